Source: an optimization exercise on an open RTL-to-GDS flow (aim: small area, a short achievable clock period and few clock cycles). Production flows keep margins and buffers that such runs may drop.
The RTL was checked by simulation tests, not by an equivalence proof against the original design.
Runs are listed by start time; runs that overlapped did not see each other's results, and the first one shown may already differ from the original design.
Some runs may be left out. An edit can pass the tests and still lose a function that they never use.
Power figures rest on the tool's default switching activity, not on a simulated workload.

==> design/flow/design.v <==
module mac_ctrl
(
  input  logic        i_clk,
  input  logic        i_rst_n,
  input  logic        i_clear,
  input  logic        i_start,
  input  logic [14:0] i_instr,
  output logic        o_busy,
  output logic        o_done,
  output logic        o_issue_valid,
  output logic [1:0]  o_issue_op,
  output logic [2:0]  o_issue_step,
  output logic        o_issue_first,
  output logic [15:0] o_issue_mask
);
  localparam int MAT_DIM     = 4;
  localparam int STEP_W      = 3;
  localparam int MUL_STAGES  = 2;
  localparam int ADD_LATENCY = 2;
  localparam int MUL_LATENCY = MUL_STAGES + 2;
  localparam logic [1:0] OP_ADD    = 2'd0;
  localparam logic [1:0] OP_EWMUL  = 2'd1;
  localparam logic [1:0] OP_MATMUL = 2'd2;
  localparam logic ST_IDLE = 1'b0;
  localparam logic ST_BUSY = 1'b1;
  logic [1:0]        in_op;
  logic              in_init_acc;
  logic [3:0]        in_row_mask;
  logic [3:0]        in_col_mask;
  logic [STEP_W-1:0] in_dim;
  assign in_op       = i_instr[14:13];
  assign in_init_acc = i_instr[11];
  assign in_row_mask = i_instr[10:7];
  assign in_col_mask = i_instr[6:3];
  assign in_dim      = i_instr[2:0];
  logic              state_q;
  logic [1:0]        op_q;
  logic              init_acc_q;
  logic [15:0]       mask_q;
  logic [STEP_W-1:0] nsteps_q;
  logic [STEP_W-1:0] step_q;
  logic [STEP_W-1:0] lat_q;
  logic              done_q;
  logic [15:0]       start_mask;
  logic [STEP_W-1:0] start_nsteps;
  logic [STEP_W-1:0] start_lat;
  logic              issuing;
  always_comb
  begin
    for (int r = 0; r < MAT_DIM; r++)
    begin
      for (int c = 0; c < MAT_DIM; c++)
      begin
        start_mask[r*MAT_DIM+c] = in_row_mask[r] & in_col_mask[c];
      end
    end
  end
  always_comb
  begin
    case (in_op)
      OP_MATMUL:
      begin
        start_nsteps = in_dim;
        start_lat    = in_dim + STEP_W'(MUL_LATENCY - 1);
      end
      OP_EWMUL:
      begin
        start_nsteps = STEP_W'(1);
        start_lat    = STEP_W'(MUL_LATENCY);
      end
      default:
      begin
        start_nsteps = STEP_W'(1);
        start_lat    = STEP_W'(ADD_LATENCY);
      end
    endcase
  end
  always_ff @(posedge i_clk or negedge i_rst_n)
  begin
    if (!i_rst_n)
    begin
      op_q       <= OP_ADD;
      init_acc_q <= 1'b0;
      mask_q     <= '0;
      nsteps_q   <= '0;
    end
    else if (i_start && state_q == ST_IDLE)
    begin
      op_q       <= in_op;
      init_acc_q <= in_init_acc;
      mask_q     <= start_mask;
      nsteps_q   <= start_nsteps;
    end
  end
  assign issuing = (state_q == ST_BUSY) && (step_q < nsteps_q);
  always_ff @(posedge i_clk or negedge i_rst_n)
  begin
    if (!i_rst_n)
    begin
      state_q <= ST_IDLE;
      step_q  <= '0;
      lat_q   <= '0;
      done_q  <= 1'b0;
    end
    else if (i_clear)
    begin
      state_q <= ST_IDLE;
      step_q  <= '0;
      lat_q   <= '0;
      done_q  <= 1'b0;
    end
    else
    begin
      done_q <= 1'b0;
      case (state_q)
        ST_IDLE:
        begin
          if (i_start)
          begin
            state_q <= ST_BUSY;
            step_q  <= '0;
            lat_q   <= start_lat;
          end
        end
        default:
        begin
          if (issuing)
            step_q <= step_q + STEP_W'(1);
          if (done_q)
            state_q <= ST_IDLE;
          else
          begin
            lat_q  <= lat_q - STEP_W'(1);
            done_q <= (lat_q == STEP_W'(1));
          end
        end
      endcase
    end
  end
  assign o_busy = (state_q == ST_BUSY);
  assign o_done = done_q;
  assign o_issue_valid = issuing;
  assign o_issue_op    = op_q;
  assign o_issue_step  = step_q;
  assign o_issue_first = (step_q == '0) && ((op_q != OP_MATMUL) || init_acc_q);
  assign o_issue_mask  = mask_q;
endmodule
module operand_route
(
  input  logic         i_clk,
  input  logic         i_rst_n,
  input  logic         i_clear,
  input  logic         i_start,
  input  logic [14:0]  i_instr,
  input  logic [255:0] i_mat_a,
  input  logic [255:0] i_mat_b,
  input  logic         i_issue_valid,
  input  logic [1:0]   i_issue_op,
  input  logic [2:0]   i_issue_step,
  input  logic         i_issue_first,
  input  logic [15:0]  i_issue_mask,
  output logic [255:0] o_mul_a,
  output logic [255:0] o_mul_b,
  output logic [255:0] o_add_a,
  output logic [255:0] o_add_b,
  output logic         o_sub,
  output logic         o_issue_valid,
  output logic [1:0]   o_issue_op,
  output logic [2:0]   o_issue_step,
  output logic         o_issue_first,
  output logic [15:0]  o_issue_mask
);
  localparam int MAT_DIM = 4;
  localparam int ELEM_W  = 16;
  localparam int IDX_W   = 2;
  localparam logic [1:0] OP_MATMUL = 2'd2;
  logic [255:0]     a_q;
  logic [255:0]     b_q;
  logic             sub_q;
  logic [255:0]     mul_a_d;
  logic [255:0]     mul_b_d;
  logic [255:0]     mul_a_q;
  logic [255:0]     mul_b_q;
  logic             issue_valid_q;
  logic [1:0]       issue_op_q;
  logic [2:0]       issue_step_q;
  logic             issue_first_q;
  logic [15:0]      issue_mask_q;
  logic [IDX_W-1:0] k;
  always_ff @(posedge i_clk)
  begin
    if (i_start)
    begin
      a_q <= i_mat_a;
      b_q <= i_mat_b;
    end
  end
  always_ff @(posedge i_clk or negedge i_rst_n)
  begin
    if (!i_rst_n)
      sub_q <= 1'b0;
    else if (i_start)
      sub_q <= i_instr[12];
  end
  assign k = i_issue_step[IDX_W-1:0];
  always_comb
  begin
    mul_a_d = a_q;
    mul_b_d = b_q;
    if (i_issue_op == OP_MATMUL)
    begin
      for (int m = 0; m < MAT_DIM; m++)
      begin
        for (int n = 0; n < MAT_DIM; n++)
        begin
          mul_a_d[(m*MAT_DIM+n)*ELEM_W +: ELEM_W] = a_q[(m*MAT_DIM+k)*ELEM_W +: ELEM_W];
          mul_b_d[(m*MAT_DIM+n)*ELEM_W +: ELEM_W] = b_q[(k*MAT_DIM+n)*ELEM_W +: ELEM_W];
        end
      end
    end
  end
  always_ff @(posedge i_clk)
  begin
    if (i_issue_valid)
    begin
      mul_a_q <= mul_a_d;
      mul_b_q <= mul_b_d;
    end
  end
  always_ff @(posedge i_clk or negedge i_rst_n)
  begin
    if (!i_rst_n)
    begin
      issue_valid_q <= 1'b0;
      issue_op_q    <= '0;
      issue_step_q  <= '0;
      issue_first_q <= 1'b0;
      issue_mask_q  <= '0;
    end
    else if (i_clear)
    begin
      issue_valid_q <= 1'b0;
      issue_op_q    <= '0;
      issue_step_q  <= '0;
      issue_first_q <= 1'b0;
      issue_mask_q  <= '0;
    end
    else
    begin
      issue_valid_q <= i_issue_valid;
      issue_op_q    <= i_issue_op;
      issue_step_q  <= i_issue_step;
      issue_first_q <= i_issue_first;
      issue_mask_q  <= i_issue_mask;
    end
  end
  assign o_mul_a       = mul_a_q;
  assign o_mul_b       = mul_b_q;
  assign o_add_a       = a_q;
  assign o_add_b       = b_q;
  assign o_sub         = sub_q;
  assign o_issue_valid = issue_valid_q;
  assign o_issue_op    = issue_op_q;
  assign o_issue_step  = issue_step_q;
  assign o_issue_first = issue_first_q;
  assign o_issue_mask  = issue_mask_q;
endmodule
module mul_array
(
  input  logic         i_clk,
  input  logic         i_rst_n,
  input  logic         i_clear,
  input  logic [255:0] i_a,
  input  logic [255:0] i_b,
  input  logic         i_issue_valid,
  input  logic [1:0]   i_issue_op,
  input  logic [2:0]   i_issue_step,
  input  logic         i_issue_first,
  input  logic [15:0]  i_issue_mask,
  output logic [255:0] o_prod,
  output logic         o_issue_valid,
  output logic [1:0]   o_issue_op,
  output logic [2:0]   o_issue_step,
  output logic         o_issue_first,
  output logic [15:0]  o_issue_mask
);
  localparam int MAT_DIM = 4;
  localparam int ELEM_W  = 16;
  logic [255:0] prod_d;
  logic [255:0] prod_q0;
  logic [255:0] prod_q1;
  logic         valid_q0,  valid_q1;
  logic [1:0]   op_q0,     op_q1;
  logic [2:0]   step_q0,   step_q1;
  logic         first_q0,  first_q1;
  logic [15:0]  mask_q0,   mask_q1;
  always_comb
  begin
    for (int e = 0; e < MAT_DIM*MAT_DIM; e++)
    begin
      prod_d[e*ELEM_W +: ELEM_W] = i_a[e*ELEM_W +: ELEM_W] * i_b[e*ELEM_W +: ELEM_W];
    end
  end
  always_ff @(posedge i_clk)
  begin
    if (i_issue_valid)
      prod_q0 <= prod_d;
    if (valid_q0)
      prod_q1 <= prod_q0;
  end
  always_ff @(posedge i_clk or negedge i_rst_n)
  begin
    if (!i_rst_n)
    begin
      valid_q0 <= 1'b0; op_q0 <= '0; step_q0 <= '0; first_q0 <= 1'b0; mask_q0 <= '0;
      valid_q1 <= 1'b0; op_q1 <= '0; step_q1 <= '0; first_q1 <= 1'b0; mask_q1 <= '0;
    end
    else if (i_clear)
    begin
      valid_q0 <= 1'b0; op_q0 <= '0; step_q0 <= '0; first_q0 <= 1'b0; mask_q0 <= '0;
      valid_q1 <= 1'b0; op_q1 <= '0; step_q1 <= '0; first_q1 <= 1'b0; mask_q1 <= '0;
    end
    else
    begin
      valid_q0 <= i_issue_valid; op_q0 <= i_issue_op; step_q0 <= i_issue_step;
      first_q0 <= i_issue_first; mask_q0 <= i_issue_mask;
      valid_q1 <= valid_q0; op_q1 <= op_q0; step_q1 <= step_q0;
      first_q1 <= first_q0; mask_q1 <= mask_q0;
    end
  end
  assign o_prod        = prod_q1;
  assign o_issue_valid = valid_q1;
  assign o_issue_op    = op_q1;
  assign o_issue_step  = step_q1;
  assign o_issue_first = first_q1;
  assign o_issue_mask  = mask_q1;
endmodule
module acc_array
(
  input  logic         i_clk,
  input  logic         i_rst_n,
  input  logic         i_clear,
  input  logic [255:0] i_add_a,
  input  logic [255:0] i_add_b,
  input  logic [255:0] i_prod,
  input  logic         i_sub,
  input  logic         i_add_valid,
  input  logic [1:0]   i_add_op,
  input  logic [15:0]  i_add_mask,
  input  logic         i_mul_valid,
  input  logic [1:0]   i_mul_op,
  input  logic         i_mul_first,
  input  logic [15:0]  i_mul_mask,
  output logic [255:0] o_result
);
  localparam int MAT_DIM = 4;
  localparam int ELEM_W  = 16;
  localparam logic [1:0] OP_ADD = 2'd0;
  logic [255:0] acc_q;
  logic [255:0] acc_d;
  logic [255:0] rhs;
  logic         add_fire;
  logic         mul_fire;
  assign add_fire = i_add_valid && (i_add_op == OP_ADD);
  assign mul_fire = i_mul_valid && (i_mul_op != OP_ADD);
  assign rhs = i_sub ? ~i_add_b : i_add_b;
  always_comb
  begin
    acc_d = acc_q;
    for (int e = 0; e < MAT_DIM*MAT_DIM; e++)
    begin
      if (add_fire && i_add_mask[e])
        acc_d[e*ELEM_W +: ELEM_W] = i_add_a[e*ELEM_W +: ELEM_W] + rhs[e*ELEM_W +: ELEM_W]
                                    + {{(ELEM_W-1){1'b0}}, i_sub};
      else if (mul_fire && i_mul_mask[e])
        acc_d[e*ELEM_W +: ELEM_W] = (i_mul_first ? {ELEM_W{1'b0}} : acc_q[e*ELEM_W +: ELEM_W])
                                    + i_prod[e*ELEM_W +: ELEM_W];
    end
  end
  always_ff @(posedge i_clk or negedge i_rst_n)
  begin
    if (!i_rst_n)
      acc_q <= '0;
    else if (!i_clear)
      acc_q <= acc_d;
  end
  assign o_result = acc_q;
endmodule
module matrix_mac
(
  input  logic         i_clk,
  input  logic         i_rst_n,
  input  logic         i_clear,
  input  logic         i_start,
  input  logic [14:0]  i_instr,
  input  logic [255:0] i_mat_a,
  input  logic [255:0] i_mat_b,
  output logic         o_busy,
  output logic         o_done,
  output logic [15:0]  o_wenable,
  output logic [255:0] o_result
);
  logic         ctrl_valid, route_valid, mul_valid;
  logic [1:0]   ctrl_op,    route_op,    mul_op;
  logic [2:0]   ctrl_step,  route_step,  mul_step;
  logic         ctrl_first, route_first, mul_first;
  logic [15:0]  ctrl_mask,  route_mask,  mul_mask;
  logic [255:0] mul_a;
  logic [255:0] mul_b;
  logic [255:0] add_a;
  logic [255:0] add_b;
  logic [255:0] prod;
  logic         sub;
  mac_ctrl mac_ctrl_inst (
    .i_clk         (i_clk),
    .i_rst_n       (i_rst_n),
    .i_clear       (i_clear),
    .i_start       (i_start),
    .i_instr       (i_instr),
    .o_busy        (o_busy),
    .o_done        (o_done),
    .o_issue_valid (ctrl_valid),
    .o_issue_op    (ctrl_op),
    .o_issue_step  (ctrl_step),
    .o_issue_first (ctrl_first),
    .o_issue_mask  (ctrl_mask)
  );
  operand_route operand_route_inst (
    .i_clk         (i_clk),
    .i_rst_n       (i_rst_n),
    .i_clear       (i_clear),
    .i_start       (i_start),
    .i_instr       (i_instr),
    .i_mat_a       (i_mat_a),
    .i_mat_b       (i_mat_b),
    .i_issue_valid (ctrl_valid),
    .i_issue_op    (ctrl_op),
    .i_issue_step  (ctrl_step),
    .i_issue_first (ctrl_first),
    .i_issue_mask  (ctrl_mask),
    .o_mul_a       (mul_a),
    .o_mul_b       (mul_b),
    .o_add_a       (add_a),
    .o_add_b       (add_b),
    .o_sub         (sub),
    .o_issue_valid (route_valid),
    .o_issue_op    (route_op),
    .o_issue_step  (route_step),
    .o_issue_first (route_first),
    .o_issue_mask  (route_mask)
  );
  mul_array mul_array_inst (
    .i_clk         (i_clk),
    .i_rst_n       (i_rst_n),
    .i_clear       (i_clear),
    .i_a           (mul_a),
    .i_b           (mul_b),
    .i_issue_valid (route_valid),
    .i_issue_op    (route_op),
    .i_issue_step  (route_step),
    .i_issue_first (route_first),
    .i_issue_mask  (route_mask),
    .o_prod        (prod),
    .o_issue_valid (mul_valid),
    .o_issue_op    (mul_op),
    .o_issue_step  (mul_step),
    .o_issue_first (mul_first),
    .o_issue_mask  (mul_mask)
  );
  acc_array acc_array_inst (
    .i_clk       (i_clk),
    .i_rst_n     (i_rst_n),
    .i_clear     (i_clear),
    .i_add_a     (add_a),
    .i_add_b     (add_b),
    .i_prod      (prod),
    .i_sub       (sub),
    .i_add_valid (route_valid),
    .i_add_op    (route_op),
    .i_add_mask  (route_mask),
    .i_mul_valid (mul_valid),
    .i_mul_op    (mul_op),
    .i_mul_first (mul_first),
    .i_mul_mask  (mul_mask),
    .o_result    (o_result)
  );
  assign o_wenable = o_done ? ctrl_mask : '0;
endmodule
==> design/flow/run.sh <==
#!/bin/bash
# synth_recipe.tcl (not shown) runs the flow's synth.tcl, then flattens the netlist and writes it again
# the make line also repeats each setting of config.mk as NAME=value (left out here)
make -C /OpenROAD-flow-scripts/flow DESIGN_CONFIG=/design/flow/config.mk WORK_HOME=/design/flow/orfs CLKGATE_MAP_FILE= SYNTH_SCRIPT=/design/flow/synth_recipe.tcl finish
==> design/flow/config.mk <==
export PLATFORM = sky130hd
export DESIGN_NAME = matrix_mac
export DESIGN_NICKNAME = matrix_mac
export VERILOG_FILES = /design/flow/design.v
export SDC_FILE = /design/flow/constraint.sdc
export NUM_CORES = 4
export LEC_CHECK = 0
export CAP_MARGIN = 20
export CORE_MARGIN = 2
export CORE_UTILIZATION = 40
export SLEW_MARGIN = 20
==> design/flow/constraint.sdc <==
create_clock -name core_clock -period 6.2 [get_ports {i_clk}]
set_input_delay 1.2400 -clock core_clock [delete_from_list [all_inputs] [get_ports {i_clk}]]
set_output_delay 1.2400 -clock core_clock [all_outputs]
set_load 0.01 [all_outputs]
==> metrics.md, run 1 <==
| Metric | Value |
|---|---|
| Global-route wire length before repair | 822 mm |
| Detailed Place HPWL | 468 mm |
| Clock share of power | 0.156 |
| H-tree Lvls | 4 |
| Initial antenna violation count | 55 |
| Final setup TNS | 0 ns |
| Post-synth top area cell | edfxtp_1 |
| CP Capture Type | register |
| Dpl cells | 20.7k |
| Final Hold Fails | 0 |
| DRT Pass-1 Iters | 8 |
| Post-Synthesis Cells | 15.1k |
| Status | finished clean |
| Post-layout util | 0.458 |
| Post-CTS Setup Inserts | 0 |
| Fillers | 36.3k |
| Placed inst area | 0.169 mm2 |
| Tcrit/Tclk final | 0.919 |
| Share of the synthesized area in the top cell type | 0.298 |
| Crit path launch type | register |
| Net Sw Frac | 0.435 |
| DP Worst Slack | 0.530 ns |
| Row count | 228 |
| DR iter-0 viols | 12.0k |
| Unrepaired setup endpoints after global routing | false |
| WP data arrival | 6.39 ns |
| EDFF count, synth | 1536 |
| DR WL/cell | 27.7 um |
| Top cells by area, synth | edfxtp_1 30%, fa_1 17%, ha_1 10% |
| DIE AREA | 0.391 mm2 |
| Nets@finish | 18.9k |
| Input/output buffers | 804 |
| Final Wtd Congestion | 0.985 |
| Post-synthesis sequential area ratio | 0.355 |
| Least-Margin Pin Slew | 1.38 ns |
| All-Layer GR Usage | 0.297 |
| Power per Cell Area | 510 mW/mm2 |
| R2R setup slack | 0.50 ns |
| Largest net degree at the start of global routing | 177 |
| Ports | 805 |
| Overflow after GRT | 0 |
| CP max stage cell | edfxtp_1 |
| DR DRC count | 0 |
| Root Buffer | clkbuf_16 |
| Syn Area/Cell | 10.2 um2 |
| Cell count along the critical path | 17 |
| Clk slew on worst S/H paths | 0.07 ns |
| Share of cells above drive strength 1 | 0.0440 |
| Final Cell Area | 0.176 mm2 |
| Clock Latency Late Sink | 1.00 ns |
| Max Slew Vio Count | 0 |
| Finish-stage setup viols | 0 |
| Sw Pwr | 39.2 mW |
| Vias in the first global route | 110k |
| Main flop type after synthesis | edfxtp_1 |
| Crit Path Class | register to register |
| Synth Cell Area | 0.155 mm2 |
| Reg2Reg Depth | 17 |
| Commonest cells in the synthesized netlist | 2801 x nand2_1, 1992 x inv_1, 1536 x edfxtp_1, 1312 x fa_1, 1257 x ha_1 |
| Slew HR | 0.0830 |
| Skew final | 0.0923 ns |
| Layout Cells excl Fill | 21.2k |
| Peak supply drop | 618 uV |
| Max_cap viols | 0 |
| Initial core utilization | 0.401 |
| Number of antenna-violating nets in the routed design | 0 |
| Critical path's largest stage delay | 0.60 ns |
| CTS max path bufs | 4 |
| Routed wire length | 587 mm |
| PostCTS Resize Cnt | 0 |
| CTS Hold Bufs | 0 |
| Synth warn | 4 |
| Synthesis-stage register bit count | 1883 |
| CP cell instances | and2_1, fa_1, inv_1, fa_1, inv_1, fa_1, fa_1, inv_1, fa_1, fa_1, xor2_1, xnor2_1, xnor2_1, xnor2_1, xnor2_1, xnor2_1, xnor2_1 |
| Total number of vias | 113k |
| Vias per cell | 5.35 |
| HP Class | input pin to asynchronous set/reset pin |
| Core area | 0.385 mm2 |
| Cell with the most instances after synthesis | nand2_1 |
| Die W | 626 um |
| Tmin final | 5.70 ns |
| Clock net sink count | 1883 |
| Chip height | 626 um |
| Power share of the combinational group | 0.613 |
| CP Data Required Time | 6.90 ns |
| Netlist cell types | 83 |
| Num CTS Buffers | 226 |
| Area delta synth->final | 14.2% |
| Bufs and invs on worst path | 3 |
| Leak pwr | 77.3 nW |
| Seq pwr share | 0.231 |
| P_int | 50.9 mW |
| CTS tree | built |
| Async SR Flop Fraction | 0.184 |
| CP max FO | 15 |
| FMAX | 176 MHz |
| Fin worst setup slack | 0.503 ns |
| Worst path top cell family by delay | adder cells |
## state kept, by name, summed over array words and instances (netlist names), 256 cells and up
register and flops:
operand_route_inst.mul_a_q 256, operand_route_inst.a_q 256, mul_array_inst.prod_q1 256, acc_array_inst.acc_q 256, operand_route_inst.b_q 256, mul_array_inst.prod_q0 256
operand_route_inst.mul_b_q 256
## power by group through the flow
| stage | logic [mW] | clock network (mW) | registers (mW) |
|---|---|---|---|
| after CTS | 55.3 | 14.2 | 20.7 |
| after floorplan | 41.0 | 0 | 19.4 |
| final | 55.2 | 14.0 | 20.8 |
| after detailed placement | 54.7 | 0 | 20.9 |
| after global placement | 54.3 | 0 | 20.9 |
| after global routing | 62.4 | 14.7 | 20.8 |
## cell usage in the layout, fill, tap and decap left out, drive strengths merged, types with 16 or more instances in the layout
master / instances
nand2: 2801
inv: 2001
edfxtp: 1536
fa: 1312
ha: 1257
and2: 1102
xnor2: 806
clkdlybuf4s50: 801
a21oi: 541
xor2: 474
o21ai: 451
nor2: 430
nor2b: 357
dfrtp: 347
clkbuf: 294
a21o: 155
buf: 150
mux4: 128
o21bai: 108
nor3: 106
diode: 93
clkinv: 84
nand2b: 72
o21a: 66
nand3: 59
a31oi: 56
or3: 42
o211ai: 37
and3: 33
a211oi: 32
o41ai: 25
mux2: 24
bufinv: 22
mux2i: 21
o311ai: 16
o31a: 16
clkinvlp: 16
o31ai: 16
## logic make-up after synthesis
family	after synthesis	synth area share
adder cells (fa/ha/maj)	2569	0.272
multiplexers	173	0.0218
AND/OR/NAND/NOR	5066	0.152
buffers and inverters	2485	0.0604
flip-flops	1883	0.355
XOR/XNOR	1280	0.0725
AO/OA/AOI/OAI	1679	0.0671
## metrics by stage
stage / hold WS [ns] / total power [mW]
finish: 0.285 / 90.1
global route: 0.295 / 97.8
CTS: 0.235 / 90.2
detailed placement: 0.405 / 75.6
global placement: 0.401 / 75.2
floorplan: 0.400 / 60.4
## layer usage
layer / GRT usage / vias to the layer above / wire length (um)
met5: 0 / - / 194
met4: 0.194 / 30 / 44800
met3: 0.0590 / 1161 / 50000
met2: 0.454 / 5080 / 260000
met1: 0.384 / 56300 / 232000
li1: - / 50600 / -
## worst paths after layout
kind,from,to
worst max-delay path,operand_route_inst.mul_b_q[17]$_DFFE_PP_,mul_array_inst.prod_q0[31]$_DFFE_PP_
worst min-delay path,i_rst_n,acc_array_inst.acc_q[4]$_DFFE_PN0P_
worst max register to register,operand_route_inst.mul_b_q[17]$_DFFE_PP_,mul_array_inst.prod_q0[31]$_DFFE_PP_
worst min register to register,mul_array_inst.prod_q0[214]$_DFFE_PP_,mul_array_inst.prod_q1[214]$_DFFE_PP_
max in group asynchronous,i_rst_n,acc_array_inst.acc_q[231]$_DFFE_PN0P_
min in group core_clock,mul_array_inst.prod_q0[214]$_DFFE_PP_,mul_array_inst.prod_q1[214]$_DFFE_PP_
## cell type report
cell class / instances / area (um2) / share of cell area
Antenna cell: 93 / 233 / 0.00132
Sequential cell: 1883 / 54800 / 0.311
Tap cell: 5060 / 6330 / 0.0359
Multi-Input combinational cell: 10800 / 90500 / 0.513
Clock inverter: 131 / 1600 / 0.00906
Inverter: 1992 / 7480 / 0.0424
Timing Repair Buffer: 951 / 9440 / 0.0535
Clock buffer: 294 / 6060 / 0.0344
Testbench counts, summed over its fixed seeds: cycles 5,938.
==> run 2, diff against run 1 <==
==> design/flow/design.v (replaced) <==
module mac_ctrl
(
  input  logic        i_clk,
  input  logic        i_rst_n,
  input  logic        i_clear,
  input  logic        i_start,
  input  logic [14:0] i_instr,
  output logic        o_accept,
  output logic        o_busy,
  output logic        o_done,
  output logic [3:0]  o_step_row,
  output logic [3:0]  o_step_col,
  output logic [15:0] o_wenable
);
  localparam logic [1:0] OP_MATMUL = 2'd2;
  logic       busy_q;
  logic       done_q;
  logic [1:0] left_q;
  logic [3:0] row_q;
  logic [3:0] col_q;
  logic [3:0] srow_q;
  logic [3:0] scol_q;
  logic [15:0] mask;
  logic       accept;
  logic       multi;
  assign accept = i_start && !busy_q;
  assign multi  = (i_instr[14:13] == OP_MATMUL) && (i_instr[2:0] > 3'd1);
  always_ff @(posedge i_clk or negedge i_rst_n)
  begin
    if (!i_rst_n)
    begin
      busy_q <= 1'b0;
      done_q <= 1'b0;
      left_q <= '0;
    end
    else if (i_clear)
    begin
      busy_q <= 1'b0;
      done_q <= 1'b0;
      left_q <= '0;
    end
    else if (accept)
    begin
      busy_q <= multi;
      done_q <= !multi;
      left_q <= 2'(i_instr[2:0] - 3'd1);
    end
    else
    begin
      done_q <= busy_q && (left_q == 2'd1);
      if (busy_q)
      begin
        left_q <= left_q - 2'd1;
        if (left_q == 2'd1)
          busy_q <= 1'b0;
      end
    end
  end
  always_ff @(posedge i_clk or negedge i_rst_n)
  begin
    if (!i_rst_n)
    begin
      srow_q <= '0;
      scol_q <= '0;
    end
    else if (i_clear)
    begin
      srow_q <= '0;
      scol_q <= '0;
    end
    else if (accept)
    begin
      srow_q <= multi ? i_instr[10:7] : 4'd0;
      scol_q <= multi ? i_instr[6:3] : 4'd0;
    end
    else if (busy_q && (left_q == 2'd1))
    begin
      srow_q <= '0;
      scol_q <= '0;
    end
  end
  always_ff @(posedge i_clk or negedge i_rst_n)
  begin
    if (!i_rst_n)
    begin
      row_q <= '0;
      col_q <= '0;
    end
    else if (accept)
    begin
      row_q <= i_instr[10:7];
      col_q <= i_instr[6:3];
    end
  end
  always_comb
  begin
    for (int r = 0; r < 4; r++)
      for (int c = 0; c < 4; c++)
        mask[r*4+c] = row_q[r] & col_q[c];
  end
  assign o_accept  = accept;
  assign o_busy    = busy_q;
  assign o_done    = done_q;
  assign o_step_row = srow_q;
  assign o_step_col = scol_q;
  assign o_wenable  = done_q ? mask : '0;
endmodule
module operand_route
(
  input  logic         i_clk,
  input  logic         i_accept,
  input  logic [255:0] i_mat_a,
  input  logic [255:0] i_mat_b,
  output logic [63:0]  o_a_row,    
  output logic [63:0]  o_b_col     
);
  logic [15:0] a0_q [4];
  logic [15:0] a1_q [4];
  logic [15:0] a2_q [4];
  logic [15:0] b0_q [4];
  logic [15:0] b1_q [4];
  logic [15:0] b2_q [4];
  always_ff @(posedge i_clk)
  begin
    for (int i = 0; i < 4; i++)
    begin
      a2_q[i] <= i_mat_a[(i*4+3)*16 +: 16];
      b2_q[i] <= i_mat_b[(3*4+i)*16 +: 16];
      if (i_accept)
      begin
        a0_q[i] <= i_mat_a[(i*4+1)*16 +: 16];
        a1_q[i] <= i_mat_a[(i*4+2)*16 +: 16];
        b0_q[i] <= i_mat_b[(1*4+i)*16 +: 16];
        b1_q[i] <= i_mat_b[(2*4+i)*16 +: 16];
      end
      else
      begin
        a0_q[i] <= a1_q[i];
        a1_q[i] <= a2_q[i];
        b0_q[i] <= b1_q[i];
        b1_q[i] <= b2_q[i];
      end
    end
  end
  always_comb
  begin
    for (int i = 0; i < 4; i++)
    begin
      o_a_row[i*16 +: 16] = a0_q[i];
      o_b_col[i*16 +: 16] = b0_q[i];
    end
  end
endmodule
module mul_array
(
  input  logic         i_start,
  input  logic [14:0]  i_instr,
  input  logic [3:0]   i_step_row,
  input  logic [3:0]   i_step_col,
  input  logic [255:0] i_mat_a,
  input  logic [255:0] i_mat_b,
  input  logic [63:0]  i_a_row,
  input  logic [63:0]  i_b_col,
  input  logic [255:0] i_acc,
  output logic [255:0] o_next_s,
  output logic [255:0] o_next_c
);
  localparam logic [1:0] OP_ADD   = 2'd0;
  localparam logic [1:0] OP_EWMUL = 2'd1;
  localparam logic [1:0] OP_MATMUL = 2'd2;
  logic        op_ew;
  logic        op_add;
  logic        ew;
  logic        add;
  logic        mm;
  logic        zero_base;
  logic [15:0] one;
  logic [63:0] xr;
  logic [63:0] yr;
  assign op_ew     = (i_instr[14:13] == OP_EWMUL);
  assign op_add    = (i_instr[14:13] == OP_ADD);
  assign ew        = i_start && op_ew;
  assign add       = i_start && op_add;
  assign mm        = i_start && (i_instr[14:13] == OP_MATMUL);
  assign one       = {{15{i_instr[12]}}, 1'b1};
  assign zero_base = ew || (mm && i_instr[11]);
  always_comb
  begin
    for (int i = 0; i < 4; i++)
    begin
      xr[i*16 +: 16] = i_step_row[i] ? i_a_row[i*16 +: 16] : i_mat_a[(i*4)*16 +: 16];
      yr[i*16 +: 16] = i_step_col[i] ? i_b_col[i*16 +: 16] : i_mat_b[i*16 +: 16];
    end
  end
  for (genvar r = 0; r < 4; r++)
  begin : g_row
    for (genvar c = 0; c < 4; c++)
    begin : g_col
      localparam int E = r*4 + c;
      logic start_e, step_e;
      assign start_e = i_start && i_instr[7+r] && i_instr[3+c];
      assign step_e  = i_step_row[r] && i_step_col[c];
      mac_cs mac_cs_inst (
        .i_ea     (i_mat_a[E*16 +: 16]),
        .i_eb     (i_mat_b[E*16 +: 16]),
        .i_xr     (xr[r*16 +: 16]),
        .i_yr     (yr[c*16 +: 16]),
        .i_one    (one),
        .i_acc    (i_acc[E*16 +: 16]),
        .i_x_e    (op_ew && !i_step_row[r]),
        .i_x_r    (!((op_ew || op_add) && !i_step_row[r])),
        .i_x_one  (op_add && !i_step_row[r]),
        .i_y_e    (start_e && (ew || add)),
        .i_y_r    ((start_e && mm) || step_e),
        .i_b_e    (start_e && add),
        .i_b_keep (!(start_e && (add || zero_base))),
        .s        (o_next_s[E*16 +: 16]),
        .c        (o_next_c[E*16 +: 16])
      );
    end
  end
endmodule
module mac_cs
(
  input  logic [15:0] i_ea,      
  input  logic [15:0] i_eb,      
  input  logic [15:0] i_xr,      
  input  logic [15:0] i_yr,      
  input  logic [15:0] i_one,     
  input  logic [15:0] i_acc,     
  input  logic        i_x_e,     
  input  logic        i_x_r,     
  input  logic        i_x_one,   
  input  logic        i_y_e,     
  input  logic        i_y_r,     
  input  logic        i_b_e,     
  input  logic        i_b_keep,  
  output logic [15:0] s,
  output logic [15:0] c
);
  logic [15:0] x, y, bs;
  always_comb
  begin
    for (int b = 0; b < 16; b++)
    begin
      x[b]  = (i_x_e && i_ea[b]) || (i_x_r && i_xr[b]) || (i_x_one && i_one[b]);
      y[b]  = (i_y_e && i_eb[b]) || (i_y_r && i_yr[b]);
      bs[b] = (i_b_e && i_ea[b]) || (i_b_keep && i_acc[b]);
    end
  end
  logic t0_s, t0_c, t1_s, t1_c, t2_s, t2_c, t3_s, t3_c;
  logic t4_s, t4_c, t5_s, t5_c, t6_s, t7_s, t8_s, t9_s;
  logic t10_s, t10_c, t11_s, t11_c, t12_s, t12_c, t13_s, t13_c;
  logic t14_s, t14_c, t15_s, t15_c, t16_s, t16_c, t17_s, t17_c;
  logic t18_s, t18_c, t19_s, t19_c, t20_s, t20_c, t21_s, t21_c;
  logic t22_s, t22_c, t23_s, t23_c, t24_s, t24_c, t25_s, t25_c;
  logic t26_s, t26_c, t27_s, t27_c, t28_s, t28_c, t29_s, t29_c;
  logic t30_s, t30_c, t31_s, t31_c, t32_s, t33_s, t34_s, t35_s;
  logic t36_s, t36_c, t37_s, t37_c, t38_s, t38_c, t39_s, t39_c;
  logic t40_s, t40_c, t41_s, t41_c, t42_s, t42_c, t43_s, t43_c;
  logic t44_s, t44_c, t45_s, t45_c, t46_s, t46_c, t47_s, t47_c;
  logic t48_s, t48_c, t49_s, t49_c, t50_s, t50_c, t51_s, t51_c;
  logic t52_s, t52_c, t53_s, t53_c, t54_s, t54_c, t55_s, t55_c;
  logic t56_s, t56_c, t57_s, t57_c, t58_s, t58_c, t59_s, t59_c;
  logic t60_s, t60_c, t61_s, t61_c, t62_s, t62_c, t63_s, t64_s;
  logic t65_s, t66_s, t66_c, t67_s, t67_c, t68_s, t68_c, t69_s;
  logic t69_c, t70_s, t70_c, t71_s, t71_c, t72_s, t72_c, t73_s;
  logic t73_c, t74_s, t74_c, t75_s, t75_c, t76_s, t76_c, t77_s;
  logic t77_c, t78_s, t78_c, t79_s, t79_c, t80_s, t80_c, t81_s;
  logic t81_c, t82_s, t82_c, t83_s, t83_c, t84_s, t84_c, t85_s;
  logic t85_c, t86_s, t86_c, t87_s, t87_c, t88_s, t88_c, t89_s;
  logic t90_s, t91_s, t91_c, t92_s, t92_c, t93_s, t93_c, t94_s;
  logic t94_c, t95_s, t95_c, t96_s, t96_c, t97_s, t97_c, t98_s;
  logic t98_c, t99_s, t99_c, t100_s, t100_c, t101_s, t101_c, t102_s;
  logic t102_c, t103_s, t103_c, t104_s, t105_s, t105_c, t106_s, t106_c;
  logic t107_s, t107_c, t108_s, t108_c, t109_s, t109_c, t110_s, t110_c;
  logic t111_s, t111_c, t112_s, t112_c, t113_s, t113_c, t114_s, t114_c;
  logic t115_s, t115_c, t116_s, t116_c, t117_s, t117_c, t118_s, t118_c;
  logic t119_s;
  mac_ha u1 (.a(x[0] & y[12]), .b(x[1] & y[11]), .s(t0_s), .co(t0_c));
  mac_fa u2 (.a(x[0] & y[13]), .b(x[1] & y[12]), .c(x[2] & y[11]), .s(t1_s), .co(t1_c));
  mac_ha u3 (.a(x[3] & y[10]), .b(x[4] & y[9]), .s(t2_s), .co(t2_c));
  mac_fa u4 (.a(x[0] & y[14]), .b(x[1] & y[13]), .c(x[2] & y[12]), .s(t3_s), .co(t3_c));
  mac_fa u5 (.a(x[3] & y[11]), .b(x[4] & y[10]), .c(x[5] & y[9]), .s(t4_s), .co(t4_c));
  mac_ha u6 (.a(x[6] & y[8]), .b(x[7] & y[7]), .s(t5_s), .co(t5_c));
  mac_x3 u7 (.a(x[0] & y[15]), .b(x[1] & y[14]), .c(x[2] & y[13]), .y(t6_s));
  mac_x3 u8 (.a(x[3] & y[12]), .b(x[4] & y[11]), .c(x[5] & y[10]), .y(t7_s));
  mac_x3 u9 (.a(x[6] & y[9]), .b(x[7] & y[8]), .c(x[8] & y[7]), .y(t8_s));
  mac_x2 u10 (.a(x[9] & y[6]), .b(x[10] & y[5]), .y(t9_s));
  mac_ha u11 (.a(x[0] & y[8]), .b(x[1] & y[7]), .s(t10_s), .co(t10_c));
  mac_fa u12 (.a(x[0] & y[9]), .b(x[1] & y[8]), .c(x[2] & y[7]), .s(t11_s), .co(t11_c));
  mac_ha u13 (.a(x[3] & y[6]), .b(x[4] & y[5]), .s(t12_s), .co(t12_c));
  mac_fa u14 (.a(x[0] & y[10]), .b(x[1] & y[9]), .c(x[2] & y[8]), .s(t13_s), .co(t13_c));
  mac_fa u15 (.a(x[3] & y[7]), .b(x[4] & y[6]), .c(x[5] & y[5]), .s(t14_s), .co(t14_c));
  mac_ha u16 (.a(x[6] & y[4]), .b(x[7] & y[3]), .s(t15_s), .co(t15_c));
  mac_fa u17 (.a(x[0] & y[11]), .b(x[1] & y[10]), .c(x[2] & y[9]), .s(t16_s), .co(t16_c));
  mac_fa u18 (.a(x[3] & y[8]), .b(x[4] & y[7]), .c(x[5] & y[6]), .s(t17_s), .co(t17_c));
  mac_fa u19 (.a(x[6] & y[5]), .b(x[7] & y[4]), .c(x[8] & y[3]), .s(t18_s), .co(t18_c));
  mac_ha u20 (.a(x[9] & y[2]), .b(x[10] & y[1]), .s(t19_s), .co(t19_c));
  mac_fa u21 (.a(x[2] & y[10]), .b(x[3] & y[9]), .c(x[4] & y[8]), .s(t20_s), .co(t20_c));
  mac_fa u22 (.a(x[5] & y[7]), .b(x[6] & y[6]), .c(x[7] & y[5]), .s(t21_s), .co(t21_c));
  mac_fa u23 (.a(x[8] & y[4]), .b(x[9] & y[3]), .c(x[10] & y[2]), .s(t22_s), .co(t22_c));
  mac_fa u24 (.a(x[11] & y[1]), .b(x[12] & y[0]), .c(bs[12]), .s(t23_s), .co(t23_c));
  mac_fa u25 (.a(x[5] & y[8]), .b(x[6] & y[7]), .c(x[7] & y[6]), .s(t24_s), .co(t24_c));
  mac_fa u26 (.a(x[8] & y[5]), .b(x[9] & y[4]), .c(x[10] & y[3]), .s(t25_s), .co(t25_c));
  mac_fa u27 (.a(x[11] & y[2]), .b(x[12] & y[1]), .c(x[13] & y[0]), .s(t26_s), .co(t26_c));
  mac_fa u28 (.a(bs[13]), .b(t1_s), .c(t2_s), .s(t27_s), .co(t27_c));
  mac_fa u29 (.a(x[8] & y[6]), .b(x[9] & y[5]), .c(x[10] & y[4]), .s(t28_s), .co(t28_c));
  mac_fa u30 (.a(x[11] & y[3]), .b(x[12] & y[2]), .c(x[13] & y[1]), .s(t29_s), .co(t29_c));
  mac_fa u31 (.a(x[14] & y[0]), .b(bs[14]), .c(t3_s), .s(t30_s), .co(t30_c));
  mac_fa u32 (.a(t4_s), .b(t5_s), .c(t1_c), .s(t31_s), .co(t31_c));
  mac_x3 u33 (.a(x[11] & y[4]), .b(x[12] & y[3]), .c(x[13] & y[2]), .y(t32_s));
  mac_x3 u34 (.a(x[14] & y[1]), .b(x[15] & y[0]), .c(bs[15]), .y(t33_s));
  mac_x3 u35 (.a(t6_s), .b(t7_s), .c(t8_s), .y(t34_s));
  mac_x3 u36 (.a(t9_s), .b(t3_c), .c(t4_c), .y(t35_s));
  mac_ha u37 (.a(x[0] & y[5]), .b(x[1] & y[4]), .s(t36_s), .co(t36_c));
  mac_fa u38 (.a(x[0] & y[6]), .b(x[1] & y[5]), .c(x[2] & y[4]), .s(t37_s), .co(t37_c));
  mac_ha u39 (.a(x[3] & y[3]), .b(x[4] & y[2]), .s(t38_s), .co(t38_c));
  mac_fa u40 (.a(x[0] & y[7]), .b(x[1] & y[6]), .c(x[2] & y[5]), .s(t39_s), .co(t39_c));
  mac_fa u41 (.a(x[3] & y[4]), .b(x[4] & y[3]), .c(x[5] & y[2]), .s(t40_s), .co(t40_c));
  mac_ha u42 (.a(x[6] & y[1]), .b(x[7] & y[0]), .s(t41_s), .co(t41_c));
  mac_fa u43 (.a(x[2] & y[6]), .b(x[3] & y[5]), .c(x[4] & y[4]), .s(t42_s), .co(t42_c));
  mac_fa u44 (.a(x[5] & y[3]), .b(x[6] & y[2]), .c(x[7] & y[1]), .s(t43_s), .co(t43_c));
  mac_fa u45 (.a(x[8] & y[0]), .b(bs[8]), .c(t10_s), .s(t44_s), .co(t44_c));
  mac_fa u46 (.a(x[5] & y[4]), .b(x[6] & y[3]), .c(x[7] & y[2]), .s(t45_s), .co(t45_c));
  mac_fa u47 (.a(x[8] & y[1]), .b(x[9] & y[0]), .c(bs[9]), .s(t46_s), .co(t46_c));
  mac_fa u48 (.a(t11_s), .b(t12_s), .c(t10_c), .s(t47_s), .co(t47_c));
  mac_fa u49 (.a(x[8] & y[2]), .b(x[9] & y[1]), .c(x[10] & y[0]), .s(t48_s), .co(t48_c));
  mac_fa u50 (.a(bs[10]), .b(t13_s), .c(t14_s), .s(t49_s), .co(t49_c));
  mac_fa u51 (.a(t15_s), .b(t11_c), .c(t12_c), .s(t50_s), .co(t50_c));
  mac_fa u52 (.a(x[11] & y[0]), .b(bs[11]), .c(t16_s), .s(t51_s), .co(t51_c));
  mac_fa u53 (.a(t17_s), .b(t18_s), .c(t19_s), .s(t52_s), .co(t52_c));
  mac_fa u54 (.a(t13_c), .b(t14_c), .c(t15_c), .s(t53_s), .co(t53_c));
  mac_fa u55 (.a(t0_s), .b(t20_s), .c(t21_s), .s(t54_s), .co(t54_c));
  mac_fa u56 (.a(t22_s), .b(t23_s), .c(t16_c), .s(t55_s), .co(t55_c));
  mac_fa u57 (.a(t17_c), .b(t18_c), .c(t19_c), .s(t56_s), .co(t56_c));
  mac_fa u58 (.a(t0_c), .b(t24_s), .c(t25_s), .s(t57_s), .co(t57_c));
  mac_fa u59 (.a(t26_s), .b(t27_s), .c(t20_c), .s(t58_s), .co(t58_c));
  mac_fa u60 (.a(t21_c), .b(t22_c), .c(t23_c), .s(t59_s), .co(t59_c));
  mac_fa u61 (.a(t2_c), .b(t28_s), .c(t29_s), .s(t60_s), .co(t60_c));
  mac_fa u62 (.a(t30_s), .b(t31_s), .c(t24_c), .s(t61_s), .co(t61_c));
  mac_fa u63 (.a(t25_c), .b(t26_c), .c(t27_c), .s(t62_s), .co(t62_c));
  mac_x3 u64 (.a(t5_c), .b(t32_s), .c(t33_s), .y(t63_s));
  mac_x3 u65 (.a(t34_s), .b(t35_s), .c(t28_c), .y(t64_s));
  mac_x3 u66 (.a(t29_c), .b(t30_c), .c(t31_c), .y(t65_s));
  mac_ha u67 (.a(x[0] & y[3]), .b(x[1] & y[2]), .s(t66_s), .co(t66_c));
  mac_fa u68 (.a(x[0] & y[4]), .b(x[1] & y[3]), .c(x[2] & y[2]), .s(t67_s), .co(t67_c));
  mac_ha u69 (.a(x[3] & y[1]), .b(x[4] & y[0]), .s(t68_s), .co(t68_c));
  mac_fa u70 (.a(x[2] & y[3]), .b(x[3] & y[2]), .c(x[4] & y[1]), .s(t69_s), .co(t69_c));
  mac_fa u71 (.a(x[5] & y[0]), .b(bs[5]), .c(t36_s), .s(t70_s), .co(t70_c));
  mac_fa u72 (.a(x[5] & y[1]), .b(x[6] & y[0]), .c(bs[6]), .s(t71_s), .co(t71_c));
  mac_fa u73 (.a(t37_s), .b(t38_s), .c(t36_c), .s(t72_s), .co(t72_c));
  mac_fa u74 (.a(bs[7]), .b(t39_s), .c(t40_s), .s(t73_s), .co(t73_c));
  mac_fa u75 (.a(t41_s), .b(t37_c), .c(t38_c), .s(t74_s), .co(t74_c));
  mac_fa u76 (.a(t42_s), .b(t43_s), .c(t44_s), .s(t75_s), .co(t75_c));
  mac_fa u77 (.a(t39_c), .b(t40_c), .c(t41_c), .s(t76_s), .co(t76_c));
  mac_fa u78 (.a(t45_s), .b(t46_s), .c(t47_s), .s(t77_s), .co(t77_c));
  mac_fa u79 (.a(t42_c), .b(t43_c), .c(t44_c), .s(t78_s), .co(t78_c));
  mac_fa u80 (.a(t48_s), .b(t49_s), .c(t50_s), .s(t79_s), .co(t79_c));
  mac_fa u81 (.a(t45_c), .b(t46_c), .c(t47_c), .s(t80_s), .co(t80_c));
  mac_fa u82 (.a(t51_s), .b(t52_s), .c(t53_s), .s(t81_s), .co(t81_c));
  mac_fa u83 (.a(t48_c), .b(t49_c), .c(t50_c), .s(t82_s), .co(t82_c));
  mac_fa u84 (.a(t54_s), .b(t55_s), .c(t56_s), .s(t83_s), .co(t83_c));
  mac_fa u85 (.a(t51_c), .b(t52_c), .c(t53_c), .s(t84_s), .co(t84_c));
  mac_fa u86 (.a(t57_s), .b(t58_s), .c(t59_s), .s(t85_s), .co(t85_c));
  mac_fa u87 (.a(t54_c), .b(t55_c), .c(t56_c), .s(t86_s), .co(t86_c));
  mac_fa u88 (.a(t60_s), .b(t61_s), .c(t62_s), .s(t87_s), .co(t87_c));
  mac_fa u89 (.a(t57_c), .b(t58_c), .c(t59_c), .s(t88_s), .co(t88_c));
  mac_x3 u90 (.a(t63_s), .b(t64_s), .c(t65_s), .y(t89_s));
  mac_x3 u91 (.a(t60_c), .b(t61_c), .c(t62_c), .y(t90_s));
  mac_ha u92 (.a(x[0] & y[2]), .b(x[1] & y[1]), .s(t91_s), .co(t91_c));
  mac_fa u93 (.a(x[2] & y[1]), .b(x[3] & y[0]), .c(bs[3]), .s(t92_s), .co(t92_c));
  mac_fa u94 (.a(bs[4]), .b(t67_s), .c(t68_s), .s(t93_s), .co(t93_c));
  mac_fa u95 (.a(t69_s), .b(t70_s), .c(t67_c), .s(t94_s), .co(t94_c));
  mac_fa u96 (.a(t71_s), .b(t72_s), .c(t69_c), .s(t95_s), .co(t95_c));
  mac_fa u97 (.a(t73_s), .b(t74_s), .c(t71_c), .s(t96_s), .co(t96_c));
  mac_fa u98 (.a(t75_s), .b(t76_s), .c(t73_c), .s(t97_s), .co(t97_c));
  mac_fa u99 (.a(t77_s), .b(t78_s), .c(t75_c), .s(t98_s), .co(t98_c));
  mac_fa u100 (.a(t79_s), .b(t80_s), .c(t77_c), .s(t99_s), .co(t99_c));
  mac_fa u101 (.a(t81_s), .b(t82_s), .c(t79_c), .s(t100_s), .co(t100_c));
  mac_fa u102 (.a(t83_s), .b(t84_s), .c(t81_c), .s(t101_s), .co(t101_c));
  mac_fa u103 (.a(t85_s), .b(t86_s), .c(t83_c), .s(t102_s), .co(t102_c));
  mac_fa u104 (.a(t87_s), .b(t88_s), .c(t85_c), .s(t103_s), .co(t103_c));
  mac_x3 u105 (.a(t89_s), .b(t90_s), .c(t87_c), .y(t104_s));
  mac_ha u106 (.a(x[0] & y[1]), .b(x[1] & y[0]), .s(t105_s), .co(t105_c));
  mac_fa u107 (.a(x[2] & y[0]), .b(bs[2]), .c(t91_s), .s(t106_s), .co(t106_c));
  mac_fa u108 (.a(t66_s), .b(t92_s), .c(t91_c), .s(t107_s), .co(t107_c));
  mac_fa u109 (.a(t66_c), .b(t93_s), .c(t92_c), .s(t108_s), .co(t108_c));
  mac_fa u110 (.a(t68_c), .b(t94_s), .c(t93_c), .s(t109_s), .co(t109_c));
  mac_fa u111 (.a(t70_c), .b(t95_s), .c(t94_c), .s(t110_s), .co(t110_c));
  mac_fa u112 (.a(t72_c), .b(t96_s), .c(t95_c), .s(t111_s), .co(t111_c));
  mac_fa u113 (.a(t74_c), .b(t97_s), .c(t96_c), .s(t112_s), .co(t112_c));
  mac_fa u114 (.a(t76_c), .b(t98_s), .c(t97_c), .s(t113_s), .co(t113_c));
  mac_fa u115 (.a(t78_c), .b(t99_s), .c(t98_c), .s(t114_s), .co(t114_c));
  mac_fa u116 (.a(t80_c), .b(t100_s), .c(t99_c), .s(t115_s), .co(t115_c));
  mac_fa u117 (.a(t82_c), .b(t101_s), .c(t100_c), .s(t116_s), .co(t116_c));
  mac_fa u118 (.a(t84_c), .b(t102_s), .c(t101_c), .s(t117_s), .co(t117_c));
  mac_fa u119 (.a(t86_c), .b(t103_s), .c(t102_c), .s(t118_s), .co(t118_c));
  mac_x3 u120 (.a(t88_c), .b(t104_s), .c(t103_c), .y(t119_s));
  assign s[0] = x[0] & y[0];
  assign c[0] = bs[0];
  assign s[1] = bs[1];
  assign c[1] = t105_s;
  assign s[2] = t106_s;
  assign c[2] = t105_c;
  assign s[3] = t107_s;
  assign c[3] = t106_c;
  assign s[4] = t108_s;
  assign c[4] = t107_c;
  assign s[5] = t109_s;
  assign c[5] = t108_c;
  assign s[6] = t110_s;
  assign c[6] = t109_c;
  assign s[7] = t111_s;
  assign c[7] = t110_c;
  assign s[8] = t112_s;
  assign c[8] = t111_c;
  assign s[9] = t113_s;
  assign c[9] = t112_c;
  assign s[10] = t114_s;
  assign c[10] = t113_c;
  assign s[11] = t115_s;
  assign c[11] = t114_c;
  assign s[12] = t116_s;
  assign c[12] = t115_c;
  assign s[13] = t117_s;
  assign c[13] = t116_c;
  assign s[14] = t118_s;
  assign c[14] = t117_c;
  assign s[15] = t119_s;
  assign c[15] = t118_c;
endmodule
module mac_x3 (input logic a, input logic b, input logic c, output logic y);
  logic ab;
  mac_x2 u0 (.a(a), .b(b), .y(ab));
  mac_x2 u1 (.a(ab), .b(c), .y(y));
endmodule
module mac_fa (input logic a, input logic b, input logic c, output logic s, output logic co);
  assign s  = a ^ b ^ c;
  assign co = (a & b) | (a & c) | (b & c);
endmodule
module mac_ha (input logic a, input logic b, output logic s, output logic co);
  assign s  = a ^ b;
  assign co = a & b;
endmodule
module mac_x2 (input logic a, input logic b, output logic y);
  assign y = a ^ b;
endmodule
module acc_array
(
  input  logic         i_clk,
  input  logic         i_rst_n,
  input  logic [255:0] i_next_s,
  input  logic [255:0] i_next_c,
  output logic [255:0] o_result
);
  logic [255:0] s_q;
  logic [255:0] c_q;
  always_ff @(posedge i_clk or negedge i_rst_n)
  begin
    if (!i_rst_n)
    begin
      s_q <= '0;
      c_q <= '0;
    end
    else
    begin
      s_q <= i_next_s;
      c_q <= i_next_c;
    end
  end
  always_comb
  begin
    for (int e = 0; e < 16; e++)
    begin
      logic [15:0] g, p, h;
      g = s_q[e*16 +: 16] & c_q[e*16 +: 16];
      p = s_q[e*16 +: 16] ^ c_q[e*16 +: 16];
      h = p;
      for (int i = 1; i < 16; i += 2)
      begin
        g[i] = g[i] | (p[i] & g[i-1]);
        p[i] = p[i] & p[i-1];
      end
      for (int i = 3; i < 16; i += 4)
      begin
        g[i] = g[i] | (p[i] & g[i-2]);
        p[i] = p[i] & p[i-2];
      end
      for (int i = 7; i < 16; i += 8)
      begin
        g[i] = g[i] | (p[i] & g[i-4]);
        p[i] = p[i] & p[i-4];
      end
      g[15] = g[15] | (p[15] & g[7]);
      g[11] = g[11] | (p[11] & g[7]);
      for (int i = 5; i < 16; i += 4)
        g[i] = g[i] | (p[i] & g[i-2]);
      for (int i = 2; i < 16; i += 2)
        g[i] = g[i] | (p[i] & g[i-1]);
      o_result[e*16 +: 16] = h ^ {g[14:0], 1'b0};
    end
  end
endmodule
module matrix_mac
(
  input  logic         i_clk,
  input  logic         i_rst_n,
  input  logic         i_clear,
  input  logic         i_start,
  input  logic [14:0]  i_instr,
  input  logic [255:0] i_mat_a,
  input  logic [255:0] i_mat_b,
  output logic         o_busy,
  output logic         o_done,
  output logic [15:0]  o_wenable,
  output logic [255:0] o_result
);
  logic         accept;
  logic [3:0]   step_row;
  logic [3:0]   step_col;
  logic [63:0]  a_row;
  logic [63:0]  b_col;
  logic [255:0] next_s;
  logic [255:0] next_c;
  mac_ctrl mac_ctrl_inst (
    .i_clk     (i_clk),
    .i_rst_n   (i_rst_n),
    .i_clear   (i_clear),
    .i_start   (i_start),
    .i_instr   (i_instr),
    .o_accept  (accept),
    .o_busy    (o_busy),
    .o_done    (o_done),
    .o_step_row (step_row),
    .o_step_col (step_col),
    .o_wenable (o_wenable)
  );
  operand_route operand_route_inst (
    .i_clk    (i_clk),
    .i_accept (accept),
    .i_mat_a  (i_mat_a),
    .i_mat_b  (i_mat_b),
    .o_a_row  (a_row),
    .o_b_col  (b_col)
  );
  mul_array mul_array_inst (
    .i_start (i_start),
    .i_instr (i_instr),
    .i_step_row (step_row),
    .i_step_col (step_col),
    .i_mat_a (i_mat_a),
    .i_mat_b (i_mat_b),
    .i_a_row (a_row),
    .i_b_col (b_col),
    .i_acc   (o_result),
    .o_next_s (next_s),
    .o_next_c (next_c)
  );
  acc_array acc_array_inst (
    .i_clk   (i_clk),
    .i_rst_n (i_rst_n),
    .i_next_s (next_s),
    .i_next_c (next_c),
    .o_result (o_result)
  );
endmodule
--- a/design/flow/config.mk
+++ b/design/flow/config.mk
@@ -7,5 +7,8 @@
 export LEC_CHECK = 0
 export CAP_MARGIN = 20
 export CORE_MARGIN = 2
-export CORE_UTILIZATION = 40
+export CORE_UTILIZATION = 55
+export GPL_TIMING_DRIVEN = 0
+export SETUP_SLACK_MARGIN = 0.5
 export SLEW_MARGIN = 20
+export SYNTH_HIERARCHICAL = 1
==> run 2 against run 1 <==
Effect of this change:
- synthesized cell count down 43%
- sequential share of layout area down 12 points
- sequential cell count down 967
- maximum frequency down 1.4%
- synthesized area down 40%
- critical path type is now input pin to register
- highest routed layer unchanged
==> metrics.md, run 2 <==
| Metric | Value |
|---|---|
| Crit path launch type | input pin (was register) |
| Least-Margin Pin Slew | 1.38 ns (about the same) |
| Clk slew on worst S/H paths | 0.06 ns (was 0.07 ns) |
| Global-route wire length before repair | 534 mm (was 822 mm) |
| Most frequent cells in the layout | 2221 x nor2_1, 1584 x fa_1, 789 x clkdlybuf4s50_1, 737 x buf_4, 532 x dfrtp_1 (was 2801 x nand2_1, 1992 x inv_1, 1536 x edfxtp_1, 1312 x fa_1, 1257 x ha_1) |
| Routed wire length | 372 mm (was 587 mm) |
| Status | finished clean (unchanged) |
| Synth Cell Area | 0.0931 mm2 (was 0.155 mm2) |
| Vias per cell | 6.16 (was 5.35) |
| Total Power | 32.9 mW (was 90.1 mW) |
| DIE AREA | 0.173 mm2 (was 0.391 mm2) |
| Cell with the most instances after synthesis | nor2_1 (was nand2_1) |
| All-Layer GR Usage | 0.431 (was 0.297) |
| CP Capture Type | register (unchanged) |
| CP max FO | 10 (was 15) |
| Synthesis-stage register bit count | 916 (was 1883) |
| Power per Cell Area | 295 mW/mm2 (was 510 mW/mm2) |
| WP data arrival | 6.44 ns (was 6.39 ns) |
| Crit Path Class | input pin to register (was register to register) |
| HP Class | input pin to asynchronous set/reset pin (unchanged) |
| Nets@finish | 12.4k (was 18.9k) |
| Main flop type after synthesis | dfrtp_1 (was edfxtp_1) |
| Share of the synthesized area in the top cell type | 0.340 (was 0.298) |
| Multi-input gate area | 0.0660 mm2 (was 0.0905 mm2) |
| Most common cell after layout, fill and taps aside | nor2_1 (was nand2_1) |
| Core area | 0.169 mm2 (was 0.385 mm2) |
| CTS tree | built (unchanged) |
| Overflow after GRT | 0 (unchanged) |
| Synth warn | 17 (was 4) |
| EDFF count, synth | 0 (was 1536) |
| Final Hold Fails | 0 (unchanged) |
| CP Data Required Time | 6.86 ns (was 6.90 ns) |
| Num CTS Buffers | 109 (was 226) |
| Max_cap viols | 0 (unchanged) |
| Max Slew Vio Count | 0 (unchanged) |
| Final Wtd Congestion | 1.02 (was 0.985) |
| DR DRC count | 0 (unchanged) |
| Tmin final | 5.78 ns (was 5.70 ns) |
| Post-synthesis sequential area ratio | 0.225 (was 0.355) |
| DR iter-0 viols | 9535 (was 12.0k) |
| Finish-stage setup viols | 0 (unchanged) |
| DP Worst Slack | -2.41 ns (was 0.530 ns) |
| CTS max path bufs | 3 (was 4) |
| H-tree Lvls | 3 (was 4) |
| Fin worst setup slack | 0.422 ns (was 0.503 ns) |
| Fillers | 13.4k (was 36.3k) |
| Root Buffer | clkbuf_16 (unchanged) |
| Area delta synth->final | 19.9% (was 14.2%) |
| Die W | 416 um (was 626 um) |
| Number of antenna-violating nets in the routed design | 0 (unchanged) |
| Post-Synthesis Cells | 8666 (was 15.1k) |
| DRT Pass-1 Iters | 15 (was 8) |
| Peak supply drop | 258 uV (was 618 uV) |
| Input/output buffers | 804 (unchanged) |
| Vias in the first global route | 78.8k (was 110k) |
| Ports | 805 (unchanged) |
| Commonest cells in the synthesized netlist | 2233 x nor2_1, 1584 x fa_1, 532 x dfrtp_1, 513 x buf_4, 496 x xor2_1 (was 2801 x nand2_1, 1992 x inv_1, 1536 x edfxtp_1, 1312 x fa_1, 1257 x ha_1) |
| Syn Area/Cell | 10.7 um2 (was 10.2 um2) |
| Clock Latency Late Sink | 0.80 ns (was 1.00 ns) |
| DR WL/cell | 30.3 um (was 27.7 um) |
| Biggest regs | acc_array_inst.c_q: 256 flops, acc_array_inst.s_q: 256 flops |
| Total number of vias | 75.5k (was 113k) |
| Register area | 0.0210 mm2 (was 0.0548 mm2) |
| Skew final | 0.0381 ns (was 0.0923 ns) |
| Unrepaired setup endpoints after global routing | true (was false) |
| Post-synth top area cell | fa_1 (was edfxtp_1) |
| Share of cells above drive strength 1 | 0.189 (was 0.0440) |
| Detailed Place HPWL | 296 mm (was 468 mm) |
| Layout Cells excl Fill | 12.3k (was 21.2k) |
| Chip height | 416 um (was 626 um) |
| Slew HR | 0.0785 (was 0.0830) |
| Dpl cells | 11.8k (was 20.7k) |
| Initial core utilization | 0.552 (was 0.401) |
| Async SR Flop Fraction | 0.581 (was 0.184) |
| Netlist cell types | 56 (was 83) |
| Row count | 151 (was 228) |
| FMAX | 173 MHz (was 176 MHz) |
| Tcrit/Tclk final | 0.932 (was 0.919) |
| Largest net degree at the start of global routing | 127 (was 177) |
| Initial antenna violation count | 87 (was 55) |
| Top cells by area, synth | fa_1 34%, dfrtp_1 14%, nor2_1 9.0% (was edfxtp_1 30%, fa_1 17%, ha_1 10%) |
| Clock net sink count | 916 (was 1883) |
| Leak pwr | 56.3 nW (was 77.3 nW) |
[run 2: stage by stage]
| step | setup TNS (ns) | hold slack (ns) | instance area (um2) | util |
|---|---|---|---|---|
| 6_report | 0 | 0.436 | 112000 | 0.662 |
| 5_1_grt | 0 | 0.463 | 112000 | 0.662 |
| 4_1_cts | 0 | 0.437 | 110000 | 0.654 |
| 3_5_place_dp | -414.97 | 0.441 | 105000 | 0.621 |
| 3_3_place_gp | - | 0.439 | 104000 | 0.617 |
| 2_1_floorplan | 0 | 0.434 | 93300 | - |
[run 2: routing by layer]
metal	share of wire	vias to the layer above	GRT usage
li1	-	30900	-
met1	0.35	38300	0.518
met2	0.44	4953	0.642
met3	0.10	1341	0.113
met4	0.11	10	0.378
met5	0.00038	-	0.00222
[run 2: cell families after synthesis]
kind of cell	count (synthesis)	synth area share
AND/OR/NAND/NOR	2451	0.103
adder cells (fa/ha/maj)	2018	0.399
buffers and inverters	1239	0.0771
AO/OA/AOI/OAI	1055	0.0926
flip-flops	916	0.225
XOR/XNOR	592	0.0557
multiplexers	394	0.0476
other	1	0.0000403
[run 2: worst max-delay path: stages]
cell	delay, ns
clkdlybuf4s50_1	0.72
mux2_2	0.61
a22oi_2	0.49
clkbuf_1	0.49
nor2_1	0.15
fa_1	0.57
fa_1	0.46
fa_1	0.52
fa_1	0.59
fa_1	0.44
buf_4	0.14
[run 2: path summary, 6_finish.rpt]
| path | startpoint | endpoint | slack [ns] | cells after the start |
|---|---|---|---|---|
| setup reg to reg | mac_ctrl_inst.srow_q[0]$_DFFE_PN0P_ | acc_array_inst.s_q[46]$_DFF_PN0_ | 0.60 | 13 |
| max in group asynchronous | i_rst_n | acc_array_inst.s_q[253]$_DFF_PN0_ | 3.99 | 4 |
| min in group core_clock | operand_route_inst.a1_q[3][5]$_DFF_P_ | operand_route_inst.a0_q[3][5]$_DFF_P_ | 0.46 | 1 |
| hold reg to reg | operand_route_inst.a1_q[3][5]$_DFF_P_ | operand_route_inst.a0_q[3][5]$_DFF_P_ | 0.46 | 1 |
| setup / recovery | i_mat_b[35] | acc_array_inst.s_q[171]$_DFF_PN0_ | 0.42 | 11 |
| hold / removal | i_rst_n | acc_array_inst.s_q[90]$_DFF_PN0_ | 0.44 | 1 |
[run 2: per-module statistics from Yosys, one instance, submodules excluded, excerpt]
| module | times used | area [um2] | cells |
|---|---|---|---|
| mac_cs | 16 | 1300 | 243 |
| operand_route | 1 | 10900 | 668 |
| mac_fa | 1456 | 20.0 | 1 |
| mac_ha | 224 | 12.5 | 1 |
| mac_ctrl | 1 | 950 | 77 |
| mul_array | 1 | 2170 | 272 |
| acc_array | 1 | 22300 | 1617 |
| mac_x2 | 464 | 8.76 | 1 |
[run 2: repair_timing]
action                                  in CTS  in global routing
endpoints found under the hold margin        0                  0
setup buffers                              130                 78
resized for setup                          211                215
cloned                                       4                  1
endpoints found under the setup margin     342                125
pin swaps                                   84                 68
hold buffers                                 0                  0
[run 2: final cells by class]
| class | instances | area share |
|---|---|---|
| diodes | 79 | 0.00177 |
| inverters | 240 | 0.00812 |
| multi-input cells | 6531 | 0.591 |
| well taps | 2218 | 0.0249 |
| repair buffers | 1071 | 0.0924 |
| clock inverters | 62 | 0.00577 |
| clock buffers | 146 | 0.0290 |
| plain buffers | 999 | 0.0591 |
| flip-flops and latches | 916 | 0.188 |
[run 2: power by group]
part           switching (mW)  internal, mW
registers               0.606          7.14
clock network            2.99          4.07
logic                    9.29          8.80
Testbench counts for the RTL of run 2, summed over its fixed seeds: cycles 1,632.
==> run 3, diff against run 2 <==
==> design/flow/flow/run.sh (new file) <==
#!/bin/bash
# Layout: the standard flow (standard.sh, its synthesis unchanged), with one
# change: the port buffers that global placement inserts are sky130 buf_2 cells
# instead of the default clkdlybuf4s50_1 delay cells. Every port still gets its
# buffer. make's full output goes to make.log here; ORFS keeps each step's log
# under orfs/logs/.
set -euo pipefail
bash standard.sh "BUFFER_PORTS_ARGS=-buffer_cell sky130_fd_sc_hd__buf_2" finish > make.log 2>&1
==> design/flow/standard.sh (new file) <==
#!/bin/bash
# synth_recipe.tcl (not shown) runs the flow's synth.tcl, then flattens the netlist and writes it again
# the make line also repeats each setting of config.mk as NAME=value (left out here)
make -C /OpenROAD-flow-scripts/flow DESIGN_CONFIG=/design/flow/config.mk WORK_HOME=/design/flow/orfs CLKGATE_MAP_FILE= SYNTH_SCRIPT=/design/flow/synth_recipe.tcl "${@:-finish}"
--- a/design/flow/config.mk
+++ b/design/flow/config.mk
@@ -9,6 +9,6 @@
 export CORE_MARGIN = 2
 export CORE_UTILIZATION = 55
 export GPL_TIMING_DRIVEN = 0
-export SETUP_SLACK_MARGIN = 0.5
+export SETUP_SLACK_MARGIN = 0.3
 export SLEW_MARGIN = 20
 export SYNTH_HIERARCHICAL = 1
removed: design/flow/run.sh
==> run 3 against run 2 <==
Effect of this change:
- the layout now fails its checks (antenna rules)
- via count is 1.2% lower
- clock skew is 0.011 ns higher
- first-iteration DRC count is 5.5% lower
- critical endpoint is now acc_array_inst.s_q[222]$_DFF_PN0_
==> metrics.md, run 3 <==
| Metric | Value |
|---|---|
| Chip height | 416 um (unchanged) |
| Leak pwr | 55.9 nW (was 56.3 nW) |
| Share of cells above drive strength 1 | 0.254 (was 0.189) |
| Most frequent cells in the layout | 2225 x nor2_1, 1584 x fa_1, 935 x buf_2, 638 x buf_4, 532 x dfrtp_1 (was 2221 x nor2_1, 1584 x fa_1, 789 x clkdlybuf4s50_1, 737 x buf_4, 532 x dfrtp_1) |
| Max_cap viols | 0 (unchanged) |
| Initial antenna violation count | 109 (was 87) |
| Net Sw Frac | 0.406 (was 0.392) |
| Status | complete, but fails checks (was finished clean) |
| Total number of vias | 74.6k (was 75.5k) |
| Synth warn | 17 (unchanged) |
| Reg2Reg Depth | 12 (was 13) |
| Netlist cell types | 56 (unchanged) |
| Clock Latency Late Sink | 0.80 ns (about the same) |
| DR iter-0 viols | 9006 (was 9535) |
| Vias in the first global route | 77.1k (was 78.8k) |
| Num CTS Buffers | 109 (unchanged) |
| CTS Hold Bufs | 0 (unchanged) |
| Initial core utilization | 0.552 (unchanged) |
| Final Wtd Congestion | 1.01 (was 1.02) |
| Ports | 805 (unchanged) |
| CP max FO | 12 (was 10) |
| Reg2reg start | mac_ctrl_inst.srow_q[1]$_DFFE_PN0P_ (was mac_ctrl_inst.srow_q[0]$_DFFE_PN0P_) |
| CP Capture Type | register (unchanged) |
| Vias per cell | 6.12 (was 6.16) |
| Main flop type after synthesis | dfrtp_1 (unchanged) |
| Clock net sink count | 916 (unchanged) |
| Root Buffer | clkbuf_16 (unchanged) |
| Reg2reg end | acc_array_inst.s_q[78]$_DFF_PN0_ (was acc_array_inst.s_q[46]$_DFF_PN0_) |
| WP data arrival | 6.60 ns (was 6.44 ns) |
| Power per Cell Area | 294 mW/mm2 (was 295 mW/mm2) |
| Synthesis-stage register bit count | 916 (unchanged) |
| Overflow after GRT | 0 (unchanged) |
| DR DRC count | 0 (unchanged) |
| Least-Margin Pin Slew | 1.21 ns (was 1.38 ns) |
| H-tree Lvls | 3 (unchanged) |
| Share of the synthesized area in the top cell type | 0.340 (unchanged) |
| Crit path to | acc_array_inst.s_q[222]$_DFF_PN0_ (was acc_array_inst.s_q[171]$_DFF_PN0_) |
| Synth Cell Area | 0.0931 mm2 (unchanged) |
| Area delta synth->final | 14.4% (was 19.9%) |
| Final Hold Fails | 0 (unchanged) |
| Max Slew Vio Count | 0 (unchanged) |
| R2R setup slack | 0.40 ns (was 0.60 ns) |
| Detailed Place HPWL | 295 mm (was 296 mm) |
| Number of antenna-violating nets in the routed design | 1 (was 0) |
| Tcrit/Tclk final | 0.952 (was 0.932) |
| Row count | 151 (unchanged) |
| Syn Area/Cell | 10.7 um2 (unchanged) |
| All-Layer GR Usage | 0.424 (was 0.431) |
| CP Data Required Time | 6.90 ns (was 6.86 ns) |
| Clock share of power | 0.217 (was 0.215) |
| Top cells by area, synth | fa_1 34%, dfrtp_1 14%, nor2_1 9.0% (unchanged) |
| Setup crit start | i_instr[14] (was i_mat_b[35]) |
| Post-layout util | 0.632 (was 0.662) |
| Routed wire length | 367 mm (was 372 mm) |
| Cell with the most instances after synthesis | nor2_1 (unchanged) |
| Post-synthesis sequential area ratio | 0.225 (unchanged) |
| CTS tree | built (unchanged) |
| Core area | 0.169 mm2 (unchanged) |
| Unrepaired setup endpoints after global routing | true (unchanged) |
| Power share of the combinational group | 0.536 (was 0.550) |
| P_int | 18.6 mW (was 20.0 mW) |
| Input/output buffers | 804 (unchanged) |
| Critical path's largest stage delay | 0.60 ns (was 0.72 ns) |
| Most frequent CP cell | fa_1 (unchanged) |
| Sw Pwr | 12.7 mW (was 12.9 mW) |
| Seq pwr share | 0.247 (was 0.235) |
| Biggest regs | acc_array_inst.c_q: 256 flops, acc_array_inst.s_q: 256 flops (unchanged) |
| Commonest cells in the synthesized netlist | 2233 x nor2_1, 1584 x fa_1, 532 x dfrtp_1, 513 x buf_4, 496 x xor2_1 (unchanged) |
| CTS max path bufs | 3 (unchanged) |
| FMAX | 169 MHz (was 173 MHz) |
| Skew final | 0.0491 ns (was 0.0381 ns) |
| Async SR Flop Fraction | 0.581 (unchanged) |
| Post-synth top area cell | fa_1 (unchanged) |
| Largest net degree at the start of global routing | 126 (was 127) |
| Most common cell after layout, fill and taps aside | nor2_1 (unchanged) |
| DR WL/cell | 30.1 um (was 30.3 um) |
| Post-Synthesis Cells | 8666 (unchanged) |
| Total Power | 31.3 mW (was 32.9 mW) |
| Crit path launch type | input pin (unchanged) |
| EDFF count, synth | 0 (unchanged) |
| Clk slew on worst S/H paths | 0.07 ns (was 0.06 ns) |
| Peak supply drop | 297 uV (was 258 uV) |
| Fillers | 14.1k (was 13.4k) |
| Global-route wire length before repair | 524 mm (was 534 mm) |
| Slew HR | 0.196 (was 0.0785) |
| CP cell instances | buf_6, or2_2, nor2_4, buf_6, clkbuf_1, a222oi_1, buf_2, nor2_1, fa_1, fa_1, fa_1, fa_1, fa_1, fa_1, buf_4 (was clkdlybuf4s50_1, mux2_2, a22oi_2, clkbuf_1, nor2_1, fa_1, fa_1, fa_1, fa_1, fa_1, buf_4) |
| Die W | 416 um (unchanged) |
| Nets@finish | 12.3k (was 12.4k) |
| DIE AREA | 0.173 mm2 (unchanged) |
| DRT Pass-1 Iters | 14 (was 15) |
| Crit Path Class | input pin to register (unchanged) |
| Finish-stage setup viols | 0 (unchanged) |
| Layout check faults | antenna rules |
| HP Class | register to register (was input pin to asynchronous set/reset pin) |
| CP max stage cell | fa_1 (was clkdlybuf4s50_1) |
| Tmin final | 5.90 ns (was 5.78 ns) |
-- run 3: kinds of logic (layout without fill, tap and decap cells) --
logic type                 Yosys count  count (layout)  share of synthesized area
DFF                                916             916                      0.225
adders and majority gates         2018            2018                      0.399
AOI/OAI and AO/OA                 1055            1055                     0.0926
xor gates and xnor gates           592             592                     0.0557
and+or+nand+nor                   2451            2457                      0.103
buffers and inverters             1239            2435                     0.0771
muxes                              394             394                     0.0476
other                                1             114                  0.0000403
-- run 3: metrics by stage --
step	TNS, ns	cell area (um2)	setup WS [ns]	hold slack (ns)	std cells
after global routing	0	107000	0.233	0.458	12200
after floorplan	0	93200	0.328	0.434	8681
after global placement	-4920.39	100000	-7.93	0.438	11700
final	0	107000	0.297	0.432	12200
after CTS	0	105000	0.210	0.431	12000
after detailed placement	-346.61	101000	-2.36	0.440	11800
-- run 3: how the worst min path moves through the flow --
stage                                                       from                                     end  cells past startpoint
after floorplan           operand_route_inst.a1_q[0][13]$_DFF_P_  operand_route_inst.a0_q[0][13]$_DFF_P_                      1
after global placement    operand_route_inst.b2_q[3][10]$_DFF_P_  operand_route_inst.b1_q[3][10]$_DFF_P_                      1
after detailed placement   operand_route_inst.b2_q[0][4]$_DFF_P_   operand_route_inst.b1_q[0][4]$_DFF_P_                      1
after CTS                                                i_rst_n        acc_array_inst.s_q[90]$_DFF_PN0_                      1
after global routing       operand_route_inst.a1_q[3][0]$_DFF_P_   operand_route_inst.a0_q[3][0]$_DFF_P_                      1
final                      operand_route_inst.a1_q[3][0]$_DFF_P_   operand_route_inst.a0_q[3][0]$_DFF_P_                      1
-- run 3: layout make-up --
| type | count | area [um2] | area share |
|---|---|---|---|
| diodes | 98 | 245 | 0.00230 |
| clock inverters | 56 | 440 | 0.00413 |
| flip-flops and latches | 916 | 21000 | 0.197 |
| repair buffers | 990 | 5720 | 0.0537 |
| clock buffers | 151 | 3330 | 0.0313 |
| multi-input cells | 6532 | 65700 | 0.617 |
| well taps | 2218 | 2780 | 0.0260 |
| plain buffers | 998 | 6430 | 0.0603 |
| inverters | 240 | 905 | 0.00849 |
-- run 3: timing repair --
action	in CTS	in global routing
endpoints found under the setup margin	279	80
setup buffers	61	63
gates cloned	3	3
resized for setup	86	193
pin swaps	35	51
-- run 3: power by group through the flow --
stage / sequential [mW] / combinational (mW) / clock, mW
2_1_floorplan: 7.66 / 11.2 / 0
3_3_place_gp: 7.81 / 16.2 / 0
3_5_place_dp: 7.84 / 16.4 / 0
4_1_cts: 7.74 / 16.6 / 6.86
5_1_grt: 7.86 / 18.3 / 7.09
6_report: 7.74 / 16.8 / 6.79
-- run 3: per-module statistics from Yosys (local to each module, per instance), a selection --
module,flops+latches,times used,area (um2)
acc_array,512,1,22300
operand_route,384,1,10900
mul_array,0,1,2170
mac_cs,0,16,1300
mac_ctrl,20,1,950
mac_fa,0,1456,20.0
mac_ha,0,224,12.5
mac_x2,0,464,8.76
-- run 3: metal layers --
layer | share of wire | GRT usage | up-vias
met5 | 0.00061 | 0 | -
met4 | 0.10 | 0.361 | 18
met3 | 0.10 | 0.110 | 1246
met2 | 0.44 | 0.637 | 4630
met1 | 0.35 | 0.511 | 38000
li1 | - | - | 30700
-- run 3: critical path: cells and delay by family --
kind                       cells  cell delay, ns
AOI/OAI and AO/OA              1            0.47
buffers and inverters          5            1.13
and+or+nand+nor                3            0.62
adders and majority gates      6            3.09
==> run 4, diff against run 3 <==
--- a/design/flow/config.mk
+++ b/design/flow/config.mk
@@ -7,7 +7,7 @@
 export LEC_CHECK = 0
 export CAP_MARGIN = 20
 export CORE_MARGIN = 2
-export CORE_UTILIZATION = 55
+export CORE_UTILIZATION = 65
 export GPL_TIMING_DRIVEN = 0
 export SETUP_SLACK_MARGIN = 0.3
 export SLEW_MARGIN = 20
==> run 4 against run 3 <==
Effect of this change:
- the run now finishes clean
- register-to-register slack lost 0.09 ns
- first-iteration DRC count rose by 16%
- worst hold slack got worse by 0.15 ns
- setup slack got worse by 0.014 ns
- routed wire length is 4.8% lower
- maximum frequency decreased by 0.23%
- sequential cell count unchanged
- final area is 0.24% lower
- sequential power barely moved
- clock-buffer cell count decreased by 8
- utilization up 12 points
- non-clock buffer count is 30 higher
==> metrics.md, run 4 <==
| Metric | Value |
|---|---|
| Status | finished clean (was complete, but fails checks) |
| Most frequent cells in the layout | 2224 x nor2_1, 1584 x fa_1, 935 x buf_2, 654 x buf_4, 532 x dfrtp_1 (was 2225 x nor2_1, 1584 x fa_1, 935 x buf_2, 638 x buf_4, 532 x dfrtp_1) |
| Number of antenna-violating nets in the routed design | 0 (was 1) |
| DR iter-0 viols | 10.5k (was 9006) |
| Dpl cells | 11.5k (was 11.8k) |
| Num CTS Buffers | 106 (was 109) |
| Final Hold Fails | 0 (unchanged) |
| Ports | 805 (unchanged) |
| Synth Cell Area | 0.0931 mm2 (unchanged) |
| Leak pwr | 56.0 nW (was 55.9 nW) |
| Initial core utilization | 0.656 (was 0.552) |
| Crit path launch type | input pin (unchanged) |
| Chip height | 383 um (was 416 um) |
| Final Cell Area | 0.106 mm2 (was 0.107 mm2) |
| Netlist cell types | 56 (unchanged) |
| Row count | 138 (was 151) |
| Clock net sink count | 916 (unchanged) |
| Synthesis-stage register bit count | 916 (unchanged) |
| DRT Pass-1 Iters | 14 (unchanged) |
| Biggest regs | acc_array_inst.c_q: 256 flops, acc_array_inst.s_q: 256 flops (unchanged) |
| Share of the synthesized area in the top cell type | 0.340 (unchanged) |
| Routed wire length | 350 mm (was 367 mm) |
| Share of cells above drive strength 1 | 0.256 (was 0.254) |
| Reg2Reg Depth | 12 (unchanged) |
| Nets@finish | 12.4k (was 12.3k) |
| HP Class | input pin to asynchronous set/reset pin (was register to register) |
| Root Buffer | clkbuf_16 (unchanged) |
| Cell with the most instances after synthesis | nor2_1 (unchanged) |
| Die W | 383 um (was 416 um) |
| Finish-stage setup viols | 0 (unchanged) |
| CP max FO | 10 (was 12) |
| Layout Cells excl Fill | 11.8k (was 12.2k) |
| EDFF count, synth | 0 (unchanged) |
| Max_cap viols | 0 (unchanged) |
| CP Capture Type | register (unchanged) |
| Post-synthesis sequential area ratio | 0.225 (unchanged) |
| DR WL/cell | 29.5 um (was 30.1 um) |
| Vias in the first global route | 79.8k (was 77.1k) |
| WP data arrival | 6.57 ns (was 6.60 ns) |
| Overflow after GRT | 0 (unchanged) |
| Vias per cell | 6.47 (was 6.12) |
| Skew final | 0.0277 ns (was 0.0491 ns) |
| Largest net degree at the start of global routing | 128 (was 126) |
| CTS tree | built (unchanged) |
| Core area | 0.142 mm2 (was 0.169 mm2) |
| DR DRC count | 0 (unchanged) |
| Post-Synthesis Cells | 8666 (unchanged) |
| All-Layer GR Usage | 0.478 (was 0.424) |
| Power per Cell Area | 295 mW/mm2 (was 294 mW/mm2) |
| Async SR Flop Fraction | 0.581 (unchanged) |
| Post-synth top area cell | fa_1 (unchanged) |
| Detailed Place HPWL | 279 mm (was 295 mm) |
| H-tree Lvls | 3 (unchanged) |
| Crit Path Class | input pin to register (unchanged) |
| FMAX | 169 MHz (about the same) |
| Input/output buffers | 804 (unchanged) |
| R2R setup slack | 0.31 ns (was 0.40 ns) |
| Syn Area/Cell | 10.7 um2 (unchanged) |
| Most common cell after layout, fill and taps aside | nor2_1 (unchanged) |
| Tmin final | 5.92 ns (was 5.90 ns) |
| Max Slew Vio Count | 0 (unchanged) |
| Final Wtd Congestion | 1.05 (was 1.01) |
| Area delta synth->final | 14.2% (was 14.4%) |
| Top cells by area, synth | fa_1 34%, dfrtp_1 14%, nor2_1 9.0% (unchanged) |
| Setup crit start | i_instr[14] (unchanged) |
| Synth warn | 17 (unchanged) |
| Commonest cells in the synthesized netlist | 2233 x nor2_1, 1584 x fa_1, 532 x dfrtp_1, 513 x buf_4, 496 x xor2_1 (unchanged) |
| Main flop type after synthesis | dfrtp_1 (unchanged) |
| Crit path to | acc_array_inst.s_q[110]$_DFF_PN0_ (was acc_array_inst.s_q[222]$_DFF_PN0_) |
| Unrepaired setup endpoints after global routing | true (unchanged) |
| Placed inst area | 0.101 mm2 (about the same) |
| Slew HR | 0.175 (was 0.196) |
| CTS max path bufs | 3 (unchanged) |
| Clock Latency Late Sink | 0.77 ns (was 0.80 ns) |
| Tcrit/Tclk final | 0.954 (was 0.952) |
| Reg2reg end | acc_array_inst.s_q[158]$_DFF_PN0_ (was acc_array_inst.s_q[78]$_DFF_PN0_) |
| Initial antenna violation count | 84 (was 109) |
| CP Data Required Time | 6.85 ns (was 6.90 ns) |
| Clk slew on worst S/H paths | 0.06 ns (was 0.07 ns) |
| DIE AREA | 0.146 mm2 (was 0.173 mm2) |
| Global-route wire length before repair | 509 mm (was 524 mm) |
| Reg2reg start | mac_ctrl_inst.srow_q[2]$_DFFE_PN0P_ (was mac_ctrl_inst.srow_q[1]$_DFFE_PN0P_) |
| Least-Margin Pin Slew | 1.24 ns (was 1.21 ns) |
| Total number of vias | 76.7k (was 74.6k) |
| Peak supply drop | 294 uV (was 297 uV) |
-- run 4: cell count changes in the layout (fill, tap and decap cells not counted), moves of 5 or more --
cell,delta
buf_4,+16
buf_12,+8
diode_2,-47
a22oi_2,+11
clkinv_8,+5
clkbuf_2,-10
clkbuf_1,+9
buf_6,+7
clkbuf_16,-10
a22oi_1,-11
clkinv_2,-8
-- run 4: timing repair --
action,CTS,global route
gates resized for setup,119,166
gates cloned,2,3
endpoints found under the setup margin,295,90
hold buffers,0,0
pin swaps,40,55
setup buffers,60,68
hold endpoints to repair,0,0
-- run 4: layer usage --
| layer | vias up | wire [um] | global-route usage |
|---|---|---|---|
| li1 | 30700 | - | - |
| met1 | 38400 | 117000 | 0.581 |
| met2 | 5868 | 150000 | 0.702 |
| met3 | 1594 | 51600 | 0.188 |
| met4 | 58 | 30200 | 0.326 |
| met5 | - | 432 | 0 |
-- run 4: power breakdown --
| group | internal [mW] | total [mW] | switching (mW) |
|---|---|---|---|
| registers | 7.14 | 7.74 | 0.602 |
| logic | 7.65 | 16.9 | 9.30 |
| clock network | 3.68 | 6.65 | 2.97 |
| total | 18.5 | 31.3 | 12.9 |
-- run 4: worst min-delay path by stage --
stage | slack (ns) | to | startpoint
CTS | 0.25 | acc_array_inst.s_q[92]$_DFF_PN0_ | i_rst_n
detailed placement | 0.44 | operand_route_inst.a1_q[3][4]$_DFF_P_ | operand_route_inst.a2_q[3][4]$_DFF_P_
finish | 0.28 | acc_array_inst.s_q[92]$_DFF_PN0_ | i_rst_n
global route | 0.28 | acc_array_inst.c_q[91]$_DFF_PN0_ | i_rst_n
global placement | 0.44 | operand_route_inst.b1_q[3][15]$_DFF_P_ | operand_route_inst.b2_q[3][15]$_DFF_P_
floorplan | 0.43 | operand_route_inst.a0_q[0][13]$_DFF_P_ | operand_route_inst.a1_q[0][13]$_DFF_P_
-- run 4: modules after synthesis, one instance, submodules excluded, a selection --
module	cell area (um2)	flip-flops and latches	cells	copies in the design
mac_fa	20.0	0	1	1456
mac_cs	1300	0	243	16
operand_route	10900	384	668	1
mul_array	2170	0	272	1
mac_ctrl	950	20	77	1
mac_ha	12.5	0	1	224
mac_x2	8.76	0	1	464
acc_array	22300	512	1617	1
-- run 4: area by class of cell --
| type | count | area (um2) |
|---|---|---|
| Tap cell | 1890 | 2360 |
| Antenna cell | 51 | 128 |
| Fill cell | 10000 | 35600 |
| Clock inverter | 57 | 558 |
| Sequential cell | 916 | 21000 |
| Inverter | 240 | 905 |
| Clock buffer | 143 | 3090 |
| Buffer | 999 | 6460 |
| Timing Repair Buffer | 1019 | 6070 |
| Multi-Input combinational cell | 6531 | 65800 |
-- run 4: stage by stage --
step / worst slack [ns] / total power, mW / util / hold WS [ns] / TNS [ns]
CTS: 0.269 / 31.0 / 0.741 / 0.254 / 0
finish: 0.284 / 31.3 / 0.749 / 0.284 / 0
global placement: -7.50 / 23.8 / 0.702 / 0.436 / -4678.48
global route: 0.200 / 33.0 / 0.749 / 0.281 / 0
detailed placement: -2.27 / 24.1 / 0.708 / 0.441 / -358.65
floorplan: 0.328 / 18.9 / - / 0.434 / 0
-- run 4: critical path, cell delays in order --
cell	delay, ns
buf_8	0.17
or2_2	0.43
buf_2	0.21
a222oi_1	0.74
buf_2	0.39
nor2_1	0.09
fa_1	0.53
fa_1	0.45
fa_1	0.58
fa_1	0.47
fa_1	0.61
fa_1	0.47
buf_4	0.15
-- run 4: cell families after synthesis --
logic type / Yosys count / share of synthesized area
multiplexers: 394 / 0.0476
adder cells (fa/ha/maj): 2018 / 0.399
flip-flops: 916 / 0.225
AND/OR/NAND/NOR: 2451 / 0.103
XOR/XNOR: 592 / 0.0557
buffers and inverters: 1239 / 0.0771
other: 1 / 0.0000403
AO/OA/AOI/OAI: 1055 / 0.0926
==> run 5, diff against run 4 <==
--- a/design/flow/config.mk
+++ b/design/flow/config.mk
@@ -7,7 +7,7 @@
 export LEC_CHECK = 0
 export CAP_MARGIN = 20
 export CORE_MARGIN = 2
-export CORE_UTILIZATION = 65
+export CORE_UTILIZATION = 50
 export GPL_TIMING_DRIVEN = 0
 export SETUP_SLACK_MARGIN = 0.3
 export SLEW_MARGIN = 20
==> run 5 against run 4 <==
Effect of this change:
- still clean on timing, DRC and antenna
- die area grew 30%
- critical path depth grew 2
- sequential cell count is the same
- register-to-register slack is essentially flat
- combinational power is essentially flat
==> metrics.md, run 5 <==
| Metric | Value |
|---|---|
| Status | finished clean (unchanged) |
| All-Layer GR Usage | 0.386 (was 0.478) |
| Final Cell Area | 0.107 mm2 (was 0.106 mm2) |
| Post-synth top area cell | fa_1 (unchanged) |
| Main flop type after synthesis | dfrtp_1 (unchanged) |
| Bufs and invs on worst path | 5 (was 4) |
| Clk slew on worst S/H paths | 0.06 ns (about the same) |
| Critical path's largest stage delay | 0.62 ns (was 0.74 ns) |
| Fin worst setup slack | 0.314 ns (was 0.284 ns) |
| DR WL/cell | 29.4 um (was 29.5 um) |
| Share of the synthesized area in the top cell type | 0.340 (unchanged) |
| CP Data Required Time | 6.92 ns (was 6.85 ns) |
| Finish-stage setup viols | 0 (unchanged) |
| Post-synthesis adder-cell area fraction | 0.399 (unchanged) |
| Commonest cells in the synthesized netlist | 2233 x nor2_1, 1584 x fa_1, 532 x dfrtp_1, 513 x buf_4, 496 x xor2_1 (unchanged) |
| Area delta synth->final | 15.4% (was 14.2%) |
| Setup crit start | i_instr[13] (was i_instr[14]) |
| Total number of vias | 73.9k (was 76.7k) |
| Multiplexer area fraction after synthesis | 0.0476 (unchanged) |
| Initial antenna violation count | 94 (was 84) |
| EDFF count, synth | 0 (unchanged) |
| Initial core utilization | 0.503 (was 0.656) |
| Least-Margin Pin Slew | 1.24 ns (about the same) |
| CTS tree | built (unchanged) |
| Largest family of logic cells by synthesized area | adder cells (unchanged) |
| Slew HR | 0.175 (about the same) |
| DRT Pass-1 Iters | 14 (unchanged) |
| DR DRC count | 0 (unchanged) |
| H-tree Lvls | 3 (unchanged) |
| Hold_ws | 0.389 ns (was 0.284 ns) |
| Skew final | 0.0558 ns (was 0.0277 ns) |
| DR iter-0 viols | 8501 (was 10.5k) |
| Final setup TNS | 0 ns (unchanged) |
| Tmin final | 5.89 ns (was 5.92 ns) |
| CTS max path bufs | 3 (unchanged) |
| Power per Cell Area | 297 mW/mm2 (was 295 mW/mm2) |
| Unrepaired setup endpoints after global routing | true (unchanged) |
| Peak supply drop | 255 uV (was 294 uV) |
| Num CTS Buffers | 109 (was 106) |
| Die W | 436 um (was 383 um) |
| Root Buffer | clkbuf_16 (unchanged) |
| Post-synthesis sequential area ratio | 0.225 (unchanged) |
| Final Wtd Congestion | 1.00 (was 1.05) |
| Vias in the first global route | 77.0k (was 79.8k) |
| HP Class | input pin to asynchronous set/reset pin (unchanged) |
| Post-Synthesis Cells | 8666 (unchanged) |
| Number of antenna-violating nets in the routed design | 0 (unchanged) |
| Async SR Flop Fraction | 0.581 (unchanged) |
| Synth warn | 17 (unchanged) |
| WP data arrival | 6.61 ns (was 6.57 ns) |
| Reg2reg start | mac_ctrl_inst.srow_q[1]$_DFFE_PN0P_ (was mac_ctrl_inst.srow_q[2]$_DFFE_PN0P_) |
| Placed inst area | 0.101 mm2 (about the same) |
| Leak pwr | 56.1 nW (was 56.0 nW) |
| Global-route wire length before repair | 530 mm (was 509 mm) |
| Largest net degree at the start of global routing | 122 (was 128) |
| Max Slew Vio Count | 0 (unchanged) |
| Synth Cell Area | 0.0931 mm2 (unchanged) |
| Worst path top cell family by delay | adder cells (unchanged) |
| Crit path launch type | input pin (unchanged) |
| Synthesis-stage register bit count | 916 (unchanged) |
| Input/output buffers | 804 (unchanged) |
| Post-synthesis compound-gate area fraction | 0.0926 (unchanged) |
| CP Capture Type | register (unchanged) |
| Layout Cells excl Fill | 12.5k (was 11.8k) |
| Core area | 0.185 mm2 (was 0.142 mm2) |
| CP max stage cell | fa_1 (was a222oi_1) |
| Post-synthesis xor/xnor area fraction | 0.0557 (unchanged) |
| Total Power | 31.9 mW (was 31.3 mW) |
| DIE AREA | 0.190 mm2 (was 0.146 mm2) |
| Routed wire length | 368 mm (was 350 mm) |
| DP Worst Slack | -2.42 ns (was -2.27 ns) |
| Clock Latency Late Sink | 0.83 ns (was 0.77 ns) |
| CTS Hold Bufs | 0 (unchanged) |
| Ports | 805 (unchanged) |
| Netlist cell types | 56 (unchanged) |
| Cell with the most instances after synthesis | nor2_1 (unchanged) |
| Overflow after GRT | 0 (unchanged) |
| Row count | 158 (was 138) |
| Post-synthesis simple-gate area fraction | 0.103 (unchanged) |
| FMAX | 170 MHz (was 169 MHz) |
| Biggest regs | acc_array_inst.c_q: 256 flops, acc_array_inst.s_q: 256 flops (unchanged) |
| Crit Path Class | input pin to register (unchanged) |
| Syn Area/Cell | 10.7 um2 (unchanged) |
| Dpl cells | 12.0k (was 11.5k) |
| CP cell instances | buf_8, nand3b_1, buf_4, o21ai_0, clkbuf_2, buf_2, a22oi_1, nor2_1, fa_1, fa_1, fa_1, fa_1, fa_1, fa_1, buf_4 (was buf_8, or2_2, buf_2, a222oi_1, buf_2, nor2_1, fa_1, fa_1, fa_1, fa_1, fa_1, fa_1, buf_4) |
| Vias per cell | 5.91 (was 6.47) |
| Clock net sink count | 916 (unchanged) |
| Post-layout util | 0.580 (was 0.749) |
| Tcrit/Tclk final | 0.949 (was 0.954) |
| Nets@finish | 12.4k (about the same) |
| Max_cap viols | 0 (unchanged) |
| Share of cells above drive strength 1 | 0.257 (was 0.256) |
| Fillers | 16.2k (was 10.0k) |
| Final Hold Fails | 0 (unchanged) |
| Most frequent cells in the layout | 2225 x nor2_1, 1584 x fa_1, 937 x buf_2, 667 x buf_4, 532 x dfrtp_1 (was 2224 x nor2_1, 1584 x fa_1, 935 x buf_2, 654 x buf_4, 532 x dfrtp_1) |
| Chip height | 436 um (was 383 um) |
| CP max FO | 10 (unchanged) |
| Top cells by area, synth | fa_1 34%, dfrtp_1 14%, nor2_1 9.0% (unchanged) |
| Detailed Place HPWL | 302 mm (was 279 mm) |
| Most frequent CP cell | fa_1 (unchanged) |
| Most common cell after layout, fill and taps aside | nor2_1 (unchanged) |
## run 5: cell count changes in the layout (fill, tap and decap cells not counted), moves of 5 or more
cell	delta
inv_6	-6
buf_12	-9
inv_4	-7
diode_2	+44
clkbuf_1	+6
bufinv_16	+12
clkbuf_16	+5
clkinv_8	-5
clkbuf_2	-11
buf_4	+13
clkinv_2	+13
## run 5: timing repair
action / CTS / global route
gates resized for setup: 125 / 106
cloned: 5 / 1
setup buffers: 80 / 56
endpoints found under the setup margin: 302 / 87
pin swaps: 54 / 45
## run 5: final cells by class
class	count	area (um2)	share of cell area
clock inverters	71	895	0.00833
clock buffers	136	3130	0.0291
plain buffers	998	6400	0.0596
repair buffers	1029	6030	0.0562
inverters	240	908	0.00845
flip-flops and latches	916	21000	0.195
diodes	95	238	0.00221
multi-input cells	6532	65700	0.612
well taps	2480	3100	0.0289
## run 5: where the power goes
part | leakage, nW | switching [mW] | total [mW] | internal, mW
clock | 1.98 | 3.00 | 7.24 | 4.24
combinational | 43.9 | 9.32 | 16.9 | 7.60
sequential | 10.2 | 0.573 | 7.71 | 7.14
total | 56.1 | 12.9 | 31.9 | 19.0
## run 5: path summary, 6_finish.rpt
check | to | slack, ns | depth (start not counted)
hold reg to reg | operand_route_inst.b1_q[3][7]$_DFF_P_ | 0.44 | 1
hold / removal | acc_array_inst.c_q[84]$_DFF_PN0_ | 0.39 | 1
setup / recovery | acc_array_inst.s_q[174]$_DFF_PN0_ | 0.31 | 15
max in group asynchronous | acc_array_inst.s_q[202]$_DFF_PN0_ | 3.95 | 4
setup reg to reg | acc_array_inst.s_q[110]$_DFF_PN0_ | 0.32 | 12
min in group core_clock | operand_route_inst.b1_q[3][7]$_DFF_P_ | 0.44 | 1
## run 5: cells by family after synthesis
logic type      after synthesis
flops                       916
buf+inv                    1239
mux                         394
other cells                   1
compound gates             1055
simple gates               2451
xor+xnor                    592
fa+ha+maj                  2018
## run 5: per-layer routing
metal	up-vias	wire (um)	share of wire	GRT usage
li1	30800	-	-	-
met3	1030	30300	0.082	0.0690
met1	38000	140000	0.38	0.494
met5	-	185	0.00050	0
met4	32	31700	0.086	0.280
met2	3976	166000	0.45	0.592
## run 5: Yosys stat by module, one instance, submodules excluded, a selection
module | copies in the design | cells inside
acc_array | 1 | 1617
mac_cs | 16 | 243
mac_ctrl | 1 | 77
mac_fa | 1456 | 1
mac_ha | 224 | 1
mac_x2 | 464 | 1
mul_array | 1 | 272
operand_route | 1 | 668
## run 5: worst reg2reg max path, cell delays in order (launching register included)
cell and delay (ns):
dfrtp_1 0.53, buf_2 0.33, mux2_2 0.49, a222oi_1 0.74
buf_4 0.32, nor2_1 0.09, fa_1 0.56, fa_1 0.45
fa_1 0.58, fa_1 0.46, fa_1 0.63, fa_1 0.45
buf_4 0.14
==> run 6, diff against run 5 <==
==> design/flow/run.sh (new file) <==
#!/bin/bash
# synth_recipe.tcl (not shown) runs the flow's synth.tcl, then flattens the netlist and writes it again
# the make line also repeats each setting of config.mk as NAME=value (left out here)
make -C /OpenROAD-flow-scripts/flow DESIGN_CONFIG=/design/flow/config.mk WORK_HOME=/design/flow/orfs CLKGATE_MAP_FILE= SYNTH_SCRIPT=/design/flow/synth_recipe.tcl finish
--- a/design/flow/config.mk
+++ b/design/flow/config.mk
@@ -7,8 +7,8 @@
 export LEC_CHECK = 0
 export CAP_MARGIN = 20
 export CORE_MARGIN = 2
-export CORE_UTILIZATION = 50
+export CORE_UTILIZATION = 55
 export GPL_TIMING_DRIVEN = 0
-export SETUP_SLACK_MARGIN = 0.3
+export SETUP_SLACK_MARGIN = 0.8
 export SLEW_MARGIN = 20
 export SYNTH_HIERARCHICAL = 1
removed: design/flow/flow/run.sh
removed: design/flow/standard.sh
==> run 6 against run 5 <==
Effect of this change:
- clock-buffer cell count is 26 higher
- register-to-register slack improved by 0.50 ns
- combinational power increased by 9%
- first-iteration DRC count is 9.0% higher
- via count grew 4.1%
- non-clock buffer count grew 305
- global-route usage grew 4.7 points
- sequential share of layout area fell by 1.3 points
- routed wire length increased by 2.6%
- cell count increased by 0.30%
- worst hold slack got worse by 0.018 ns
- clock power down 5.1%
- critical path type unchanged
==> metrics.md, run 6 <==
| Metric | Value |
|---|---|
| DRT Pass-1 Iters | 12 (was 14) |
| Placed inst area | 0.105 mm2 (was 0.101 mm2) |
| Crit Path Class | input pin to register (unchanged) |
| Num CTS Buffers | 110 (was 109) |
| Vias in the first global route | 79.5k (was 77.0k) |
| DR WL/cell | 30.1 um (was 29.4 um) |
| Status | finished clean (unchanged) |
| Initial core utilization | 0.552 (was 0.503) |
| Share of the synthesized area in the top cell type | 0.340 (unchanged) |
| CP max FO | 7 (was 10) |
| Share of cells above drive strength 1 | 0.233 (was 0.257) |
| Max Slew Vio Count | 0 (unchanged) |
| Detailed Place HPWL | 296 mm (was 302 mm) |
| Die W | 416 um (was 436 um) |
| Clk slew on worst S/H paths | 0.06 ns (about the same) |
| Biggest regs | acc_array_inst.c_q: 256 flops, acc_array_inst.s_q: 256 flops (unchanged) |
| Bufs and invs on worst path | 7 (was 5) |
| Clock net sink count | 916 (unchanged) |
| Async SR Flop Fraction | 0.581 (unchanged) |
| Ports | 805 (unchanged) |
| Total Power | 33.1 mW (was 31.9 mW) |
| Total number of vias | 76.9k (was 73.9k) |
| Slew HR | 0.225 (was 0.175) |
| All-Layer GR Usage | 0.433 (was 0.386) |
| Core area | 0.169 mm2 (was 0.185 mm2) |
| Unrepaired setup endpoints after global routing | true (unchanged) |
| DIE AREA | 0.173 mm2 (was 0.190 mm2) |
| Commonest cells in the synthesized netlist | 2233 x nor2_1, 1584 x fa_1, 532 x dfrtp_1, 513 x buf_4, 496 x xor2_1 (unchanged) |
| R2R setup slack | 0.82 ns (was 0.32 ns) |
| Netlist cell types | 56 (unchanged) |
| Leak pwr | 58.2 nW (was 56.1 nW) |
| Met2 wire length | 167 mm (was 166 mm) |
| Global-route wire length before repair | 538 mm (was 530 mm) |
| Post-Synthesis Cells | 8666 (unchanged) |
| WP data arrival | 6.15 ns (was 6.61 ns) |
| Most frequent CP cell | fa_1 (unchanged) |
| Peak supply drop | 282 uV (was 255 uV) |
| Nets@finish | 12.7k (was 12.4k) |
| Uppermost layer routed | met5 (unchanged) |
| Synthesis-stage register bit count | 916 (unchanged) |
| Chip height | 416 um (was 436 um) |
| Tcrit/Tclk final | 0.879 (was 0.949) |
| Input/output buffers | 804 (unchanged) |
| Finish-stage setup viols | 0 (unchanged) |
| Most common cell after layout, fill and taps aside | nor2_1 (unchanged) |
| Main flop type after synthesis | dfrtp_1 (unchanged) |
| Least-Margin Pin Slew | 1.16 ns (was 1.24 ns) |
| Syn Area/Cell | 10.7 um2 (unchanged) |
| Most frequent cells in the layout | 2166 x nor2_1, 1554 x fa_1, 1014 x buf_4, 770 x clkdlybuf4s50_1, 530 x dfrtp_1 (was 2225 x nor2_1, 1584 x fa_1, 937 x buf_2, 667 x buf_4, 532 x dfrtp_1) |
| Area delta synth->final | 23.9% (was 15.4%) |
| CP max stage cell | fa_2 (was fa_1) |
| Number of antenna-violating nets in the routed design | 0 (unchanged) |
| Top cells by area, synth | fa_1 34%, dfrtp_1 14%, nor2_1 9.0% (unchanged) |
| Met3 wire length | 38.0 mm (was 30.3 mm) |
| Critical path's largest stage delay | 0.60 ns (was 0.62 ns) |
| Met1 wire length | 131 mm (was 140 mm) |
| Reg2reg start | mac_ctrl_inst.scol_q[2]$_DFFE_PN0P_ (was mac_ctrl_inst.srow_q[1]$_DFFE_PN0P_) |
| Post-synthesis sequential area ratio | 0.225 (unchanged) |
| Overflow after GRT | 0 (unchanged) |
| Worst path top cell family by delay | adder cells (unchanged) |
| Vias per cell | 6.13 (was 5.91) |
| Final Hold Fails | 0 (unchanged) |
| H-tree Lvls | 3 (unchanged) |
| Synth warn | 17 (unchanged) |
| Clock Latency Late Sink | 0.81 ns (was 0.83 ns) |
| Post-synth top area cell | fa_1 (unchanged) |
| Final Cell Area | 0.115 mm2 (was 0.107 mm2) |
| Largest net degree at the start of global routing | 122 (unchanged) |
| Crit path launch type | input pin (unchanged) |
| CTS tree | built (unchanged) |
| Root Buffer | clkbuf_16 (unchanged) |
| Initial antenna violation count | 95 (was 94) |
| Skew final | 0.0300 ns (was 0.0558 ns) |
| DR DRC count | 0 (unchanged) |
| Fillers | 13.0k (was 16.2k) |
| Row count | 151 (was 158) |
| Power per Cell Area | 287 mW/mm2 (was 297 mW/mm2) |
| Max_cap viols | 0 (unchanged) |
| Routed wire length | 377 mm (was 368 mm) |
| Reg2reg end | acc_array_inst.s_q[110]$_DFF_PN0_ (unchanged) |
| CTS max path bufs | 3 (unchanged) |
| CP Capture Type | register (unchanged) |
| EDFF count, synth | 0 (unchanged) |
| FMAX | 183 MHz (was 170 MHz) |
| Reg2Reg Depth | 11 (was 12) |
| HP Class | input pin to asynchronous set/reset pin (unchanged) |
| CP cell instances | buf_12, buf_16, clkinvlp_4, buf_12, buf_8, nor2_4, a222oi_1, buf_4, nor2_2, fa_1, fa_1, fa_1, fa_2, fa_1, fa_1, buf_4 (was buf_8, nand3b_1, buf_4, o21ai_0, clkbuf_2, buf_2, a22oi_1, nor2_1, fa_1, fa_1, fa_1, fa_1, fa_1, fa_1, buf_4) |
| Final Wtd Congestion | 1.01 (was 1.00) |
| CP Data Required Time | 6.90 ns (was 6.92 ns) |
| Cell with the most instances after synthesis | nor2_1 (unchanged) |
| CTS Hold Bufs | 0 (unchanged) |
| Synth Cell Area | 0.0931 mm2 (unchanged) |
| DR iter-0 viols | 9266 (was 8501) |
| Tmin final | 5.45 ns (was 5.89 ns) |
-- run 6: cell count changes in the layout (fill, tap and decap cells not counted), moves of 27 or more --
cell,before,now
clkdlybuf4s50_1,0,770
buf_4,667,1014
fa_1,1584,1554
nor2_1,2225,2166
buf_2,937,69
clkbuf_1,263,153
a22oi_1,126,65
a22oi_2,130,191
buf_8,5,32
nor2_2,22,64
clkbuf_2,38,111
fa_2,0,30
-- run 6: per-stage QoR --
stage | util | TNS, ns | worst slack (ns) | cells | hold WS, ns
2_1_floorplan | - | 0 | 0.573 | 8681 | 0.434
3_3_place_gp | 0.619 | - | -21.15 | 11700 | 0.440
3_5_place_dp | 0.623 | -456.12 | -2.44 | 11800 | 0.440
4_1_cts | 0.669 | 0 | 0.774 | 12300 | 0.387
5_1_grt | 0.684 | 0 | 0.705 | 12500 | 0.420
6_report | 0.684 | 0 | 0.749 | 12500 | 0.370
-- run 6: where the power goes --
part,internal (mW),switching (mW)
clock,3.95,2.92
sequential,7.14,0.615
combinational,9.07,9.43
-- run 6: cells by family after synthesis --
kind of cell	count (synthesis)	share of synthesized area
AOI/OAI and AO/OA	1055	0.0926
xor gates and xnor gates	592	0.0557
adders and majority gates	2018	0.399
buffers and inverters	1239	0.0771
DFF	916	0.225
muxes	394	0.0476
other	1	0.0000403
and+or+nand+nor	2451	0.103
-- run 6: worst max-delay path by stage --
stage,slack (ns),cells after the start,from,endpoint
after floorplan,0.57,12,i_instr[14],acc_array_inst.s_q[174]$_DFF_PN0_
after global placement,-21.15,1,i_rst_n,acc_array_inst.c_q[251]$_DFF_PN0_
after detailed placement,-2.44,15,i_start,acc_array_inst.s_q[126]$_DFF_PN0_
after CTS,0.77,16,i_instr[14],acc_array_inst.s_q[254]$_DFF_PN0_
after global routing,0.71,15,acc_array_inst.s_q[240]$_DFF_PN0_,acc_array_inst.s_q[254]$_DFF_PN0_
final,0.75,16,i_instr[13],acc_array_inst.s_q[110]$_DFF_PN0_
-- run 6: layer usage --
layer	global-route usage	vias up
li1	-	31400
met1	0.519	39100
met2	0.649	4895
met3	0.110	1457
met4	0.382	6
met5	0.00445	-
-- run 6: final cells by class --
type                       instances  area (um2)  area share
multi-input combinational       6536       66800       0.579
tap                             2218        2780      0.0240
buffer                           999        7260      0.0629
clock inverter                    46         403     0.00349
inverter                         240         905     0.00784
sequential                       916       21000       0.182
antenna                           84         210     0.00182
clock buffer                     162        3370      0.0292
timing repair buffer            1333       12600       0.110
-- run 6: Yosys stat by module, one instance, submodules excluded, excerpt --
module | cells inside | cell area, um2 | flip-flops and latches
operand_route | 668 | 10900 | 384
acc_array | 1617 | 22300 | 512
mac_fa | 1 | 20.0 | 0
mul_array | 272 | 2170 | 0
mac_x2 | 1 | 8.76 | 0
mac_cs | 243 | 1300 | 0
mac_ctrl | 77 | 950 | 20
mac_ha | 1 | 12.5 | 0
-- run 6: timing repair --
item / CTS / global route
setup buffers: 294 / 165
setup endpoints to repair: 390 / 129
gates cloned: 11 / 9
pin swaps: 199 / 209
hold endpoints to repair: 0 / 0
gates resized for setup: 482 / 416

-- separate check: timing with driven ports --
In the flow no input, the clock included, has a driving cell. The finished layouts below were timed again as built, in two steps. Step 1 assumes that a clkbuf_16 drives the clock port and a buf_2 every other input. Step 2, shift: input delay + t, output delay - t, t = (earliest + latest rising clock arrival at the registers) / 2. This alone moves slack from input paths to output paths. Slacks: no drivers / after step 1 / after step 2; pairs: no drivers / after step 1.
| run | shift t [ns] | slack for setup (ns) | worst setup path at the end | worst register clock-pin slew, ns | pins driven straight from the clock port |
|---|---|---|---|---|---|
| run 1 | 1.075 | 0.503 / 0.503 / 0.503 | register to register | 0.07 / 0.07 | 1 |
| run 2 | 0.863 | 0.422 / 0.433 / -0.430 | input to register | 0.07 / 0.07 | 1 |
| run 3 | 0.867 | 0.297 / 0.280 / -0.587 | input to register | 0.08 / 0.08 | 1 |
| run 4 | 0.850 | 0.284 / 0.273 / -0.577 | input to register | 0.07 / 0.07 | 1 |
| run 5 | 0.893 | 0.314 / 0.316 / -0.536 | input to register | 0.07 / 0.07 | 1 |
| run 6 | 0.890 | 0.749 / 0.733 / -0.152 | input to register | 0.07 / 0.07 | 1 |
For run 6, which loses most, drivers alone change the setup slack by -0.016 ns; drivers and shift together by -0.901 ns.
